This is an optimization exercise on Yosys and OpenROAD, whose aim is small area, not a production implementation.
In this exercise RTL edits were held to simulation tests only and were not proved equivalent to the original.
Order is by start time. A run may have started before the one above it ended, and the first run may already hold edits.
Some runs may be left out. An edit can pass the tests and still lose a function that they never use.
No activity file was given, so power comes from the tool's default toggle rates.

### run.sh
#!/bin/bash
# synth_recipe.tcl (not shown) runs the flow's synth.tcl, then flattens the netlist and writes it again
# the make line also repeats each setting of config.mk as NAME=value (left out here)
make -C /OpenROAD-flow-scripts/flow DESIGN_CONFIG=/design/flow/config.mk WORK_HOME=/design/flow/orfs CLKGATE_MAP_FILE= SYNTH_SCRIPT=/design/flow/synth_recipe.tcl finish
### config.mk
export PLATFORM = sky130hd
export DESIGN_NAME = cpuTop
export DESIGN_NICKNAME = cpuTop
export VERILOG_FILES = /design/flow/design.v
export SDC_FILE = /design/flow/constraint.sdc
export NUM_CORES = 4
export LEC_CHECK = 0
export CAP_MARGIN = 20
export CORE_MARGIN = 2
export CORE_UTILIZATION = 40
export SLEW_MARGIN = 20
### constraint.sdc
create_clock -name core_clock -period 8.0 [get_ports {clk}]
set_input_delay 1.6000 -clock core_clock [delete_from_list [all_inputs] [get_ports {clk}]]
set_output_delay 1.6000 -clock core_clock [all_outputs]
set_load 0.01 [all_outputs]
### design.v
package isaPkg;
   typedef logic [31:0] dataWord;
   typedef logic [4:0]  regIndex;
   typedef logic [5:0]  opcodeField;
   typedef logic [5:0]  functField;
   localparam opcodeField opcodeRFormat = 6'h00;
   localparam opcodeField opcodeAddi    = 6'h03;
   localparam opcodeField opcodeSubi    = 6'h02;
   localparam opcodeField opcodeXori    = 6'h01;
   localparam opcodeField opcodeAndi    = 6'h0F;
   localparam opcodeField opcodeOri     = 6'h0C;
   localparam opcodeField opcodeSw      = 6'h1F;
   localparam opcodeField opcodeLw      = 6'h1E;
   localparam opcodeField opcodeBeq     = 6'h30;
   localparam opcodeField opcodeBne     = 6'h31;
   localparam functField functAdd = 6'h03;
   localparam functField functSub = 6'h02;
   localparam functField functXor = 6'h01;
   localparam functField functAnd = 6'h07;
   localparam functField functOr  = 6'h04;
   localparam functField functSlt = 6'h36;
   localparam functField functSle = 6'h37;
   localparam int opcodeMsb = 31;
   localparam int opcodeLsb = 26;
   localparam int rsMsb     = 25;
   localparam int rsLsb     = 21;
   localparam int rtMsb     = 20;
   localparam int rtLsb     = 16;
   localparam int rdMsb     = 15;
   localparam int rdLsb     = 11;
   localparam int immMsb    = 15;
   localparam int immLsb    = 0;
   localparam int functMsb  = 5;
   localparam int functLsb  = 0;
   localparam dataWord instrBytes = 32'd4;
endpackage
package pipePkg;
   typedef enum logic [2:0] {
      opAdd,
      opSub,
      opXor,
      opAnd,
      opOr,
      opSlt,
      opSle
   } aluOp;
   typedef struct packed {
      logic            taken;
      logic [31:0] offset;
   } branchCtrl;
   typedef struct packed {
      aluOp            op;
      logic [31:0] operandA;
      logic [31:0] operandB;
      logic [31:0] storeData;
      logic [4:0] destReg;
      logic            regWrite;
      logic            memRead;
      logic            memWrite;
   } idExBundle;
   typedef struct packed {
      logic [31:0] aluResult;
      logic [31:0] storeData;
      logic [4:0] destReg;
      logic            regWrite;
      logic            memRead;
      logic            memWrite;
   } exMemBundle;
   typedef struct packed {
      logic            enable;
      logic [4:0] index;
      logic [31:0] value;
   } regWritePort;
endpackage
`timescale 1ns/10ps
module fetchStage #(
   parameter isaPkg::dataWord resetAddr = '0
) (
   input  logic               clk,
   input  logic               reset,
   input  pipePkg::branchCtrl branch,
   output isaPkg::dataWord    instrAddr,
   input  isaPkg::dataWord    instrIn,
   output isaPkg::dataWord    instr,
   output isaPkg::dataWord    nextPc
);
   isaPkg::dataWord seqAddr;
   isaPkg::dataWord branchTarget;
   assign seqAddr = instrAddr + isaPkg::instrBytes;
   assign branchTarget = nextPc + (branch.offset << 2);
   always_ff @(posedge clk) begin
      if (reset) begin
         instrAddr <= resetAddr;
      end else if (branch.taken) begin
         instrAddr <= branchTarget;
      end else begin
         instrAddr <= seqAddr;
      end
   end
   always_ff @(posedge clk) begin
      nextPc <= seqAddr;
      if (reset) begin
         instr <= '0;
      end else begin
         instr <= instrIn;
      end
   end
endmodule
`timescale 1ns/10ps
module decodeStage (
   input  logic               clk,
   input  logic               reset,
   input  isaPkg::dataWord    instr,
   input  isaPkg::dataWord    nextPc,
   output isaPkg::regIndex    readA,
   output isaPkg::regIndex    readB,
   input  isaPkg::dataWord    dataA,
   input  isaPkg::dataWord    dataB,
   output pipePkg::branchCtrl branch,
   output pipePkg::idExBundle toExecute
);
   isaPkg::opcodeField opcode;
   isaPkg::functField  funct;
   isaPkg::regIndex    rd;
   isaPkg::dataWord    immExt;
   pipePkg::aluOp      op;
   logic               useImm;
   logic               destIsRt;
   logic               regWrite;
   logic               memRead;
   logic               memWrite;
   logic               isBeq;
   logic               isBne;
   assign opcode = instr[isaPkg::opcodeMsb:isaPkg::opcodeLsb];
   assign funct  = instr[isaPkg::functMsb:isaPkg::functLsb];
   assign readA  = instr[isaPkg::rsMsb:isaPkg::rsLsb];
   assign readB  = instr[isaPkg::rtMsb:isaPkg::rtLsb];
   assign rd     = instr[isaPkg::rdMsb:isaPkg::rdLsb];
   assign immExt = {{16{instr[isaPkg::immMsb]}}, instr[isaPkg::immMsb:isaPkg::immLsb]};
   always_comb begin
      op       = pipePkg::opAdd;
      useImm   = 1'b1;
      destIsRt = 1'b1;
      regWrite = 1'b0;
      memRead  = 1'b0;
      memWrite = 1'b0;
      isBeq    = 1'b0;
      isBne    = 1'b0;
      case (opcode)
         isaPkg::opcodeAddi: regWrite = 1'b1;
         isaPkg::opcodeSubi: begin
            op       = pipePkg::opSub;
            regWrite = 1'b1;
         end
         isaPkg::opcodeXori: begin
            op       = pipePkg::opXor;
            regWrite = 1'b1;
         end
         isaPkg::opcodeAndi: begin
            op       = pipePkg::opAnd;
            regWrite = 1'b1;
         end
         isaPkg::opcodeOri: begin
            op       = pipePkg::opOr;
            regWrite = 1'b1;
         end
         isaPkg::opcodeLw: begin
            regWrite = 1'b1;
            memRead  = 1'b1;
         end
         isaPkg::opcodeSw:  memWrite = 1'b1;
         isaPkg::opcodeBeq: isBeq = 1'b1;
         isaPkg::opcodeBne: isBne = 1'b1;
         isaPkg::opcodeRFormat: begin
            useImm   = 1'b0;
            destIsRt = 1'b0;
            regWrite = 1'b1;
            case (funct)
               isaPkg::functAdd: op = pipePkg::opAdd;
               isaPkg::functSub: op = pipePkg::opSub;
               isaPkg::functXor: op = pipePkg::opXor;
               isaPkg::functAnd: op = pipePkg::opAnd;
               isaPkg::functOr:  op = pipePkg::opOr;
               isaPkg::functSlt: op = pipePkg::opSlt;
               isaPkg::functSle: op = pipePkg::opSle;
               default:          regWrite = 1'b0;
            endcase
         end
         default: ;
      endcase
   end
   assign branch.taken  = (isBeq && dataA == dataB) || (isBne && dataA != dataB);
   assign branch.offset = immExt;
   always_ff @(posedge clk) begin
      toExecute.op        <= op;
      toExecute.operandA  <= dataA;
      toExecute.operandB  <= useImm ? immExt : dataB;
      toExecute.storeData <= dataB;
      toExecute.destReg   <= destIsRt ? readB : rd;
      if (reset) begin
         toExecute.regWrite <= 1'b0;
         toExecute.memRead  <= 1'b0;
         toExecute.memWrite <= 1'b0;
      end else begin
         toExecute.regWrite <= regWrite;
         toExecute.memRead  <= memRead;
         toExecute.memWrite <= memWrite;
      end
   end
endmodule
`timescale 1ns/10ps
module regFile (
   input  logic                 clk,
   input  logic                 reset,
   input  isaPkg::regIndex      readA,
   input  isaPkg::regIndex      readB,
   output isaPkg::dataWord      dataA,
   output isaPkg::dataWord      dataB,
   input  pipePkg::regWritePort write
);
   isaPkg::dataWord regs [31:1];
   function automatic isaPkg::dataWord readPort(isaPkg::regIndex idx);
      if (idx == '0) begin
         readPort = '0;
      end else if (write.enable && write.index == idx) begin
         readPort = write.value;
      end else begin
         readPort = regs[idx];
      end
   endfunction
   always_ff @(posedge clk) begin
      if (reset) begin
         for (int i = 1; i < 32; i++) begin
            regs[i] <= '0;
         end
      end else if (write.enable && write.index != '0) begin
         regs[write.index] <= write.value;
      end
   end
   always_comb begin
      dataA = readPort(readA);
      dataB = readPort(readB);
   end
endmodule
`timescale 1ns/10ps
module executeStage (
   input  logic                clk,
   input  logic                reset,
   input  pipePkg::idExBundle  fromDecode,
   output pipePkg::exMemBundle toWriteback,
   output isaPkg::dataWord     dataAddr,
   output isaPkg::dataWord     writeData,
   output logic                storeEn
);
   isaPkg::dataWord a;
   isaPkg::dataWord b;
   isaPkg::dataWord aluResult;
   assign a = fromDecode.operandA;
   assign b = fromDecode.operandB;
   always_comb begin
      case (fromDecode.op)
         pipePkg::opAdd: aluResult = a + b;
         pipePkg::opSub: aluResult = a - b;
         pipePkg::opXor: aluResult = a ^ b;
         pipePkg::opAnd: aluResult = a & b;
         pipePkg::opOr:  aluResult = a | b;
         pipePkg::opSlt: aluResult = {31'b0, a < b};
         pipePkg::opSle: aluResult = {31'b0, a <= b};
         default:        aluResult = a + b;
      endcase
   end
   always_ff @(posedge clk) begin
      toWriteback.aluResult <= aluResult;
      toWriteback.storeData <= fromDecode.storeData;
      toWriteback.destReg   <= fromDecode.destReg;
      if (reset) begin
         toWriteback.regWrite <= 1'b0;
         toWriteback.memRead  <= 1'b0;
         toWriteback.memWrite <= 1'b0;
      end else begin
         toWriteback.regWrite <= fromDecode.regWrite;
         toWriteback.memRead  <= fromDecode.memRead;
         toWriteback.memWrite <= fromDecode.memWrite;
      end
   end
   assign dataAddr  = toWriteback.aluResult;
   assign writeData = toWriteback.storeData;
   assign storeEn   = toWriteback.memWrite;
endmodule
`timescale 1ns/10ps
module writebackStage (
   input  logic                 clk,
   input  logic                 reset,
   input  pipePkg::exMemBundle  fromExecute,
   input  isaPkg::dataWord      readData,
   output pipePkg::regWritePort write
);
   isaPkg::dataWord loadData;
   isaPkg::dataWord aluResult;
   isaPkg::regIndex destReg;
   logic            regWrite;
   logic            memRead;
   always_ff @(posedge clk) begin
      loadData  <= readData;
      aluResult <= fromExecute.aluResult;
      destReg   <= fromExecute.destReg;
      if (reset) begin
         regWrite <= 1'b0;
         memRead  <= 1'b0;
      end else begin
         regWrite <= fromExecute.regWrite;
         memRead  <= fromExecute.memRead;
      end
   end
   always_comb begin
      write.enable = regWrite;
      write.index  = destReg;
      write.value  = memRead ? loadData : aluResult;
   end
endmodule
`timescale 1ns/10ps
module cpuTop #(
   parameter isaPkg::dataWord resetAddr = '0
) (
   input  logic            clk,
   input  logic            reset,
   output isaPkg::dataWord instrAddr,
   input  isaPkg::dataWord instr,
   output isaPkg::dataWord dataAddr,
   output isaPkg::dataWord writeData,
   output logic            storeEn,
   input  isaPkg::dataWord readData
);
   pipePkg::branchCtrl   branch;
   isaPkg::dataWord      decodeInstr;
   isaPkg::dataWord      decodeNextPc;
   isaPkg::regIndex      readA;
   isaPkg::regIndex      readB;
   isaPkg::dataWord      dataA;
   isaPkg::dataWord      dataB;
   pipePkg::idExBundle   idEx;
   pipePkg::exMemBundle  exMem;
   pipePkg::regWritePort rfWrite;
   fetchStage #(
      .resetAddr(resetAddr)
   ) i_fetchStage (
      .clk(clk),
      .reset(reset),
      .branch(branch),
      .instrAddr(instrAddr),
      .instrIn(instr),
      .instr(decodeInstr),
      .nextPc(decodeNextPc)
   );
   decodeStage i_decodeStage (
      .clk(clk),
      .reset(reset),
      .instr(decodeInstr),
      .nextPc(decodeNextPc),
      .readA(readA),
      .readB(readB),
      .dataA(dataA),
      .dataB(dataB),
      .branch(branch),
      .toExecute(idEx)
   );
   regFile i_regFile (
      .clk(clk),
      .reset(reset),
      .readA(readA),
      .readB(readB),
      .dataA(dataA),
      .dataB(dataB),
      .write(rfWrite)
   );
   executeStage i_executeStage (
      .clk(clk),
      .reset(reset),
      .fromDecode(idEx),
      .toWriteback(exMem),
      .dataAddr(dataAddr),
      .writeData(writeData),
      .storeEn(storeEn)
   );
   writebackStage i_writebackStage (
      .clk(clk),
      .reset(reset),
      .fromExecute(exMem),
      .readData(readData),
      .write(rfWrite)
   );
endmodule
==> metrics.md, run 1 <==
| Metric | Value |
|---|---|
| Via count of the first global-routing pass | `48300` |
| Post-Syn Area | `0.0694 mm2` |
| CTS tree | `done` |
| Critical Path AT | `7120 ps` |
| Half-perimeter wire length after placement | `157000 um` |
| GR Util All Layers | `28.4%` |
| Yosys Warn Count | `5` |
| NumNets Final | `5559` |
| Grt total ovfl | `0` |
| Htree depth | `4` |
| Final Max Tran Viols | `0` |
| Max Clock Skew | `40.9 ps` |
| Post-CTS sizing | `0` |
| Post-placement cell count | `7526` |
| Largest cells by area after synthesis | `edfxtp_1, mux4_2, dfxtp_1` |
| Commonest cells post-synth | `nor2_1, edfxtp_1, mux4_2` |
| Layout filler cell count | `15300` |
| Die H | `421 um` |
| Slew Limit Headroom | `18.7%` |
| FMAX | `156 MHz` |
| Die width | `421 um` |
| CTS sink cnt | `1370` |
| Actual slew at the worst max-slew pin | `1220 ps` |
| Final WS setup | `1590 ps` |
| Worst Setup End Kind | `flop` |
| #FFs+latches synth | `1370` |
| Final worst-path cycle share | `80.1%` |
| Rows | `152` |
| DR pass1 iterations | `8` |
| Clock latency (worst-skew pair) | `840 ps` |
| Post-Route Setup TNS | `0 ps` |
| Worst Path Max Fanout | `24` |
| Clock Tree Buf Depth | `3` |
| Most frequent cell after synthesis | `nor2_1` |
| Initial antenna violation count | `6` |
| Top_reg_cell synth | `edfxtp_1` |
| Yosys top cell by area | `edfxtp_1` |
| Worst hold path type | `flop to flop` |
| Final GP Congestion | `0.982` |
| Synth top area share | `44.3%` |
| Die ar. | `0.177 mm2` |
| # Post-CTS Setup Buffers | `0` |
| Peak VDD IR | `203 uV` |
| Final setup viols | `0` |
| Mapped Cells | `5410` |
| Outcome | `no timing/DRC/antenna violations` |
| IO Port Bufs | `162` |
| Total design power | `19.3 mW` |
| Syn_area_per_cell | `12.8 um2` |
| Power Density | `247 mW/mm2` |
| CTS Buf Count | `144` |
| Synth async-reset ratio | `0%` |
| CTS clk-pin slew, worst paths | `70 ps` |
| RSZ-0062 raised after global routing | `false` |
| CTS root buf | `clkbuf_16` |
| Max_cap viols | `0` |
| # DRC | `0` |
| Fin. Hold Viols | `0` |
| # IOs | `163` |
| Routed WL | `253000 um` |
| Static Leak | `28.4 nW` |
| Register area share after synthesis | `54.2%` |
| Minimum clock period | `6410 ps` |
| EDFF count, synth | `1024` |
| Setup CP Type | `flop to flop` |
| Hold_buf cts | `0` |
| Yosys cell types | `93` |
| Starting Density | `40.4%` |
| ANT nets after route | `0` |
| Data required, critical path | `8710 ps` |
| First-pass GRT wire length | `355000 um` |
| DR vias | `49400` |
| Average via count per standard cell | `6.34` |
| Layout cell share with drive strength beyond 1 | `19.3%` |
| Routed len/inst | `32.5 um` |
| Initial drt markers | `7890` |
| Fin cells | `7791` |
| Dpl ws | `1910 ps` |
| Largest net degree at the start of global routing | `98` |
| Core box area | `0.172 mm2` |
| P&R area growth vs syn | `12.5%` |
| Critical path startpoint category | `flop` |
==> cell usage in the layout, fill, tap and decap left out, types with 24 or more instances in the layout <==
| master | count |
|---|---|
| nor2_1 | 1137 |
| edfxtp_1 | 1024 |
| mux4_2 | 547 |
| dfxtp_1 | 335 |
| nand2_1 | 225 |
| clkdlybuf4s50_1 | 161 |
| inv_1 | 157 |
| clkbuf_16 | 151 |
| buf_4 | 132 |
| a21oi_1 | 131 |
| ha_1 | 126 |
| a22oi_1 | 109 |
| mux2i_1 | 88 |
| nor2b_1 | 70 |
| o21ai_0 | 69 |
| o22ai_1 | 60 |
| xnor2_1 | 57 |
| a211oi_1 | 51 |
| nand3_1 | 44 |
| a21o_1 | 35 |
| xor2_1 | 33 |
| nor3_1 | 32 |
| mux2i_4 | 32 |
| conb_1 | 32 |
| o211ai_1 | 31 |
| nand2_2 | 31 |
| clkbuf_1 | 31 |
| o21a_1 | 30 |
| clkinv_1 | 29 |
| nand2_4 | 26 |
| a221o_1 | 24 |
==> report_power, final <==
part / switching [mW] / leakage (nW) / total [mW] / internal (mW)
logic: 2.59 / 12.6 / 3.92 / 1.33
registers: 0.383 / 13.4 / 8.51 / 8.13
clock network: 2.95 / 2.31 / 6.89 / 3.93
total: 5.92 / 28.4 / 19.3 / 13.4
==> cell families (layout without fill, tap and decap cells) <==
group | after synthesis | in the layout | share of synthesized area, %
AO/OA/AOI/OAI | 738 | 738 | 7.48
adder cells (fa/ha/maj) | 129 | 129 | 2.36
AND/OR/NAND/NOR | 1719 | 1719 | 10.4
multiplexers | 670 | 670 | 19.5
flip-flops | 1370 | 1370 | 54.2
other | 1 | 34 | 0.00540
XOR/XNOR | 91 | 91 | 1.16
buffers and inverters | 692 | 730 | 4.84
==> cell type report <==
cell class              instances  area [um2]  share of cell area, %
clock buffers                 191        4020                   5.14
repair buffers                308        2920                   3.73
well taps                    2310        2890                   3.70
inverters                     161         604                  0.773
flip-flops and latches       1370       37700                   48.3
multi-input cells            3379       29300                   37.5
clock inverters                70         732                  0.937
diodes                          2        5.00                0.00640
==> registers in the layout, indices dropped and copies added, names as in the netlist <==
register	flops
i_regFile.regs	1024
i_decodeStage.toExecute	107
i_executeStage.toWriteback	72
i_fetchStage.instrAddr	32
i_fetchStage.instr	32
i_fetchStage.nextPc	32
i_writebackStage.aluResult	32
i_writebackStage.loadData	32
i_writebackStage.destReg	5
i_writebackStage.memRead	1
i_writebackStage.regWrite	1
==> path summary, 6_finish.rpt <==
check,slack (ps),start,endpoint,cells past startpoint
setup / recovery,1590,i_fetchStage.instr[20]$_SDFF_PP0_,i_fetchStage.instrAddr[21]$_SDFF_PP0_,14
hold / removal,320,i_executeStage.toWriteback[6]$_DFF_P_,i_writebackStage.destReg[3]$_DFF_P_,0
setup reg to reg,1590,i_fetchStage.instr[20]$_SDFF_PP0_,i_fetchStage.instrAddr[21]$_SDFF_PP0_,14
hold reg to reg,320,i_executeStage.toWriteback[6]$_DFF_P_,i_writebackStage.destReg[3]$_DFF_P_,0
==> critical path: stages (launching register included) <==
cell and delay (ps):
dfxtp_4 640, buf_4 570, buf_4 380, nor2b_1 220
buf_4 280, a22oi_1 170, nand2_1 250, o22ai_1 160
a211oi_1 800, xor2_1 150, nor4_1 990, and4_4 490
and3_1 560, nor2_4 190, o41ai_2 350
==> per-layer routing <==
layer  vias to the layer above  share of wire (%)  track usage, %
li1                      20000                  -               -
met1                     25100                 37            38.1
met2                      3588                 44            42.1
met3                       696                 13            7.28
met4                         2                6.1            15.8
met5                         -             0.0055               0
==> through the flow <==
step | hold slack, ps | cell area (um2) | util, %
after detailed placement | 312 | 73400 | 42.6
after floorplan | 310 | 69600 | -
after global routing | 334 | 78200 | 45.4
final | 323 | 78200 | 45.4
after CTS | 326 | 78100 | 45.4
after global placement | 311 | 73300 | 42.6
==> run 2, diff against run 1 <==
==> design.v (replaced) <==
package isaPkg;
   typedef logic [31:0] dataWord;
   typedef logic [4:0]  regIndex;
   typedef logic [5:0]  opcodeField;
   typedef logic [5:0]  functField;
   localparam opcodeField opcodeRFormat = 6'h00;
   localparam opcodeField opcodeAddi    = 6'h03;
   localparam opcodeField opcodeSubi    = 6'h02;
   localparam opcodeField opcodeXori    = 6'h01;
   localparam opcodeField opcodeAndi    = 6'h0F;
   localparam opcodeField opcodeOri     = 6'h0C;
   localparam opcodeField opcodeSw      = 6'h1F;
   localparam opcodeField opcodeLw      = 6'h1E;
   localparam opcodeField opcodeBeq     = 6'h30;
   localparam opcodeField opcodeBne     = 6'h31;
   localparam functField functAdd = 6'h03;
   localparam functField functSub = 6'h02;
   localparam functField functXor = 6'h01;
   localparam functField functAnd = 6'h07;
   localparam functField functOr  = 6'h04;
   localparam functField functSlt = 6'h36;
   localparam functField functSle = 6'h37;
   localparam int opcodeMsb = 31;
   localparam int opcodeLsb = 26;
   localparam int rsMsb     = 25;
   localparam int rsLsb     = 21;
   localparam int rtMsb     = 20;
   localparam int rtLsb     = 16;
   localparam int rdMsb     = 15;
   localparam int rdLsb     = 11;
   localparam int immMsb    = 15;
   localparam int immLsb    = 0;
   localparam int functMsb  = 5;
   localparam int functLsb  = 0;
   localparam dataWord instrBytes = 32'd4;
endpackage
package pipePkg;
   typedef struct packed {
      logic sum;
      logic bitXor;
      logic bitAnd;
      logic bitOr;
      logic compare;
   } aluSel;
   typedef struct packed {
      logic [31:0] result;
      logic [31:0] storeData;
      logic [4:0]  destReg;
      logic        regWrite;
      logic        memRead;
      logic        memWrite;
   } resultBundle;
endpackage
`timescale 1ns/10ps
module fetchStage #(
   parameter isaPkg::dataWord resetAddr = '0
) (
   input  logic            clk,
   input  logic            reset,
   input  logic            taken,
   input  logic [29:0]     target,
   output isaPkg::dataWord instrAddr,
   input  isaPkg::dataWord instrIn,
   output isaPkg::dataWord instr,
   output logic [29:0]     nextPc
);
   logic [29:0] pc;
   logic [29:0] seqPc;
   assign instrAddr = {pc, resetAddr[1:0]};
   assign seqPc     = pc + 30'd1;
   always_ff @(posedge clk) begin
      if (reset) begin
         pc <= resetAddr[31:2];
      end else if (taken) begin
         pc <= target;
      end else begin
         pc <= seqPc;
      end
   end
   always_ff @(posedge clk) begin
      nextPc      <= seqPc;
      instr[25:0] <= instrIn[25:0];
      if (reset) begin
         instr[31:26] <= 6'h3F;
      end else begin
         instr[31:26] <= instrIn[31:26];
      end
   end
endmodule
`timescale 1ns/10ps
module decodeStage (
   input  logic                 clk,
   input  logic                 reset,
   input  isaPkg::dataWord      instr,
   input  logic [29:0]          nextPc,
   output isaPkg::regIndex      readA,
   output isaPkg::regIndex      readB,
   input  isaPkg::dataWord      dataA,
   input  isaPkg::dataWord      dataB,
   output logic                 taken,
   output logic [29:0]          target,
   output pipePkg::resultBundle toExecute
);
   isaPkg::opcodeField opcode;
   isaPkg::functField  funct;
   isaPkg::regIndex    rd;
   isaPkg::dataWord    immExt;
   pipePkg::aluSel     sel;
   logic               invert;
   logic               carryIn;
   logic               useImm;
   logic               destIsRt;
   logic               regWrite;
   logic               memRead;
   logic               memWrite;
   logic               isBeq;
   logic               isBne;
   isaPkg::dataWord    b;
   isaPkg::dataWord    bx;
   isaPkg::dataWord    result;
   assign opcode = instr[isaPkg::opcodeMsb:isaPkg::opcodeLsb];
   assign funct  = instr[isaPkg::functMsb:isaPkg::functLsb];
   assign readA  = instr[isaPkg::rsMsb:isaPkg::rsLsb];
   assign readB  = instr[isaPkg::rtMsb:isaPkg::rtLsb];
   assign rd     = instr[isaPkg::rdMsb:isaPkg::rdLsb];
   assign immExt = {{16{instr[isaPkg::immMsb]}}, instr[isaPkg::immMsb:isaPkg::immLsb]};
   always_comb begin
      sel      = '0;
      sel.sum  = 1'b1;
      invert   = 1'b0;
      carryIn  = 1'b0;
      useImm   = 1'b1;
      destIsRt = 1'b1;
      regWrite = 1'b0;
      memRead  = 1'b0;
      memWrite = 1'b0;
      isBeq    = 1'b0;
      isBne    = 1'b0;
      case (opcode)
         isaPkg::opcodeAddi: regWrite = 1'b1;
         isaPkg::opcodeSubi: begin
            invert   = 1'b1;
            carryIn  = 1'b1;
            regWrite = 1'b1;
         end
         isaPkg::opcodeXori: begin
            sel      = '0;
            sel.bitXor = 1'b1;
            regWrite = 1'b1;
         end
         isaPkg::opcodeAndi: begin
            sel      = '0;
            sel.bitAnd = 1'b1;
            regWrite = 1'b1;
         end
         isaPkg::opcodeOri: begin
            sel      = '0;
            sel.bitOr = 1'b1;
            regWrite = 1'b1;
         end
         isaPkg::opcodeLw: begin
            regWrite = 1'b1;
            memRead  = 1'b1;
         end
         isaPkg::opcodeSw:  memWrite = 1'b1;
         isaPkg::opcodeBeq: isBeq = 1'b1;
         isaPkg::opcodeBne: isBne = 1'b1;
         isaPkg::opcodeRFormat: begin
            useImm   = 1'b0;
            destIsRt = 1'b0;
            regWrite = 1'b1;
            case (funct)
               isaPkg::functAdd: ;
               isaPkg::functSub: begin
                  invert  = 1'b1;
                  carryIn = 1'b1;
               end
               isaPkg::functXor: begin
                  sel        = '0;
                  sel.bitXor = 1'b1;
               end
               isaPkg::functAnd: begin
                  sel        = '0;
                  sel.bitAnd = 1'b1;
               end
               isaPkg::functOr: begin
                  sel       = '0;
                  sel.bitOr = 1'b1;
               end
               isaPkg::functSlt: begin
                  sel         = '0;
                  sel.compare = 1'b1;
                  invert      = 1'b1;
                  carryIn     = 1'b1;
               end
               isaPkg::functSle: begin
                  sel         = '0;
                  sel.compare = 1'b1;
                  invert      = 1'b1;
               end
               default: regWrite = 1'b0;
            endcase
         end
         default: ;
      endcase
   end
   assign taken  = (isBeq && dataA == dataB) || (isBne && dataA != dataB);
   assign target = nextPc + immExt[29:0];
   assign b  = useImm ? immExt : dataB;
   assign bx = invert ? ~b : b;
   isaPkg::dataWord gen;
   isaPkg::dataWord prop;
   isaPkg::dataWord carry;
   logic            carryOut;
   assign gen  = dataA & bx;
   assign prop = dataA ^ bx;
   prefixCarry #(.width(32)) i_carry (
      .gen(gen),
      .prop(prop),
      .carryIn(carryIn),
      .carry(carry),
      .carryOut(carryOut)
   );
   assign result = ({32{sel.sum}}     & (prop ^ carry))
                 | ({32{sel.bitXor}}  & prop)
                 | ({32{sel.bitAnd}}  & gen)
                 | ({32{sel.bitOr}}   & (prop | gen))
                 | ({32{sel.compare}} & {31'b0, ~carryOut});
   always_ff @(posedge clk) begin
      toExecute.result    <= result;
      toExecute.storeData <= dataB;
      toExecute.destReg   <= destIsRt ? readB : rd;
      if (reset) begin
         toExecute.regWrite <= 1'b0;
         toExecute.memRead  <= 1'b0;
         toExecute.memWrite <= 1'b0;
      end else begin
         toExecute.regWrite <= regWrite;
         toExecute.memRead  <= memRead;
         toExecute.memWrite <= memWrite;
      end
   end
endmodule
module prefixCarry #(
   parameter int width = 32   
) (
   input  logic [width-1:0] gen,
   input  logic [width-1:0] prop,
   input  logic             carryIn,
   output logic [width-1:0] carry,
   output logic             carryOut
);
   logic [width-1:0] g;
   logic [width-1:0] p;
   always_comb begin
      g    = gen;
      p    = prop;
      g[0] = gen[0] | (prop[0] & carryIn);
      for (int l = 0; (1 << l) < width; l++) begin
         for (int i = (2 << l) - 1; i < width; i += (2 << l)) begin
            g[i] = g[i] | (p[i] & g[i - (1 << l)]);
            p[i] = p[i] & p[i - (1 << l)];
         end
      end
      for (int l = 4; l >= 0; l--) begin
         for (int i = 3 * (1 << l) - 1; i < width; i += (2 << l)) begin
            g[i] = g[i] | (p[i] & g[i - (1 << l)]);
            p[i] = p[i] & p[i - (1 << l)];
         end
      end
   end
   assign carry    = {g[width-2:0], carryIn};
   assign carryOut = g[width-1];
endmodule
`timescale 1ns/10ps
module regFile (
   input  logic            clk,
   input  logic            reset,
   input  isaPkg::regIndex readA,
   input  isaPkg::regIndex readB,
   output isaPkg::dataWord dataA,
   output isaPkg::dataWord dataB,
   input  logic            wrEnable,
   input  isaPkg::regIndex wrIndex,
   input  isaPkg::dataWord wrValue
);
   logic [31:1][31:0] regs;
   isaPkg::dataWord value;
   assign value = wrValue & {32{~reset}};
   for (genvar i = 1; i < 32; i++) begin : g_reg
      logic load;
      assign load = reset | (wrEnable && wrIndex == i);
      always_ff @(posedge clk) begin
         if (load) begin
            regs[i] <= value;
         end
      end
   end
   logic [31:1] hotA;
   logic [31:1] hotB;
   regDecode i_decodeA (.index(readA), .hot(hotA));
   regDecode i_decodeB (.index(readB), .hot(hotB));
   regSelect i_selectA (.hot(hotA), .regs(regs), .data(dataA));
   regSelect i_selectB (.hot(hotB), .regs(regs), .data(dataB));
endmodule
module regDecode (
   input  isaPkg::regIndex index,
   output logic [31:1]     hot
);
   always_comb begin
      for (int i = 1; i < 32; i++) begin
         hot[i] = index == i;
      end
   end
endmodule
module regSelect (
   input  logic [31:1]       hot,
   input  logic [31:1][31:0] regs,
   output isaPkg::dataWord   data
);
   logic [10:0][31:0] groupN;
   for (genvar g = 0; g < 10; g++) begin : g_group
      selectGroup3 i_group (
         .hot(hot[3*g+3:3*g+1]),
         .regs(regs[3*g+3:3*g+1]),
         .dataN(groupN[g])
      );
   end
   selectGroup1 i_last (
      .hot(hot[31]),
      .regs(regs[31]),
      .dataN(groupN[10])
   );
   selectMerge i_merge (
      .groupN(groupN),
      .data(data)
   );
endmodule
module selectGroup3 (
   input  logic [3:1]       hot,
   input  logic [3:1][31:0] regs,
   output isaPkg::dataWord  dataN
);
   assign dataN = ~(({32{hot[1]}} & regs[1]) | ({32{hot[2]}} & regs[2]) | ({32{hot[3]}} & regs[3]));
endmodule
module selectGroup1 (
   input  logic            hot,
   input  isaPkg::dataWord regs,
   output isaPkg::dataWord dataN
);
   assign dataN = ~({32{hot}} & regs);
endmodule
module selectMerge (
   input  logic [10:0][31:0] groupN,
   output isaPkg::dataWord   data
);
   always_comb begin
      data = '0;
      for (int g = 0; g < 11; g++) begin
         data = data | ~groupN[g];
      end
   end
endmodule
`timescale 1ns/10ps
module executeStage (
   input  logic                 clk,
   input  logic                 reset,
   input  pipePkg::resultBundle fromDecode,
   output pipePkg::resultBundle toWriteback,
   output isaPkg::dataWord      dataAddr,
   output isaPkg::dataWord      writeData,
   output logic                 storeEn
);
   always_ff @(posedge clk) begin
      toWriteback.result    <= fromDecode.result;
      toWriteback.storeData <= fromDecode.storeData;
      toWriteback.destReg   <= fromDecode.destReg;
      if (reset) begin
         toWriteback.regWrite <= 1'b0;
         toWriteback.memRead  <= 1'b0;
         toWriteback.memWrite <= 1'b0;
      end else begin
         toWriteback.regWrite <= fromDecode.regWrite;
         toWriteback.memRead  <= fromDecode.memRead;
         toWriteback.memWrite <= fromDecode.memWrite;
      end
   end
   assign dataAddr  = toWriteback.result;
   assign writeData = toWriteback.storeData;
   assign storeEn   = toWriteback.memWrite;
endmodule
`timescale 1ns/10ps
module writebackStage (
   input  pipePkg::resultBundle fromExecute,
   input  isaPkg::dataWord      readData,
   output logic                 wrEnable,
   output isaPkg::regIndex      wrIndex,
   output isaPkg::dataWord      wrValue
);
   assign wrEnable = fromExecute.regWrite;
   assign wrIndex  = fromExecute.destReg;
   assign wrValue  = fromExecute.memRead ? readData : fromExecute.result;
endmodule
`timescale 1ns/10ps
module cpuTop #(
   parameter isaPkg::dataWord resetAddr = '0
) (
   input  logic            clk,
   input  logic            reset,
   output isaPkg::dataWord instrAddr,
   input  isaPkg::dataWord instr,
   output isaPkg::dataWord dataAddr,
   output isaPkg::dataWord writeData,
   output logic            storeEn,
   input  isaPkg::dataWord readData
);
   logic                 taken;
   logic [29:0]          target;
   isaPkg::dataWord      decodeInstr;
   logic [29:0]          decodeNextPc;
   isaPkg::regIndex      readA;
   isaPkg::regIndex      readB;
   isaPkg::dataWord      dataA;
   isaPkg::dataWord      dataB;
   pipePkg::resultBundle idEx;
   pipePkg::resultBundle exMem;
   logic                 wrEnable;
   isaPkg::regIndex      wrIndex;
   isaPkg::dataWord      wrValue;
   fetchStage #(
      .resetAddr(resetAddr)
   ) i_fetchStage (
      .clk(clk),
      .reset(reset),
      .taken(taken),
      .target(target),
      .instrAddr(instrAddr),
      .instrIn(instr),
      .instr(decodeInstr),
      .nextPc(decodeNextPc)
   );
   decodeStage i_decodeStage (
      .clk(clk),
      .reset(reset),
      .instr(decodeInstr),
      .nextPc(decodeNextPc),
      .readA(readA),
      .readB(readB),
      .dataA(dataA),
      .dataB(dataB),
      .taken(taken),
      .target(target),
      .toExecute(idEx)
   );
   regFile i_regFile (
      .clk(clk),
      .reset(reset),
      .readA(readA),
      .readB(readB),
      .dataA(dataA),
      .dataB(dataB),
      .wrEnable(wrEnable),
      .wrIndex(wrIndex),
      .wrValue(wrValue)
   );
   executeStage i_executeStage (
      .clk(clk),
      .reset(reset),
      .fromDecode(idEx),
      .toWriteback(exMem),
      .dataAddr(dataAddr),
      .writeData(writeData),
      .storeEn(storeEn)
   );
   writebackStage i_writebackStage (
      .fromExecute(exMem),
      .readData(readData),
      .wrEnable(wrEnable),
      .wrIndex(wrIndex),
      .wrValue(wrValue)
   );
endmodule
--- a/config.mk
+++ b/config.mk
@@ -6,6 +6,9 @@
 export NUM_CORES = 4
 export LEC_CHECK = 0
-export CAP_MARGIN = 20
+export CAP_MARGIN = 10
 export CORE_MARGIN = 2
-export CORE_UTILIZATION = 40
-export SLEW_MARGIN = 20
+export CORE_UTILIZATION = 55
+export CTS_BUF_LIST = sky130_fd_sc_hd__clkbuf_4 sky130_fd_sc_hd__clkbuf_8
+export SLEW_MARGIN = 10
+export SYNTH_HIERARCHICAL = 1
+export SYNTH_MINIMUM_KEEP_SIZE = 0
==> run 2 against run 1 <==
  * Highest routed layer unchanged
  * Core utilization rose by 16 points
  * Flip-flop and latch count fell by 142
  * Register-to-register slack improved by 80 ps
  * Sequential share of layout area rose by 9.5 points
  * Synthesized area fell by 23%
  * Largest cell class unchanged
  * Die area fell by 43%
  * Synthesized cell count fell by 32%
  * Via count fell by 20%
  * Largest power group unchanged
  * Still clean
==> metrics.md, run 2 <==
| Metric | Value |
|---|---|
| Fin cells | `5292 (-32%)` |
| Routed len/inst | `37.0 um (+14%)` |
| Core box area | `0.0967 mm2 (-44%)` |
| Critical path startpoint category | `flop` |
| Hold_ws | `303 ps (-19.8 ps)` |
| NumNets Final | `4011 (-28%)` |
| Mapped Cells | `3704 (-32%)` |
| Clock Tree Buf Depth | `3 (unchanged)` |
| CTS sink cnt | `1228 (-10%)` |
| Slew Limit Headroom | `17.7% (-1.0 points)` |
| Reg-to-reg startpoint | `i_fetchStage.instr[16]$_DFF_P_` |
| First-pass GRT wire length | `272000 um (-24%)` |
| Post-route cell area | `0.0598 mm2 (-24%)` |
| Actual slew at the worst max-slew pin | `1230 ps (+12.5 ps)` |
| Hold_buf cts | `0 (unchanged)` |
| CTS root buf | `clkbuf_8` |
| Worst hold path type | `flop to flop` |
| ANT nets after route | `0 (unchanged)` |
| Max Clock Skew | `51.4 ps (+10.5 ps)` |
| CTS Buf Count | `195 (+35%)` |
| FF-to-FF path depth | `22 (+8)` |
| Cell Area, Placed | `0.0556 mm2 (-24%)` |
| Static Leak | `21.5 nW (-24%)` |
| CP Capture Point | `i_decodeStage.toExecute[40]$_DFF_P_` |
| R2R setup slack | `1670 ps (+80 ps)` |
| Clock latency (worst-skew pair) | `910 ps (+70 ps)` |
| Final core occ | `61.8% (+16 points)` |
| Initial drt markers | `9007 (+14%)` |
| DR vias | `39500 (-20%)` |
| Die ar. | `0.100 mm2 (-43%)` |
| Final setup viols | `0 (unchanged)` |
| Minimum clock period | `6330 ps (-77.9 ps)` |
| Half-perimeter wire length after placement | `121000 um (-23%)` |
| Crit path launch | `i_fetchStage.instr[16]$_DFF_P_` |
| Peak VDD IR | `213 uV (+5.1%)` |
| Post-placement cell count | `4928 (-35%)` |
| Critical Path AT | `7080 ps (-40 ps)` |
| Post-CTS sizing | `0 (unchanged)` |
| Syn_area_per_cell | `14.5 um2 (+13%)` |
| Die width | `316 um (-25%)` |
| CTS clk-pin slew, worst paths | `60 ps (about the same)` |
| Post-Syn Area | `0.0536 mm2 (-23%)` |
| Largest net degree at the start of global routing | `38 (-61%)` |
| Layout cell share with drive strength beyond 1 | `16.8% (-2.5 points)` |
| Average via count per standard cell | `7.46 (+18%)` |
| Grt total ovfl | `0 (unchanged)` |
| Die H | `316 um (-25%)` |
| Max_cap viols | `0 (unchanged)` |
| Rows | `114 (-25%)` |
| Outcome | `no timing/DRC/antenna violations` |
| RR Endpoint | `i_decodeStage.toExecute[40]$_DFF_P_` |
| Most flops, register | `i_regFile.regs` |
| Dpl ws | `1820 ps (-90.3 ps)` |
| FMAX | `158 MHz (+1.2%)` |
| Commonest cells after routing, fill and taps aside | `edfxtp_1, a222oi_1, dfxtp_1` |
| Largest regs | `i_regFile.regs x992, i_decodeStage.toExecute x72, i_executeStage.toWriteback x72` |
| Final Max Tran Viols | `0 (unchanged)` |
| Data required, critical path | `8750 ps (+40 ps)` |
| Yosys Warn Count | `13 (+8)` |
| CTS tree | `done` |
| P&R area growth vs syn | `11.5%` |
| Worst Setup End Kind | `flop` |
| Starting Density | `55.5% (+15 points)` |
| Worst Path Max Fanout | `19 (-21%)` |
| Power Density | `292 mW/mm2 (+18%)` |
| Htree depth | `4 (unchanged)` |
| Final WS setup | `1670 ps (+77.9 ps)` |
| Hold Crit Start | `i_decodeStage.toExecute[6]$_DFF_P_` |
| Max FFs per register | `992 (-3.1%)` |
| Commonest non-fill, non-tap cell in the layout | `edfxtp_1` |
| Final worst-path cycle share | `79.2% (-0.97 points)` |
| Total design power | `17.5 mW (-9.5%)` |
| Routed WL | `196000 um (-23%)` |
| GR Util All Layers | `38.4% (+10 points)` |
| # IOs | `163 (unchanged)` |
| Setup CP Type | `flop to flop` |
| Via count of the first global-routing pass | `38200 (-21%)` |
| # DRC | `0 (unchanged)` |
| Fin. Hold Viols | `0 (unchanged)` |
| Final GP Congestion | `0.972 (-1.0%)` |
| Post-Route Setup TNS | `0 ps (unchanged)` |
| IO Port Bufs | `160 (-1.2%)` |
| Initial antenna violation count | `19 (+13)` |
| # Post-CTS Setup Buffers | `0 (unchanged)` |
| RSZ-0062 raised after global routing | `false` |
| DR pass1 iterations | `13 (+5)` |
[run 2: cell type report]
| type | instances | area (um2) |
|---|---|---|
| diodes | 5 | 12.5 |
| clock buffers | 299 | 3620 |
| clock inverters | 59 | 484 |
| fillers | 7346 | 36900 |
| inverters | 123 | 462 |
| multi-input cells | 2005 | 16500 |
| flip-flops and latches | 1228 | 34500 |
| well taps | 1276 | 1600 |
| repair buffers | 297 | 2640 |
[run 2: per-layer routing]
layer	part of all wire (%)	track usage, %	vias to the layer above
met5	0.031	0	-
met4	6.4	22.8	10
met3	14	10.7	562
li1	-	-	16000
met2	43	56.1	3496
met1	36	51.4	19400
[run 2: worst min-delay path by stage]
| stage | to | cells past startpoint | slack, ps |
|---|---|---|---|
| global placement | i_executeStage.toWriteback[21]$_DFF_P_ | 0 | 310 |
| CTS | i_executeStage.toWriteback[6]$_DFF_P_ | 0 | 310 |
| global route | i_executeStage.toWriteback[6]$_DFF_P_ | 0 | 310 |
| floorplan | i_executeStage.toWriteback[10]$_DFF_P_ | 0 | 310 |
| detailed placement | i_executeStage.toWriteback[7]$_DFF_P_ | 0 | 310 |
| finish | i_executeStage.toWriteback[6]$_DFF_P_ | 0 | 300 |
[run 2: worst max-delay path: stages (launching register included)]
cell and delay [ps]:
dfxtp_1 480, or3b_4 480, nor2_2 730, buf_4 480
a222oi_1 200, nand3_1 140, or3_1 400, mux2i_1 190
xnor2_1 230, inv_1 70, ha_1 380, a21oi_1 120
o21a_1 200, o21ai_0 370, a211oi_1 160, a21oi_2 280
a221o_1 310, a31oi_4 130, o21ai_1 200, nand4b_1 130
nor2_1 60, a221oi_1 210, o221ai_1 160
[run 2: where the power goes]
group | switching (mW) | total (mW) | internal [mW] | leakage (nW)
Sequential | 0.671 | 9.20 | 8.53 | 12.1
Clock | 2.53 | 5.64 | 3.11 | 2.18
Combinational | 1.74 | 2.64 | 0.897 | 7.28
Total | 4.95 | 17.5 | 12.5 | 21.5
==> run 3, diff against run 2 <==
==> flow/run.sh (new file) <==
#!/bin/bash
# Standard layout, with two changes to how it is made: ports are buffered
# with the smallest buffer, and clock tree synthesis adds no dummy loads.
set -euo pipefail
export BUFFER_PORTS_ARGS="-buffer_cell sky130_fd_sc_hd__buf_1"
export CTS_ARGS="-sink_clustering_enable -repair_clock_nets -dont_use_dummy_load -buf_list sky130_fd_sc_hd__clkbuf_8 -sink_clustering_size 16 -sink_clustering_max_diameter 80"
bash standard.sh > standard.log 2>&1
==> standard.sh (new file) <==
#!/bin/bash
# synth_recipe.tcl (not shown) runs the flow's synth.tcl, then flattens the netlist and writes it again
# the make line also repeats each setting of config.mk as NAME=value (left out here)
make -C /OpenROAD-flow-scripts/flow DESIGN_CONFIG=/design/flow/config.mk WORK_HOME=/design/flow/orfs CLKGATE_MAP_FILE= SYNTH_SCRIPT=/design/flow/synth_recipe.tcl "${@:-finish}"
--- a/config.mk
+++ b/config.mk
@@ -8,6 +8,9 @@
 export CAP_MARGIN = 10
 export CORE_MARGIN = 2
-export CORE_UTILIZATION = 55
-export CTS_BUF_LIST = sky130_fd_sc_hd__clkbuf_4 sky130_fd_sc_hd__clkbuf_8
+export CORE_UTILIZATION = 40
+export CTS_BUF_LIST = sky130_fd_sc_hd__clkbuf_8
+export CTS_CLUSTER_DIAMETER = 80
+export CTS_CLUSTER_SIZE = 16
+export PLACE_DENSITY = 0.5
 export SLEW_MARGIN = 10
 export SYNTH_HIERARCHICAL = 1
removed: run.sh
==> run 3 against run 2 <==
  * Cell area decreased by 4.3%
  * Critical endpoint is now i_fetchStage.pc[26]$_SDFF_PP0_
  * Largest power group unchanged
  * Synthesized area unchanged
  * Sequential power about the same
  * Die area increased by 37%
  * Worst setup slack got worse by 83 ps
  * Non-clock buffer count increased by 51
  * Final cell count increased by 5.4%
  * Clock power decreased by 46%
==> metrics.md, run 3 <==
| Metric | Value |
|---|---|
| Outcome | `no timing/DRC/antenna violations` |
| Final Max Tran Viols | `0 (unchanged)` |
| Post-route cell area | `0.0572 mm2 (-4.3%)` |
| Flop pwr share | `62.3% (+9.7 points)` |
| Commonest cells after routing, fill and taps aside | `edfxtp_1, a222oi_1, dfxtp_1` |
| Buf/Inv on CP | `2 (unchanged)` |
| RSZ-0062 raised after global routing | `false` |
| Worst Setup End Kind | `flop` |
| CTS clk-pin slew, worst paths | `100 ps (+40 ps)` |
| Final GP Congestion | `0.943 (-3.0%)` |
| Die ar. | `0.137 mm2 (+37%)` |
| Clock Tree Buf Depth | `3 (unchanged)` |
| Static Leak | `19.9 nW (-7.6%)` |
| Mapped Cells | `3704 (unchanged)` |
| Grt total ovfl | `0 (unchanged)` |
| Routed len/inst | `37.9 um (+2.4%)` |
| CTS Buf Count | `91 (-53%)` |
| Cell Int Power | `10.3 mW (-18%)` |
| Die H | `370 um (+17%)` |
| CTS root buf | `clkbuf_8` |
| CTS sink cnt | `1228 (unchanged)` |
| First-pass GRT wire length | `289000 um (+6.4%)` |
| Initial antenna violation count | `21 (+2)` |
| Setup CP Type | `flop to flop` |
| Commonest non-fill, non-tap cell in the layout | `edfxtp_1` |
| Top Usage Layer GRT | `met2` |
| DR pass1 iterations | `17 (+4)` |
| Max_cap viols | `0 (unchanged)` |
| Clock latency (worst-skew pair) | `860 ps (-50 ps)` |
| Rows | `134 (+18%)` |
| Layout cell share with drive strength beyond 1 | `12.7% (-4.1 points)` |
| ANT nets after route | `0 (unchanged)` |
| Cell Area, Placed | `0.0559 mm2 (+0.58%)` |
| GR Util All Layers | `30.0% (-8.4 points)` |
| P&R area growth vs syn | `6.71%` |
| Hold_ws | `324 ps (+20.5 ps)` |
| Htree depth | `3 (-1)` |
| Final worst-path cycle share | `80.2% (+1.0 points)` |
| Crit path launch | `i_fetchStage.instr[20]$_DFF_P_` |
| M1 GR Usage | `39.4% (-12 points)` |
| Fin. Hold Viols | `0 (unchanged)` |
| Max FFs per register | `992 (unchanged)` |
| NumNets Final | `3958 (-1.3%)` |
| Final setup viols | `0 (unchanged)` |
| Worst path slowest cell | `inv_1` |
| Via count of the first global-routing pass | `36900 (-3.3%)` |
| Hold_buf cts | `0 (unchanged)` |
| Data required, critical path | `8740 ps (about the same)` |
| Minimum clock period | `6420 ps (+82.9 ps)` |
| Half-perimeter wire length after placement | `140000 um (+15%)` |
| Slew Limit Headroom | `21.3% (+3.6 points)` |
| Average via count per standard cell | `6.99 (-6.4%)` |
| # Post-CTS Setup Buffers | `0 (unchanged)` |
| Initial drt markers | `9062 (+0.61%)` |
| Cell mode on critical path | `nand4_1` |
| Critical Path AT | `7160 ps (+80 ps)` |
| Clock Power Share | `20.7% (-12 points)` |
| Worst hold path type | `flop to flop` |
| Core box area | `0.133 mm2 (+38%)` |
| # DRC | `0 (unchanged)` |
| Dpl ws | `1700 ps (-117 ps)` |
| Post-Route Setup TNS | `0 ps (unchanged)` |
| Critical path startpoint category | `flop` |
| CTS tree | `done` |
| Post-CTS sizing | `0 (unchanged)` |
| Critical path's top delay family | `simple AND/OR/NAND/NOR gates` |
| Final WS setup | `1580 ps (-82.9 ps)` |
| Net Sw Frac | `30.5% (+2.2 points)` |
| Most flops, register | `i_regFile.regs` |
| CP max stage delay | `770 ps (+40 ps)` |
| Fin cells | `5576 (+5.4%)` |
| Routed WL | `211000 um (+7.9%)` |
| Largest regs | `i_regFile.regs x992, i_decodeStage.toExecute x72, i_executeStage.toWriteback x72` |
| Post-Syn Area | `0.0536 mm2 (unchanged)` |
| Power Density | `258 mW/mm2 (-12%)` |
| DR vias | `39000 (-1.3%)` |
| GRT met2 Usage | `45.9% (-10 points)` |
| Max Clock Skew | `116 ps (+64.1 ps)` |
| Peak VDD IR | `147 uV (-31%)` |
| Critical Path, Cell by Cell | `nand2b_1, nor2_4, buf_4, a222oi_1, nand4_1, or3_1, xor2_1, nor4_1, nand4_1, nor2_1, xnor2_1, nor3_2, inv_1, nand2_1, or4_1, o2111a_1` |
| Actual slew at the worst max-slew pin | `1180 ps (-51.4 ps)` |
| Syn_area_per_cell | `14.5 um2 (unchanged)` |
| FMAX | `156 MHz (-1.3%)` |
| Die width | `370 um (+17%)` |
| IO Port Bufs | `160 (unchanged)` |
| Worst Path Max Fanout | `31 (+12)` |
| Grt met3 use | `6.91% (-3.7 points)` |
| Starting Density | `40.2% (-15 points)` |
| Post-placement cell count | `5472 (+11%)` |
| Hold Crit Start | `i_decodeStage.toExecute[52]$_DFF_P_` |
| Largest net degree at the start of global routing | `38 (unchanged)` |
| Switching power total | `4.50 mW (-9.1%)` |
| Comb pwr share | `17.0% (+1.9 points)` |
| # IOs | `163 (unchanged)` |
| Yosys Warn Count | `13 (unchanged)` |
| Reg-to-reg startpoint | `i_fetchStage.instr[20]$_DFF_P_` |
## run 3: stage by stage
stage	util (%)	total power, mW
2_1_floorplan	-	10.5
3_3_place_gp	42.0	11.8
3_5_place_dp	42.0	11.8
4_1_cts	42.9	14.8
5_1_grt	42.9	15.2
6_report	42.9	14.8
## run 3: worst paths after layout
path | to | slack, ps | depth (start not counted)
worst max register to register | i_fetchStage.pc[26]$_SDFF_PP0_ | 1580 | 16
worst max-delay path | i_fetchStage.pc[26]$_SDFF_PP0_ | 1580 | 16
worst min-delay path | i_executeStage.toWriteback[52]$_DFF_P_ | 320 | 0
worst min register to register | i_executeStage.toWriteback[52]$_DFF_P_ | 320 | 0
## run 3: metal layers
metal	vias up	routed length [um]
li1	15700	-
met2	3037	94800
met1	19700	78300
met4	10	12800
met5	-	62
met3	491	25100
## run 3: area by class of cell
class                           count  area [um2]
Timing Repair Buffer              348        2090
Multi-Input combinational cell   2005       16700
Inverter                          123         462
Sequential cell                  1228       34500
Fill cell                       12100       76100
Tap cell                         1768        2210
Antenna cell                       13        32.5
Clock buffer                       91        1250
## run 3: power by group through the flow
stage | logic (mW) | registers, mW | clock network (mW)
2_1_floorplan | 1.43 | 9.08 | 0
3_3_place_gp | 2.47 | 9.32 | 0
3_5_place_dp | 2.47 | 9.32 | 0
4_1_cts | 2.47 | 9.18 | 3.11
5_1_grt | 2.62 | 9.31 | 3.29
6_report | 2.51 | 9.20 | 3.05
==> run 4, diff against run 3 <==
--- a/design.v
+++ b/design.v
@@ -79,10 +79,9 @@
    end
    always_ff @(posedge clk) begin
-      nextPc      <= seqPc;
-      instr[25:0] <= instrIn[25:0];
+      nextPc <= seqPc;
       if (reset) begin
-         instr[31:26] <= 6'h3F;
+         instr <= '0;
       end else begin
-         instr[31:26] <= instrIn[31:26];
+         instr <= instrIn;
       end
    end
--- a/config.mk
+++ b/config.mk
@@ -7,4 +7,6 @@
 export LEC_CHECK = 0
 export CAP_MARGIN = 10
+export CELL_PAD_IN_SITES_DETAIL_PLACEMENT = 1
+export CELL_PAD_IN_SITES_GLOBAL_PLACEMENT = 1
 export CORE_MARGIN = 2
 export CORE_UTILIZATION = 40
==> run 4 against run 3 <==
  * Clock power up 2%
  * Die area is 0.32% higher
  * First-iteration DRC count down 18%
  * Maximum frequency is 5.6% lower
  * Largest power group unchanged
  * Highest routed layer unchanged
  * Critical path type unchanged
  * Power is 0.75% lower
  * Worst setup slack worse by 380 ps
  * Sequential power fell by 1%
==> metrics.md, run 4 <==
| Metric | Value |
|---|---|
| Outcome | `no timing/DRC/antenna violations` |
| Fin. Hold Viols | `0 (unchanged)` |
| Mapped Cells | `3733 (+0.78%)` |
| Die ar. | `0.137 mm2 (+0.32%)` |
| Minimum clock period | `6800 ps (+381 ps)` |
| Commonest non-fill, non-tap cell in the layout | `edfxtp_1` |
| Initial drt markers | `7401 (-18%)` |
| Worst Path Max Fanout | `15 (-52%)` |
| Final GP Congestion | `0.870 (-7.8%)` |
| Largest regs | `i_regFile.regs x992, i_decodeStage.toExecute x72, i_executeStage.toWriteback x72` |
| Post-Syn Area | `0.0538 mm2 (+0.32%)` |
| Register area | `0.0345 mm2 (unchanged)` |
| Power Density | `257 mW/mm2 (-0.43%)` |
| Final worst-path cycle share | `85.0% (+4.8 points)` |
| ANT nets after route | `0 (unchanged)` |
| Layout cell share with drive strength beyond 1 | `11.9% (-0.80 points)` |
| CTS root buf | `clkbuf_8` |
| FMAX | `147 MHz (-5.6%)` |
| Hold_buf cts | `0 (unchanged)` |
| Hold_ws | `290 ps (-33.7 ps)` |
| WL met2 | `101000 um (+6.4%)` |
| FF-to-FF path depth | `22 (+6)` |
| Data required, critical path | `8720 ps (-20 ps)` |
| CP Capture Point | `i_decodeStage.toExecute[40]$_DFF_P_` |
| RR Endpoint | `i_decodeStage.toExecute[40]$_DFF_P_` |
| Yosys Warn Count | `13 (unchanged)` |
| IO Port Bufs | `160 (unchanged)` |
| Worst path slowest cell | `a222oi_1` |
| Critical path startpoint category | `flop` |
| Routed len/inst | `39.3 um (+3.9%)` |
| Max Clock Skew | `84.4 ps (-31.1 ps)` |
| Worst Setup End Kind | `flop` |
| Die H | `371 um (+0.16%)` |
| Setup CP Type | `flop to flop` |
| Critical Path AT | `7510 ps (+350 ps)` |
| Slew Limit Headroom | `18.7% (-2.7 points)` |
| Top layer in use | `met5` |
| Final setup viols | `0 (unchanged)` |
| Half-perimeter wire length after placement | `143000 um (+1.9%)` |
| Average via count per standard cell | `6.94 (-0.69%)` |
| Critical Path, Cell by Cell | `nand2b_1, nor2_2, buf_4, a222oi_1, nand4_1, or3_1, mux2i_1, xnor2_1, inv_1, ha_1, a21oi_1, o21a_1, o21ai_0, a211oi_1, a21oi_2, a221o_1, a31oi_4, o21ai_1, nand4b_1, nor2_1, a221oi_1, o221ai_1` |
| Post-Route Setup TNS | `0 ps (unchanged)` |
| Initial antenna violation count | `15 (-29%)` |
| # DRC | `0 (unchanged)` |
| GR Util All Layers | `31.1% (+1.2 points)` |
| Routed WL | `219000 um (+3.8%)` |
| DR vias | `38700 (-0.80%)` |
| Reg-to-reg startpoint | `i_fetchStage.instr[20]$_SDFF_PP0_` |
| Peak VDD IR | `164 uV (+12%)` |
| CP max stage delay | `820 ps (+50 ps)` |
| Largest net degree at the start of global routing | `38 (unchanged)` |
| Htree depth | `3 (unchanged)` |
| Multi-input gate area | `0.0167 mm2 (about the same)` |
| Metal3 WL | `21000 um (-17%)` |
| Grt total ovfl | `0 (unchanged)` |
| R2R setup slack | `1200 ps (-380 ps)` |
| NumNets Final | `3960 (+0.051%)` |
| Worst hold path type | `flop to flop` |
| P&R area growth vs syn | `6.02%` |
| Clock Tree Buf Depth | `3 (unchanged)` |
| Core box area | `0.133 mm2 (+0.13%)` |
| Clock latency (worst-skew pair) | `850 ps (about the same)` |
| Final Max Tran Viols | `0 (unchanged)` |
| CTS sink cnt | `1228 (unchanged)` |
| Max_cap viols | `0 (unchanged)` |
| WL met1 | `85700 um (+9.4%)` |
| CTS clk-pin slew, worst paths | `100 ps (about the same)` |
| CTS tree | `done` |
| Die width | `371 um (+0.16%)` |
| Post-CTS sizing | `0 (unchanged)` |
| Via count of the first global-routing pass | `39400 (+6.6%)` |
| DR pass1 iterations | `13 (-4)` |
| Max FFs per register | `992 (unchanged)` |
| Static Leak | `19.9 nW (about the same)` |
| Layout filler cell count | `13500 (+12%)` |
| RSZ-0062 raised after global routing | `false` |
| CTS Buf Count | `95 (+4.4%)` |
| # Post-CTS Setup Buffers | `0 (unchanged)` |
| Rows | `134 (unchanged)` |
| First-pass GRT wire length | `302000 um (+4.5%)` |
| Crit path launch | `i_fetchStage.instr[20]$_SDFF_PP0_` |
| Syn_area_per_cell | `14.4 um2 (-0.46%)` |
| Most flops, register | `i_regFile.regs` |
| Starting Density | `40.3% (+0.080 points)` |
| Actual slew at the worst max-slew pin | `1220 ps (+39.7 ps)` |
| # IOs | `163 (unchanged)` |
| Commonest cells after routing, fill and taps aside | `edfxtp_1, a222oi_1, dfxtp_1` |
-- run 4: worst max-delay path, delay by kind of cell (launching register included) --
family                   cells  cell delay, ps
AO/OA/AOI/OAI               11            3240
AND/OR/NAND/NOR              6            1830
flip-flops                   1             400
adder cells (fa/ha/maj)      1             380
buffers and inverters        2             330
multiplexers                 1             240
XOR/XNOR                     1             210
-- run 4: layer usage --
metal | GRT usage (%) | vias to the layer above
met1 | 41.2 | 20100
met2 | 49.7 | 2427
met4 | 15.0 | 4
li1 | - | 15700
met3 | 5.22 | 405
met5 | 0.629 | -
-- run 4: layout make-up --
class                      instances  area share, %
sequential                      1228           60.5
antenna                            5         0.0219
multi-input combinational       2031           29.2
tap                             1768           3.88
clock buffer                      95           2.29
timing repair buffer             320           3.27
inverter                         123          0.809
-- run 4: report_power, final --
part           internal [mW]  leakage (nW)  switching (mW)
registers               8.46          12.1           0.636
logic                  0.706          7.11            1.74
clock network           1.06         0.683            2.05
total                   10.2          19.9            4.42
-- run 4: worst min-delay path by stage --
stage	from	to	slack [ps]	cells after the start
2_1_floorplan	i_decodeStage.toExecute[10]$_DFF_P_	i_executeStage.toWriteback[10]$_DFF_P_	310	0
3_3_place_gp	i_decodeStage.toExecute[26]$_DFF_P_	i_executeStage.toWriteback[26]$_DFF_P_	310	0
3_5_place_dp	i_decodeStage.toExecute[49]$_DFF_P_	i_executeStage.toWriteback[49]$_DFF_P_	310	0
4_1_cts	i_decodeStage.toExecute[45]$_DFF_P_	i_executeStage.toWriteback[45]$_DFF_P_	290	0
5_1_grt	i_decodeStage.toExecute[45]$_DFF_P_	i_executeStage.toWriteback[45]$_DFF_P_	290	0
6_report	i_decodeStage.toExecute[45]$_DFF_P_	i_executeStage.toWriteback[45]$_DFF_P_	290	0
-- run 4: stage by stage --
step	instances	area [um2]	util (%)	power (mW)	worst slack [ps]
after CTS	5565	57000	42.7	14.7	1300
final	5570	57000	42.7	14.6	1200
after global placement	5470	55700	41.7	11.6	1350
after detailed placement	5470	55700	41.7	11.7	1340
after floorplan	3734	53800	-	10.4	3300
after global routing	5568	57000	42.7	15.2	790
==> run 5, diff against run 4 <==
--- a/design.v
+++ b/design.v
@@ -282,9 +282,11 @@
    input  logic            wrEnable,
    input  isaPkg::regIndex wrIndex,
-   input  isaPkg::dataWord wrValue
+   input  logic            wrLoad,
+   input  isaPkg::dataWord wrResult,
+   input  isaPkg::dataWord wrLoadData
 );
    logic [31:1][31:0] regs;
    isaPkg::dataWord value;
-   assign value = wrValue & {32{~reset}};
+   assign value = (wrLoad ? wrLoadData : wrResult) & {32{~reset}};
    for (genvar i = 1; i < 32; i++) begin : g_reg
       logic load;
@@ -395,9 +397,13 @@
    output logic                 wrEnable,
    output isaPkg::regIndex      wrIndex,
-   output isaPkg::dataWord      wrValue
-);
-   assign wrEnable = fromExecute.regWrite;
-   assign wrIndex  = fromExecute.destReg;
-   assign wrValue  = fromExecute.memRead ? readData : fromExecute.result;
+   output logic                 wrLoad,
+   output isaPkg::dataWord      wrResult,
+   output isaPkg::dataWord      wrLoadData
+);
+   assign wrEnable   = fromExecute.regWrite;
+   assign wrIndex    = fromExecute.destReg;
+   assign wrLoad     = fromExecute.memRead;
+   assign wrResult   = fromExecute.result;
+   assign wrLoadData = readData;
 endmodule
 `timescale 1ns/10ps
@@ -426,5 +432,7 @@
    logic                 wrEnable;
    isaPkg::regIndex      wrIndex;
-   isaPkg::dataWord      wrValue;
+   logic                 wrLoad;
+   isaPkg::dataWord      wrResult;
+   isaPkg::dataWord      wrLoadData;
    fetchStage #(
       .resetAddr(resetAddr)
@@ -461,5 +469,7 @@
       .wrEnable(wrEnable),
       .wrIndex(wrIndex),
-      .wrValue(wrValue)
+      .wrLoad(wrLoad),
+      .wrResult(wrResult),
+      .wrLoadData(wrLoadData)
    );
    executeStage i_executeStage (
@@ -477,5 +487,7 @@
       .wrEnable(wrEnable),
       .wrIndex(wrIndex),
-      .wrValue(wrValue)
+      .wrLoad(wrLoad),
+      .wrResult(wrResult),
+      .wrLoadData(wrLoadData)
    );
 endmodule
==> flow/run.sh (replaced) <==
#!/bin/bash
# Standard layout, with two changes to how it is made: ports are buffered
# with the smallest buffer, and clock tree synthesis adds no dummy loads.
set -euo pipefail
export BUFFER_PORTS_ARGS="-buffer_cell sky130_fd_sc_hd__buf_1"
export CTS_ARGS="-sink_clustering_enable -repair_clock_nets -dont_use_dummy_load -buf_list sky130_fd_sc_hd__clkbuf_8 -sink_clustering_size 14 -sink_clustering_max_diameter 70"
bash standard.sh > standard.log 2>&1
--- a/config.mk
+++ b/config.mk
@@ -10,9 +10,9 @@
 export CELL_PAD_IN_SITES_GLOBAL_PLACEMENT = 1
 export CORE_MARGIN = 2
-export CORE_UTILIZATION = 40
+export CORE_UTILIZATION = 45
 export CTS_BUF_LIST = sky130_fd_sc_hd__clkbuf_8
-export CTS_CLUSTER_DIAMETER = 80
-export CTS_CLUSTER_SIZE = 16
-export PLACE_DENSITY = 0.5
+export CTS_CLUSTER_DIAMETER = 70
+export CTS_CLUSTER_SIZE = 14
+export PLACE_DENSITY = 0.55
 export SLEW_MARGIN = 10
 export SYNTH_HIERARCHICAL = 1
==> run 5 against run 4 <==
  * Highest routed layer unchanged
  * Flip-flop and latch count unchanged
  * Worst hold slack better by 3.1 ps
  * Critical path depth shrank 3
  * Critical path type unchanged
  * Die area shrank 11%
  * Sequential share of layout area increased by 0.52 points
  * Power up 0.28%
  * Combinational power is 4% lower
  * First-iteration DRC count is 5.1% higher
  * Largest power group unchanged
  * Register-to-register slack gained 190 ps
==> metrics.md, run 5 <==
| Metric | Value |
|---|---|
| Outcome | `no timing/DRC/antenna violations` |
| Cell mode on critical path | `buf_4` |
| Syn_area_per_cell | `14.3 um2 (-0.97%)` |
| Hold_buf cts | `0 (unchanged)` |
| DR vias | `39000 (+0.80%)` |
| RSZ-0062 raised after global routing | `false` |
| CP max stage delay | `910 ps (+90 ps)` |
| Critical Path, Cell by Cell | `or3b_4, nor2_2, buf_4, buf_4, a222oi_1, nand4_1, or3_1, xor2_1, nor4_1, nand4_1, nor2_1, xnor2_1, nor3_2, buf_4, inv_1, buf_4, nand2_1, or4_1, o2111a_1` |
| Initial drt markers | `7777 (+5.1%)` |
| Via count of the first global-routing pass | `39400 (+0.076%)` |
| Peak VDD IR | `196 uV (+19%)` |
| Fin. Hold Viols | `0 (unchanged)` |
| Max FFs per register | `992 (unchanged)` |
| Final Max Tran Viols | `0 (unchanged)` |
| Worst Setup End Kind | `flop` |
| Largest net degree at the start of global routing | `40 (+5.3%)` |
| Die H | `350 um (-5.6%)` |
| ANT nets after route | `0 (unchanged)` |
| Critical path startpoint category | `flop` |
| Post-Route Setup TNS | `0 ps (unchanged)` |
| Slew Limit Headroom | `20.4% (+1.7 points)` |
| IO Port Bufs | `160 (unchanged)` |
| NumNets Final | `3934 (-0.66%)` |
| Most flops, register | `i_regFile.regs` |
| Clock latency (worst-skew pair) | `860 ps (about the same)` |
| Final GP Congestion | `0.907 (+4.2%)` |
| Half-perimeter wire length after placement | `138000 um (-3.1%)` |
| Post-Syn Area | `0.0539 mm2 (+0.22%)` |
| GR Util All Layers | `34.4% (+3.2 points)` |
| Max Clock Skew | `91.1 ps (+6.69 ps)` |
| CTS clk-pin slew, worst paths | `100 ps (about the same)` |
| Die ar. | `0.123 mm2 (-11%)` |
| Power Density | `260 mW/mm2 (+1.1%)` |
| CTS sink cnt | `1228 (unchanged)` |
| Layout cell share with drive strength beyond 1 | `10.8% (-1.1 points)` |
| Multi-input gate area | `0.0165 mm2 (-1.1%)` |
| Core box area | `0.119 mm2 (-11%)` |
| Htree depth | `3 (unchanged)` |
| Setup CP Type | `flop to flop` |
| Static Leak | `19.6 nW (-1.6%)` |
| Rows | `127 (-5.2%)` |
| Layout filler cell count | `11800 (-13%)` |
| Max_cap viols | `0 (unchanged)` |
| Commonest non-fill, non-tap cell in the layout | `edfxtp_1` |
| WHS Path Cells | `0 (unchanged)` |
| Worst hold path type | `flop to flop` |
| Final core occ | `47.4% (+4.7 points)` |
| First-pass GRT wire length | `297000 um (-1.6%)` |
| Starting Density | `45.2% (+4.9 points)` |
| CTS root buf | `clkbuf_8` |
| Critical Path AT | `7310 ps (-200 ps)` |
| Final WS setup | `1400 ps (+193 ps)` |
| Register area | `0.0345 mm2 (unchanged)` |
| CTS Buf Count | `105 (+11%)` |
| Routed len/inst | `39.9 um (+1.4%)` |
| Mapped Cells | `3778 (+1.2%)` |
| Dpl ws | `1450 ps (+118 ps)` |
| Largest regs | `i_regFile.regs x992, i_decodeStage.toExecute x72, i_executeStage.toWriteback x72` |
| Data required, critical path | `8700 ps (-20 ps)` |
| Worst Path Max Fanout | `32 (+17)` |
| FF-to-FF path depth | `19 (-14%)` |
| Clock Tree Buf Depth | `3 (unchanged)` |
| Post-CTS sizing | `0 (unchanged)` |
| # IOs | `163 (unchanged)` |
| P&R area growth vs syn | `4.88%` |
| Actual slew at the worst max-slew pin | `1190 ps (-24.6 ps)` |
| # DRC | `0 (unchanged)` |
| Final setup viols | `0 (unchanged)` |
| Grt total ovfl | `0 (unchanged)` |
| # Post-CTS Setup Buffers | `0 (unchanged)` |
| FMAX | `151 MHz (+2.9%)` |
| Worst path slowest cell | `nor2_2` |
| Final worst-path cycle share | `82.5% (-2.4 points)` |
| Minimum clock period | `6600 ps (-193 ps)` |
| CTS tree | `done` |
| Die width | `350 um (-5.6%)` |
| Yosys Warn Count | `13 (unchanged)` |
| Routed WL | `215000 um (-1.9%)` |
| DR pass1 iterations | `10 (-3)` |
| Average via count per standard cell | `7.23 (+4.2%)` |
| Initial antenna violation count | `3 (-12)` |
| Commonest cells after routing, fill and taps aside | `edfxtp_1, a222oi_1, dfxtp_1` |
## run 5: cell count changes in the layout (fill, tap and decap cells not counted), moves of 27 or more
| cell | previous run | this run |
|---|---|---|
| mux2_4 | 30 | 0 |
| a222oi_1 | 671 | 640 |
| inv_1 | 122 | 83 |
| mux2i_1 | 20 | 50 |
| a221oi_1 | 1 | 34 |
| nor2_1 | 47 | 74 |
## run 5: worst max-delay path: cells and delay by family, from the launching register on
| kind | cells | cell delay (ps) |
|---|---|---|
| buf+inv | 5 | 1550 |
| xor+xnor | 2 | 380 |
| compound gates | 2 | 290 |
| flops | 1 | 490 |
| simple gates | 10 | 3710 |
## run 5: area by class of cell
cell class	count	area share, %
tap	1612	3.57
multi-input combinational	2054	29.1
timing repair buffer	299	3.13
inverter	85	0.564
clock buffer	105	2.56
sequential	1228	61.0
antenna	5	0.0221
## run 5: final timing paths
check | start | endpoint | slack [ps]
worst min register to register | i_decodeStage.toExecute[71]$_DFF_P_ | i_executeStage.toWriteback[71]$_DFF_P_ | 290
worst min-delay path | i_decodeStage.toExecute[71]$_DFF_P_ | i_executeStage.toWriteback[71]$_DFF_P_ | 290
worst max register to register | i_fetchStage.instr[16]$_SDFF_PP0_ | i_fetchStage.pc[26]$_SDFF_PP0_ | 1400
worst max-delay path | i_fetchStage.instr[16]$_SDFF_PP0_ | i_fetchStage.pc[26]$_SDFF_PP0_ | 1400
## run 5: power by group
group / switching (mW) / internal, mW / leakage (nW)
combinational: 1.76 / 0.584 / 6.73
sequential: 0.643 / 8.46 / 12.1
clock: 2.07 / 1.16 / 0.755
## run 5: per-stage QoR
stage,total power [mW],hold slack (ps),instances,instance area (um2)
6_report,14.7,293,5388,56600
5_1_grt,15.2,296,5384,56500
4_1_cts,14.7,294,5382,56500
3_5_place_dp,11.5,313,5277,55000
3_3_place_gp,11.4,311,5277,55000
2_1_floorplan,10.4,310,3779,53900
## run 5: routing by layer
metal  GRT usage (%)  routed length, um  part of all wire [%]
met5               0                 26                 0.012
met4            18.0              13100                   6.1
met3            6.80              23600                    11
met2            54.2              97600                    45
met1            45.0              80700                    38
==> run 6, diff against run 5 <==
==> flow/run.sh (replaced) <==
#!/bin/bash
# Standard layout, with these changes to how it is made: ports are buffered
# with the smallest buffer, clock tree synthesis adds no dummy loads, the
# resizer may swap a cell for one of another footprint, and gates off the
# critical paths are downsized after global routing.
set -euo pipefail
export BUFFER_PORTS_ARGS="-buffer_cell sky130_fd_sc_hd__buf_1"
export CTS_ARGS="-sink_clustering_enable -repair_clock_nets -dont_use_dummy_load -buf_list sky130_fd_sc_hd__clkbuf_8 -sink_clustering_size 14 -sink_clustering_max_diameter 70"
bash standard.sh MATCH_CELL_FOOTPRINT=0 RECOVER_POWER=100 finish > standard.log 2>&1
==> run 6 against run 5 <==
  * Now fails the layout checks on capacitance limit, slew limit
  * Worst setup slack worse by 600 ps
  * Non-clock buffer count stayed put
  * Via count is 0.18% lower
  * Clock skew hardly changed
  * Combinational power is 3% lower
  * Clock-buffer cell count stayed put
  * First-iteration DRC count is 2.1% lower
  * Sequential power is 0.5% higher
  * Power is 0.14% lower
  * Maximum frequency is 8.3% lower
  * Final cell count hardly changed
  * Largest cell class unchanged
  * Largest power group unchanged
==> metrics.md, run 6 <==
| Metric | Value |
|---|---|
| Worst hold path type | `flop to flop` |
| Die ar. | `0.123 mm2 (unchanged)` |
| Worst Setup End Kind | `flop` |
| Fin. Hold Viols | `0 (unchanged)` |
| GR Util All Layers | `34.4% (unchanged)` |
| Routed len/inst | `39.9 um (about the same)` |
| Core box area | `0.119 mm2 (unchanged)` |
| Die width | `350 um (unchanged)` |
| Most flops, register | `i_regFile.regs` |
| Initial drt markers | `7617 (-2.1%)` |
| Clock latency (worst-skew pair) | `860 ps (about the same)` |
| Max FFs per register | `992 (unchanged)` |
| Largest regs | `i_regFile.regs x992, i_decodeStage.toExecute x72, i_executeStage.toWriteback x72` |
| Worst path slowest cell | `nor2_1` |
| First-pass GRT wire length | `297000 um (unchanged)` |
| Grt total ovfl | `0 (unchanged)` |
| Final Max Tran Viols | `2160 (+2160)` |
| CTS tree | `done` |
| Die H | `350 um (unchanged)` |
| Post-Syn Area | `0.0539 mm2 (unchanged)` |
| Peak VDD IR | `204 uV (+4.3%)` |
| CTS Buf Count | `105 (unchanged)` |
| Largest net degree at the start of global routing | `40 (unchanged)` |
| DR pass1 iterations | `12 (+2)` |
| Rows | `127 (unchanged)` |
| R2R setup slack | `800 ps (-600 ps)` |
| Htree depth | `3 (unchanged)` |
| Final core occ | `47.0% (-0.37 points)` |
| Via count of the first global-routing pass | `39400 (unchanged)` |
| Hold_ws | `283 ps (-9.90 ps)` |
| Actual slew at the worst max-slew pin | `3640 ps (+2440 ps)` |
| Data required, critical path | `8700 ps (about the same)` |
| CTS sink cnt | `1228 (unchanged)` |
| # Post-CTS Setup Buffers | `0 (unchanged)` |
| Final worst-path cycle share | `90.0% (+7.5 points)` |
| Post-Route Setup TNS | `0 ps (unchanged)` |
| Yosys Warn Count | `13 (unchanged)` |
| Mapped Cells | `3778 (unchanged)` |
| CTS clk-pin slew, worst paths | `90 ps (about the same)` |
| CP max stage delay | `1460 ps (+550 ps)` |
| Cell mode on critical path | `buf_4` |
| Critical Path, Cell by Cell | `or3b_4, nor2_1, buf_4, buf_4, a222oi_1, nand4_1, or3_1, xor2_1, nor4_1, nand4_1, nor2_1, xnor2_1, nor3_1, buf_4, inv_1, buf_4, nand2_1, or4_1, o2111a_1` |
| Final setup viols | `0 (unchanged)` |
| Starting Density | `45.2% (unchanged)` |
| NumNets Final | `3934 (unchanged)` |
| Layout cell share with drive strength beyond 1 | `8.49% (-2.3 points)` |
| Half-perimeter wire length after placement | `138000 um (unchanged)` |
| Outcome | `complete, but fails checks` |
| Commonest non-fill, non-tap cell in the layout | `edfxtp_1` |
| Max Clock Skew | `91.0 ps (-0.144 ps)` |
| Post-CTS sizing | `0 (unchanged)` |
| Clock Tree Buf Depth | `3 (unchanged)` |
| CTS root buf | `clkbuf_8` |
| Minimum clock period | `7200 ps (+598 ps)` |
| Power Density | `261 mW/mm2 (+0.64%)` |
| Routed WL | `215000 um (about the same)` |
| # DRC | `0 (unchanged)` |
| P&R area growth vs syn | `4.07%` |
| Total design power | `14.7 mW (-0.14%)` |
| Critical Path AT | `7900 ps (+590 ps)` |
| Max_cap viols | `71 (+71)` |
| SO Faults | `capacitance limit, slew limit` |
| Static Leak | `19.4 nW (-1.2%)` |
| Final GP Congestion | `0.907 (unchanged)` |
| Critical path startpoint category | `flop` |
| DR vias | `38900 (-0.18%)` |
| Syn_area_per_cell | `14.3 um2 (unchanged)` |
| FMAX | `139 MHz (-8.3%)` |
| Commonest cells after routing, fill and taps aside | `edfxtp_1, a222oi_1, dfxtp_1` |
| ANT nets after route | `0 (unchanged)` |
| Critical path's top delay family | `simple AND/OR/NAND/NOR gates` |
| Worst Path Max Fanout | `32 (unchanged)` |
| Buf/Inv on CP | `5 (unchanged)` |
| Slew Limit Headroom | `-142% (-160 points)` |
| RSZ-0062 raised after global routing | `false` |
| # IOs | `163 (unchanged)` |
| Average via count per standard cell | `7.22 (-0.15%)` |
| Setup CP Type | `flop to flop` |
| IO Port Bufs | `160 (unchanged)` |
| Initial antenna violation count | `3 (unchanged)` |
| Hold_buf cts | `0 (unchanged)` |
## run 6: layer usage
layer	global-route usage, %	routed length (um)
met2	54.2	97600
met4	18.0	13000
met3	6.80	23900
met5	0	26
met1	45.0	80400
## run 6: path summary, 6_finish.rpt
check                                           start                                      to  cells after the start
hold reg to reg   i_decodeStage.toExecute[71]$_DFF_P_  i_executeStage.toWriteback[71]$_DFF_P_                      0
setup reg to reg    i_fetchStage.instr[16]$_SDFF_PP0_          i_fetchStage.pc[26]$_SDFF_PP0_                     19
setup / recovery    i_fetchStage.instr[16]$_SDFF_PP0_          i_fetchStage.pc[26]$_SDFF_PP0_                     19
hold / removal    i_decodeStage.toExecute[71]$_DFF_P_  i_executeStage.toWriteback[71]$_DFF_P_                      0
## run 6: layout make-up
cell class / instances / area [um2]
Tap cell: 1612 / 2020
Sequential cell: 1228 / 34500
Multi-Input combinational cell: 2054 / 16200
Timing Repair Buffer: 299 / 1570
Fill cell: 11800 / 63200
Antenna cell: 3 / 7.51
Inverter: 85 / 319
Clock buffer: 105 / 1450
## run 6: report_power, final
part / internal [mW] / total [mW] / switching [mW]
clock network: 1.16 / 3.23 / 2.06
logic: 0.543 / 2.28 / 1.74
registers: 8.52 / 9.16 / 0.641
## run 6: metrics by stage
stage | instances | instance area (um2) | setup slack [ps]
finish | 5386 | 56100 | 800
global route | 5384 | 56100 | 686
CTS | 5382 | 56500 | 1380
detailed placement | 5277 | 55000 | 1450
global placement | 5277 | 55000 | 1520
floorplan | 3779 | 53900 | 3380
## run 6: worst reg2reg max path, cell delays in order, from the launching register on
cell and delay [ps]:
dfxtp_1 500, or3b_4 480, nor2_1 1460, buf_4 410, buf_4 300, a222oi_1 180, nand4_1 250, or3_1 380
xor2_1 160, nor4_1 490, nand4_1 160, nor2_1 420, xnor2_1 210, nor3_1 100, buf_4 240, inv_1 350
buf_4 340, nand2_1 90, or4_1 410, o2111a_1 150
==> run 7, diff against run 6 <==
--- a/design.v
+++ b/design.v
@@ -68,5 +68,10 @@
    logic [29:0] seqPc;
    assign instrAddr = {pc, resetAddr[1:0]};
-   assign seqPc     = pc + 30'd1;
+   logic [30:0] seqCarry;
+   assign seqCarry[0] = 1'b1;
+   for (genvar i = 0; i < 30; i++) begin : g_inc
+      assign seqPc[i]      = pc[i] ^ seqCarry[i];
+      assign seqCarry[i+1] = pc[i] & seqCarry[i];
+   end
    always_ff @(posedge clk) begin
       if (reset) begin
@@ -79,9 +84,12 @@
    end
    always_ff @(posedge clk) begin
-      nextPc <= seqPc;
+      nextPc       <= seqPc;
+      instr[15:6]  <= instrIn[15:6];
       if (reset) begin
-         instr <= '0;
+         instr[31:16] <= '0;
+         instr[5:0]   <= '0;
       end else begin
-         instr <= instrIn;
+         instr[31:16] <= instrIn[31:16];
+         instr[5:0]   <= instrIn[5:0];
       end
    end
@@ -205,5 +213,7 @@
    end
    assign taken  = (isBeq && dataA == dataB) || (isBne && dataA != dataB);
-   assign target = nextPc + immExt[29:0];
+   logic [16:0] targetLow;
+   assign targetLow = {1'b0, nextPc[15:0]} + {1'b0, instr[15:0]};
+   assign target    = {nextPc[29:16] + {14{instr[15]}} + {13'b0, targetLow[16]}, targetLow[15:0]};
    assign b  = useImm ? immExt : dataB;
    assign bx = invert ? ~b : b;
@@ -221,8 +231,11 @@
       .carryOut(carryOut)
    );
+   logic takeProp;
+   logic takeGen;
+   assign takeProp = sel.bitXor | sel.bitOr;
+   assign takeGen  = sel.bitAnd | sel.bitOr;
    assign result = ({32{sel.sum}}     & (prop ^ carry))
-                 | ({32{sel.bitXor}}  & prop)
-                 | ({32{sel.bitAnd}}  & gen)
-                 | ({32{sel.bitOr}}   & (prop | gen))
+                 | ({32{takeProp}}    & prop)
+                 | ({32{takeGen}}     & gen)
                  | ({32{sel.compare}} & {31'b0, ~carryOut});
    always_ff @(posedge clk) begin
==> flow/run.sh (replaced) <==
#!/bin/bash
# Standard layout, with two changes to how it is made: ports are buffered
# with the smallest buffer, and clock tree synthesis adds no dummy loads.
set -euo pipefail
export BUFFER_PORTS_ARGS="-buffer_cell sky130_fd_sc_hd__buf_1"
export CTS_ARGS="-sink_clustering_enable -repair_clock_nets -dont_use_dummy_load -buf_list sky130_fd_sc_hd__clkbuf_8 -sink_clustering_size 14 -sink_clustering_max_diameter 70"
bash standard.sh > standard.log 2>&1
==> run 7 against run 6 <==
  * Core utilization is 0.15 points higher
  * Largest cell class unchanged
  * Highest routed layer unchanged
  * Synthesized area is 3.0% lower
  * Via count is 7.8% lower
  * Now clean on timing, DRC and antenna
  * Synthesized cell count is 7.9% lower
  * Combinational power hardly changed
  * Register-to-register slack better by 960 ps
  * Flip-flop and latch count stayed put
==> metrics.md, run 7 <==
| Metric | Value |
|---|---|
| Clock Tree Buf Depth | `3 (unchanged)` |
| Hold_ws | `311 ps (+27.8 ps)` |
| Grt total ovfl | `0 (unchanged)` |
| Initial antenna violation count | `6 (+3)` |
| Die ar. | `0.119 mm2 (-2.9%)` |
| Final Max Tran Viols | `0 (-100%)` |
| CP max stage delay | `900 ps (-560 ps)` |
| Post-CTS sizing | `0 (unchanged)` |
| R2R setup slack | `1760 ps (+960 ps)` |
| Peak VDD IR | `146 uV (-29%)` |
| Starting Density | `45.2% (about the same)` |
| Critical path's top delay family | `compound AO/OA/AOI/OAI gates` |
| Worst Setup End Kind | `flop` |
| Setup CP Type | `flop to flop` |
| Via count of the first global-routing pass | `36600 (-7.0%)` |
| IO Port Bufs | `160 (unchanged)` |
| CTS Buf Count | `106 (+0.95%)` |
| Worst path slowest cell | `nor2_4` |
| Final core occ | `47.2% (+0.15 points)` |
| Buf/Inv on CP | `1 (-4)` |
| Power Density | `268 mW/mm2 (+2.6%)` |
| ANT nets after route | `0 (unchanged)` |
| FMAX | `160 MHz (+15%)` |
| Max Clock Skew | `70.4 ps (-20.6 ps)` |
| Minimum clock period | `6240 ps (-960 ps)` |
| Data required, critical path | `8710 ps (about the same)` |
| Most flops, register | `i_regFile.regs` |
| Max FFs per register | `992 (unchanged)` |
| Hold Crit Start | `i_decodeStage.toExecute[5]$_DFF_P_` |
| Post-Route Setup TNS | `0 ps (unchanged)` |
| Half-perimeter wire length after placement | `121000 um (-13%)` |
| Yosys Warn Count | `13 (unchanged)` |
| Slew Limit Headroom | `20.4% (+160 points)` |
| DR vias | `35900 (-7.8%)` |
| Max_cap viols | `0 (-100%)` |
| CTS tree | `done` |
| Actual slew at the worst max-slew pin | `1190 ps (-2440 ps)` |
| Syn_area_per_cell | `15.0 um2 (+5.4%)` |
| Static Leak | `19.0 nW (-1.9%)` |
| Fin. Hold Viols | `0 (unchanged)` |
| DR pass1 iterations | `10 (-2)` |
| CTS sink cnt | `1228 (unchanged)` |
| Layout filler cell count | `11300 (-4.6%)` |
| # DRC | `0 (unchanged)` |
| CTS root buf | `clkbuf_8` |
| First-pass GRT wire length | `274000 um (-7.7%)` |
| Routed len/inst | `39.8 um (-0.18%)` |
| Largest regs | `i_regFile.regs x992, i_decodeStage.toExecute x72, i_executeStage.toWriteback x72` |
| Mapped Cells | `3478 (-7.9%)` |
| Critical Path, Cell by Cell | `or3b_4, nor2_4, buf_4, a222oi_1, nand4_1, or3_1, a21oi_1, xnor2_1, ha_1, a21oi_1, o21a_1, o21ai_0, a211oi_1, a21oi_2, a221o_1, a31oi_4, o21ai_1, nor4_1, a21oi_1, o21ai_0` |
| Die width | `345 um (-1.5%)` |
| Final GP Congestion | `0.854 (-5.8%)` |
| Cell Area, Placed | `0.0530 mm2 (-3.6%)` |
| Post-Syn Area | `0.0523 mm2 (-3.0%)` |
| Post-route cell area | `0.0546 mm2 (-2.7%)` |
| Final setup viols | `0 (unchanged)` |
| # IOs | `163 (unchanged)` |
| RSZ-0062 raised after global routing | `false` |
| GR Util All Layers | `32.7% (-1.6 points)` |
| Initial drt markers | `6827 (-10%)` |
| NumNets Final | `3633 (-7.7%)` |
| Multi-input gate area | `0.0151 mm2 (-7.0%)` |
| Worst hold path type | `flop to flop` |
| Htree depth | `3 (unchanged)` |
| RR Endpoint | `i_decodeStage.toExecute[40]$_DFF_P_` |
| WHS Path Cells | `0 (unchanged)` |
| Worst Path Max Fanout | `23 (-28%)` |
| Die H | `345 um (-1.5%)` |
| Cell mode on critical path | `a21oi_1` |
| # Post-CTS Setup Buffers | `0 (unchanged)` |
| Critical path startpoint category | `flop` |
| Routed WL | `199000 um (-7.3%)` |
| Clock latency (worst-skew pair) | `820 ps (-40 ps)` |
| Rows | `125 (-1.6%)` |
| Critical Path AT | `6950 ps (-950 ps)` |
| Hold_buf cts | `0 (unchanged)` |
| Layout cell share with drive strength beyond 1 | `10.9% (+2.5 points)` |
| Commonest non-fill, non-tap cell in the layout | `edfxtp_1` |
| P&R area growth vs syn | `4.35%` |
| CTS clk-pin slew, worst paths | `100 ps (about the same)` |
| Outcome | `no timing/DRC/antenna violations` |
| Largest net degree at the start of global routing | `50 (+25%)` |
| Final worst-path cycle share | `78.0% (-12 points)` |
| Reg-to-reg startpoint | `i_fetchStage.instr[17]$_SDFF_PP0_` |
| FF-to-FF path depth | `20 (+1)` |
| Commonest cells after routing, fill and taps aside | `edfxtp_1, a222oi_1, dfxtp_1` |
| Endpoint, Worst Hold | `i_executeStage.toWriteback[5]$_DFF_P_` |
| Register area | `0.0345 mm2 (unchanged)` |
| Core box area | `0.116 mm2 (-3.0%)` |
| Average via count per standard cell | `7.17 (-0.68%)` |
## run 7: report_power, final
group | internal [mW] | leakage (nW) | switching (mW) | total, mW
combinational | 0.590 | 6.13 | 1.71 | 2.30
sequential | 8.51 | 12.1 | 0.626 | 9.13
clock | 1.18 | 0.762 | 2.03 | 3.20
## run 7: worst max-delay path by stage
stage	depth (start not counted)	startpoint	end	slack, ps
CTS	20	i_fetchStage.instr[20]$_SDFF_PP0_	i_decodeStage.toExecute[40]$_DFF_P_	1900
global placement	30	i_fetchStage.pc[0]$_SDFF_PP0_	i_fetchStage.pc[29]$_SDFF_PP0_	1900
floorplan	30	i_fetchStage.pc[0]$_SDFF_PP0_	i_fetchStage.pc[29]$_SDFF_PP0_	2360
detailed placement	30	i_fetchStage.pc[0]$_SDFF_PP0_	i_fetchStage.pc[29]$_SDFF_PP0_	1930
finish	20	i_fetchStage.instr[17]$_SDFF_PP0_	i_decodeStage.toExecute[40]$_DFF_P_	1760
global route	20	i_fetchStage.instr[20]$_SDFF_PP0_	i_decodeStage.toExecute[40]$_DFF_P_	1520
## run 7: layer usage
layer  vias to the layer above  track usage, %  part of all wire [%]  routed length [um]
li1                      14600               -                     -                   -
met1                     18400            42.1                    37               74000
met2                      2312            51.3                    46               90800
met3                       499            6.16                    10               20300
met4                         4            20.3                   7.0               14000
met5                         -               0                 0.013                  25
## run 7: area by class of cell
| type | instances | share of cell area (%) |
|---|---|---|
| inverters | 20 | 0.138 |
| clock buffers | 106 | 2.67 |
| well taps | 1524 | 3.49 |
| multi-input cells | 1841 | 27.7 |
| repair buffers | 279 | 2.78 |
| flip-flops and latches | 1228 | 63.2 |
| diodes | 4 | 0.0183 |
## run 7: metrics by stage
stage / cells / power (mW) / setup slack, ps
floorplan: 3479 / 10.5 / 2360
global placement: 4889 / 11.4 / 1900
detailed placement: 4889 / 11.5 / 1930
CTS: 4995 / 14.7 / 1900
global route: 5000 / 15.1 / 1520
finish: 5002 / 14.6 / 1760
==> run 8, diff against run 7 <==
==> flow/run.sh (replaced) <==
#!/bin/bash
# Standard layout, with two changes to how it is made: ports are buffered
# with the smallest buffer, and clock tree synthesis adds no dummy loads.
set -euo pipefail
export BUFFER_PORTS_ARGS="-buffer_cell sky130_fd_sc_hd__buf_1"
export CTS_ARGS="-sink_clustering_enable -repair_clock_nets -dont_use_dummy_load -buf_list sky130_fd_sc_hd__clkbuf_4 -sink_clustering_size 9 -sink_clustering_max_diameter 50"
bash standard.sh > standard.log 2>&1
--- a/config.mk
+++ b/config.mk
@@ -10,9 +10,9 @@
 export CELL_PAD_IN_SITES_GLOBAL_PLACEMENT = 1
 export CORE_MARGIN = 2
-export CORE_UTILIZATION = 45
-export CTS_BUF_LIST = sky130_fd_sc_hd__clkbuf_8
-export CTS_CLUSTER_DIAMETER = 70
-export CTS_CLUSTER_SIZE = 14
-export PLACE_DENSITY = 0.55
+export CORE_UTILIZATION = 50
+export CTS_BUF_LIST = sky130_fd_sc_hd__clkbuf_4
+export CTS_CLUSTER_DIAMETER = 50
+export CTS_CLUSTER_SIZE = 9
+export PLACE_DENSITY = 0.62
 export SLEW_MARGIN = 10
 export SYNTH_HIERARCHICAL = 1
==> run 8 against run 7 <==
  * Maximum frequency is 1.6% higher
  * First-iteration DRC count is 1.8% higher
  * Synthesized area stayed put
  * Global-route usage is 2.1 points higher
  * Largest cell class unchanged
  * Largest power group unchanged
==> metrics.md, run 8 <==
| Metric | Value |
|---|---|
| Outcome | `no timing/DRC/antenna violations` |
| Routed WL | `190000 um (-4.5%)` |
| First-pass GRT wire length | `266000 um (-3.1%)` |
| IO Port Bufs | `160 (unchanged)` |
| Power Density | `266 mW/mm2 (-0.98%)` |
| FMAX | `163 MHz (+1.6%)` |
| P&R area growth vs syn | `3.35%` |
| Register area | `0.0345 mm2 (unchanged)` |
| Static Leak | `19.0 nW (-0.22%)` |
| NumNets Final | `3687 (+1.5%)` |
| Multi-input gate area | `0.0150 mm2 (-0.45%)` |
| Critical Path AT | `7140 ps (+190 ps)` |
| Largest net degree at the start of global routing | `40 (-20%)` |
| Post-CTS sizing | `0 (unchanged)` |
| Layout cell share with drive strength beyond 1 | `12.3% (+1.3 points)` |
| Initial antenna violation count | `8 (+2)` |
| Most flops, register | `i_regFile.regs` |
| Slew Limit Headroom | `10.1% (-10 points)` |
| Worst Setup End Kind | `flop` |
| Grt total ovfl | `0 (unchanged)` |
| Rows | `118 (-5.6%)` |
| Max FFs per register | `992 (unchanged)` |
| Cell mode on critical path | `nand3_1` |
| Htree depth | `4 (+1)` |
| Core box area | `0.104 mm2 (-10%)` |
| Largest regs | `i_regFile.regs x992, i_decodeStage.toExecute x72, i_executeStage.toWriteback x72` |
| CTS root buf | `clkbuf_4` |
| Yosys Warn Count | `13 (unchanged)` |
| CTS tree | `done` |
| Final GP Congestion | `0.869 (+1.7%)` |
| Final worst-path cycle share | `76.8% (-1.3 points)` |
| ANT nets after route | `0 (unchanged)` |
| Starting Density | `50.5% (+5.3 points)` |
| Worst hold path type | `flop to flop` |
| Actual slew at the worst max-slew pin | `1350 ps (+153 ps)` |
| Half-perimeter wire length after placement | `117000 um (-2.9%)` |
| Final core occ | `52.2% (+5.0 points)` |
| Minimum clock period | `6140 ps (-100 ps)` |
| Data required, critical path | `9000 ps (+290 ps)` |
| Commonest non-fill, non-tap cell in the layout | `edfxtp_1` |
| Routed len/inst | `38.7 um (-2.8%)` |
| Max_cap viols | `0 (unchanged)` |
| Hold_buf cts | `0 (unchanged)` |
| # Post-CTS Setup Buffers | `0 (unchanged)` |
| # DRC | `0 (unchanged)` |
| Setup CP Type | `flop to flop` |
| Average via count per standard cell | `7.41 (+3.4%)` |
| DR vias | `36400 (+1.5%)` |
| Clock Tree Buf Depth | `3 (unchanged)` |
| Syn_area_per_cell | `15.0 um2 (unchanged)` |
| Critical Path, Cell by Cell | `nand3_1, nor2_2, buf_4, a222oi_1, nand3_1, or3_1, mux2i_1, xnor2_1, ha_1, and4_1, and2_1, a211o_2, nand4_2, a21oi_2, a221o_1, a31oi_4, o21ai_1, nor4_1, a21oi_1, o21ai_0` |
| Via count of the first global-routing pass | `37900 (+3.4%)` |
| CTS clk-pin slew, worst paths | `110 ps (about the same)` |
| Initial drt markers | `6947 (+1.8%)` |
| Post-Syn Area | `0.0523 mm2 (unchanged)` |
| GR Util All Layers | `34.8% (+2.1 points)` |
| Layout filler cell count | `9997 (-12%)` |
| Worst path slowest cell | `nor2_2` |
| DR pass1 iterations | `12 (+2)` |
| Fin. Hold Viols | `0 (unchanged)` |
| Final setup viols | `0 (unchanged)` |
| # IOs | `163 (unchanged)` |
| Die ar. | `0.107 mm2 (-9.9%)` |
| Clock latency (worst-skew pair) | `1140 ps (+320 ps)` |
| Die width | `327 um (-5.1%)` |
| Max Clock Skew | `111 ps (+40.5 ps)` |
| CTS sink cnt | `1228 (unchanged)` |
| Mapped Cells | `3478 (unchanged)` |
| Post-Route Setup TNS | `0 ps (unchanged)` |
| RSZ-0062 raised after global routing | `false` |
| Worst Path Max Fanout | `25 (+8.7%)` |
| Commonest cells after routing, fill and taps aside | `edfxtp_1, a222oi_1, dfxtp_1` |
| CTS Buf Count | `163 (+54%)` |
| Final Max Tran Viols | `0 (unchanged)` |
| CP max stage delay | `620 ps (-280 ps)` |
| Critical path startpoint category | `flop` |
| Peak VDD IR | `158 uV (+8.3%)` |
| Die H | `327 um (-5.1%)` |
## run 8: changes by cell type in the layout (fill, tap and decap cells not counted), moves of 2 or more
| cell | before | now |
|---|---|---|
| buf_8 | 3 | 1 |
| clkbuf_4 | 1 | 164 |
| diode_2 | 4 | 2 |
| nor2_4 | 28 | 20 |
| a31o_4 | 3 | 0 |
| a31o_2 | 4 | 7 |
| clkbuf_8 | 106 | 0 |
| nor2_2 | 66 | 74 |
## run 8: metal layers
layer / GRT usage [%] / part of all wire, % / vias up
li1: - / - / 14800
met1: 44.1 / 35 / 18400
met2: 54.6 / 46 / 2669
met3: 7.64 / 12 / 510
met4: 22.0 / 6.6 / 2
met5: 0 / 0.0068 / -
## run 8: cell type report
class                      count  share of cell area (%)
multi-input combinational   1841                    27.8
inverter                      20                   0.139
tap                         1380                    3.19
clock buffer                 163                    2.26
antenna                        2                 0.00926
sequential                  1228                    63.8
timing repair buffer         276                    2.74
## run 8: path summary, 6_finish.rpt
path	slack (ps)	from	cells after the start	end
worst max register to register	1860	i_fetchStage.instr[16]$_SDFF_PP0_	20	i_decodeStage.toExecute[40]$_DFF_P_
worst min register to register	280	i_decodeStage.toExecute[58]$_DFF_P_	0	i_executeStage.toWriteback[58]$_DFF_P_
worst max-delay path	1860	i_fetchStage.instr[16]$_SDFF_PP0_	20	i_decodeStage.toExecute[40]$_DFF_P_
worst min-delay path	280	i_decodeStage.toExecute[58]$_DFF_P_	0	i_executeStage.toWriteback[58]$_DFF_P_
## run 8: worst max-delay path, delay by kind of cell (launching register included)
kind            cells  cell delay [ps]
compound gates      8             1870
flops               1              520
mux                 1              160
fa+ha+maj           1              390
buf+inv             1              590
simple gates        8             2300
xor+xnor            1              160
## run 8: where the power goes
group / internal [mW] / switching [mW]
logic: 0.575 / 1.67
registers: 8.51 / 0.642
clock network: 0.934 / 2.03
## run 8: through the flow
step | area, um2 | power (mW) | instances | setup WS, ps | hold WS [ps]
after floorplan | 52300 | 10.5 | 3479 | 2360 | 310
after global placement | 52800 | 11.3 | 4744 | 1940 | 315
after detailed placement | 52800 | 11.5 | 4744 | 1980 | 313
after CTS | 54000 | 14.4 | 4907 | 1910 | 280
after global routing | 54100 | 14.9 | 4910 | 1640 | 280
final | 54100 | 14.4 | 4910 | 1860 | 281
==> run 9, diff against run 8 <==
--- a/design.v
+++ b/design.v
@@ -215,5 +215,16 @@
    logic [16:0] targetLow;
    assign targetLow = {1'b0, nextPc[15:0]} + {1'b0, instr[15:0]};
-   assign target    = {nextPc[29:16] + {14{instr[15]}} + {13'b0, targetLow[16]}, targetLow[15:0]};
+   logic        targetMove;
+   logic [13:0] targetFlip;
+   logic [14:0] targetRipple;
+   logic [13:0] targetHigh;
+   assign targetMove      = targetLow[16] ^ instr[15];
+   assign targetFlip      = nextPc[29:16] ^ {14{instr[15]}};
+   assign targetRipple[0] = targetMove;
+   for (genvar i = 0; i < 14; i++) begin : g_high
+      assign targetHigh[i]     = targetFlip[i] ^ targetRipple[i] ^ instr[15];
+      assign targetRipple[i+1] = targetFlip[i] & targetRipple[i];
+   end
+   assign target = {targetHigh, targetLow[15:0]};
    assign b  = useImm ? immExt : dataB;
    assign bx = invert ? ~b : b;
==> run 9 against run 8 <==
  * Critical path depth unchanged
  * Via count down 1.8%
  * Clock power hardly changed
  * Power down 0.12%
==> metrics.md, run 9 <==
| Metric | Value |
|---|---|
| Outcome | `no timing/DRC/antenna violations` |
| RSZ-0062 raised after global routing | `false` |
| Max_cap viols | `0 (unchanged)` |
| CTS tree | `done` |
| Final WS setup | `1870 ps (+14.6 ps)` |
| # DRC | `0 (unchanged)` |
| Commonest non-fill, non-tap cell in the layout | `edfxtp_1` |
| Final worst-path cycle share | `76.6% (-0.18 points)` |
| Yosys Warn Count | `13 (unchanged)` |
| Final GP Congestion | `0.885 (+1.9%)` |
| Average via count per standard cell | `7.34 (-1.0%)` |
| Crit path launch | `i_fetchStage.instr[20]$_SDFF_PP0_` |
| CTS clk-pin slew, worst paths | `110 ps (about the same)` |
| Fin. Hold Viols | `0 (unchanged)` |
| CP max stage delay | `620 ps (about the same)` |
| Layout cell share with drive strength beyond 1 | `12.4% (+0.14 points)` |
| Routed WL | `183000 um (-3.5%)` |
| Syn_area_per_cell | `15.2 um2 (+1.0%)` |
| Die ar. | `0.107 mm2 (about the same)` |
| Hold_ws | `270 ps (-10.3 ps)` |
| Max Clock Skew | `135 ps (+23.9 ps)` |
| Slew Limit Headroom | `14.1% (+4.1 points)` |
| Initial drt markers | `7194 (+3.6%)` |
| Dpl ws | `1930 ps (-42.5 ps)` |
| Setup CP Type | `flop to flop` |
| Mapped Cells | `3445 (-0.95%)` |
| Initial antenna violation count | `6 (-2)` |
| Clock Tree Buf Depth | `3 (unchanged)` |
| GR Util All Layers | `33.7% (-1.2 points)` |
| Final Max Tran Viols | `0 (unchanged)` |
| Total design power | `14.3 mW (-0.12%)` |
| P&R area growth vs syn | `3.43% (about the same)` |
| CTS root buf | `clkbuf_4` |
| FMAX | `163 MHz (+0.24%)` |
| IO Port Bufs | `160 (unchanged)` |
| Worst Setup End Kind | `flop` |
| Cell mode on critical path | `a21oi_1` |
| Fin cells | `4871 (-0.79%)` |
| Minimum clock period | `6130 ps (-14.6 ps)` |
| Worst path slowest cell | `nand2b_1` |
| Post-placement cell count | `4704 (-0.84%)` |
| Routed len/inst | `37.6 um (-2.8%)` |
| CTS sink cnt | `1228 (unchanged)` |
| Post-CTS sizing | `0 (unchanged)` |
| Data required, critical path | `8990 ps (about the same)` |
| Max FFs per register | `992 (unchanged)` |
| Worst hold path type | `flop to flop` |
| CTS Buf Count | `163 (unchanged)` |
| Post-route cell area | `0.0542 mm2 (+0.16%)` |
| Hold Crit Start | `i_decodeStage.toExecute[49]$_DFF_P_` |
| Static Leak | `18.8 nW (-0.64%)` |
| Power Density | `265 mW/mm2 (-0.28%)` |
| NumNets Final | `3647 (-1.1%)` |
| Clock latency (worst-skew pair) | `1140 ps (about the same)` |
| Grt total ovfl | `0 (unchanged)` |
| Hold_buf cts | `0 (unchanged)` |
| Largest net degree at the start of global routing | `39 (-2.5%)` |
| Layout filler cell count | `9964 (-0.33%)` |
| Reg-to-reg startpoint | `i_fetchStage.instr[20]$_SDFF_PP0_` |
| # IOs | `163 (unchanged)` |
| ANT nets after route | `0 (unchanged)` |
| # Post-CTS Setup Buffers | `0 (unchanged)` |
| Cell Area, Placed | `0.0528 mm2 (about the same)` |
| Peak VDD IR | `175 uV (+11%)` |
| Rows | `118 (unchanged)` |
| Worst Path Max Fanout | `27 (+8.0%)` |
| Final setup viols | `0 (unchanged)` |
| Largest regs | `i_regFile.regs x992, i_decodeStage.toExecute x72, i_executeStage.toWriteback x72` |
| Critical Path, Cell by Cell | `nand2b_1, nor2_4, buf_4, a222oi_1, nand4_1, or3_1, mux2i_1, xnor2_1, ha_1, a21oi_1, o21a_1, o21ai_0, a211oi_1, a21oi_2, a221o_1, a31oi_4, o21ai_1, nor4_1, a21oi_1, o221ai_1` |
| First-pass GRT wire length | `259000 um (-2.5%)` |
| Actual slew at the worst max-slew pin | `1290 ps (-61.0 ps)` |
| Most flops, register | `i_regFile.regs` |
| DR vias | `35700 (-1.8%)` |
| Die H | `328 um (about the same)` |
| Critical Path AT | `7120 ps (-20 ps)` |
| Htree depth | `4 (unchanged)` |
| DR pass1 iterations | `13 (+1)` |
| Final core occ | `52.2% (+0.082 points)` |
| Post-Route Setup TNS | `0 ps (unchanged)` |
| Critical path startpoint category | `flop` |
| Die width | `328 um (about the same)` |
| Half-perimeter wire length after placement | `115000 um (-2.3%)` |
| Post-Syn Area | `0.0524 mm2 (about the same)` |
| Commonest cells after routing, fill and taps aside | `edfxtp_1, a222oi_1, dfxtp_1` |
| Starting Density | `50.5% (about the same)` |
| Via count of the first global-routing pass | `36900 (-2.7%)` |
| Core box area | `0.104 mm2 (unchanged)` |
run 9: area by class of cell:
type | instances | area (um2) | share of cell area (%)
timing repair buffer | 276 | 1490 | 2.75
clock buffer | 163 | 1220 | 2.26
sequential | 1228 | 34500 | 63.7
tap | 1380 | 1730 | 3.19
inverter | 13 | 48.8 | 0.0901
multi-input combinational | 1809 | 15100 | 28.0
antenna | 2 | 5.00 | 0.00924
run 9: worst paths after layout:
check / to / slack (ps) / cells after the start
worst min-delay path: i_executeStage.toWriteback[49]$_DFF_P_ / 270 / 0
worst max register to register: i_decodeStage.toExecute[40]$_DFF_P_ / 1870 / 20
worst max-delay path: i_decodeStage.toExecute[40]$_DFF_P_ / 1870 / 20
worst min register to register: i_executeStage.toWriteback[49]$_DFF_P_ / 270 / 0
run 9: power breakdown:
| group | total [mW] | internal [mW] | switching [mW] | leakage (nW) |
|---|---|---|---|---|
| sequential | 9.13 | 8.50 | 0.631 | 12.1 |
| combinational | 2.27 | 0.606 | 1.67 | 6.00 |
| clock | 2.94 | 0.935 | 2.00 | 0.750 |
run 9: critical path: cells and delay by family (launching register included):
| family | cells | cell delay, ps |
|---|---|---|
| AOI/OAI and AO/OA | 11 | 2460 |
| xor gates and xnor gates | 1 | 90 |
| adders and majority gates | 1 | 380 |
| buffers and inverters | 1 | 350 |
| DFF | 1 | 390 |
| muxes | 1 | 230 |
| and+or+nand+nor | 5 | 2070 |
run 9: metal layers:
metal,GRT usage (%),share of wire (%),vias to the layer above,wire length (um)
li1,-,-,14700,-
met2,52.8,46,2460,84700
met4,21.4,7.0,2,12900
met3,6.53,11,479,19700
met1,43.1,36,18100,66100
met5,0,0.0060,-,11
==> run 10, diff against run 9 <==
==> flow/run.sh (replaced) <==
#!/bin/bash
# Standard layout, with two changes to how it is made: ports are buffered
# with the smallest buffer, and clock tree synthesis adds no dummy loads.
set -euo pipefail
export BUFFER_PORTS_ARGS="-buffer_cell sky130_fd_sc_hd__buf_1"
export CTS_ARGS="-sink_clustering_enable -repair_clock_nets -dont_use_dummy_load -buf_list sky130_fd_sc_hd__clkbuf_8 -sink_clustering_size 14 -sink_clustering_max_diameter 70"
bash standard.sh > standard.log 2>&1
--- a/config.mk
+++ b/config.mk
@@ -10,9 +10,9 @@
 export CELL_PAD_IN_SITES_GLOBAL_PLACEMENT = 1
 export CORE_MARGIN = 2
-export CORE_UTILIZATION = 50
-export CTS_BUF_LIST = sky130_fd_sc_hd__clkbuf_4
-export CTS_CLUSTER_DIAMETER = 50
-export CTS_CLUSTER_SIZE = 9
-export PLACE_DENSITY = 0.62
+export CORE_UTILIZATION = 45
+export CTS_BUF_LIST = sky130_fd_sc_hd__clkbuf_8
+export CTS_CLUSTER_DIAMETER = 70
+export CTS_CLUSTER_SIZE = 14
+export PLACE_DENSITY = 0.55
 export SLEW_MARGIN = 10
 export SYNTH_HIERARCHICAL = 1
==> run 10 against run 9 <==
  * Highest routed layer is now met4
  * Maximum frequency shrank 2.6%
  * Critical path type unchanged
  * Core utilization shrank 5.0 points
  * Register-to-register slack lost 160 ps
  * Final cell count grew 2.0%
  * Largest cell class unchanged
==> metrics.md, run 10 <==
| Metric | Value |
|---|---|
| Setup CP Type | `flop to flop` |
| DR pass1 iterations | `10 (-3)` |
| Worst path slowest cell | `nor2_2` |
| ANT nets after route | `0 (unchanged)` |
| CTS clk-pin slew, worst paths | `100 ps (about the same)` |
| Most flops, register | `i_regFile.regs` |
| Static Leak | `18.9 nW (+0.31%)` |
| Commonest cells after routing, fill and taps aside | `edfxtp_1, a222oi_1, dfxtp_1` |
| Clock latency (worst-skew pair) | `840 ps (-300 ps)` |
| First-pass GRT wire length | `271000 um (+4.6%)` |
| Grt total ovfl | `0 (unchanged)` |
| Slew Limit Headroom | `16.2% (+2.0 points)` |
| Peak VDD IR | `146 uV (-17%)` |
| Largest regs | `i_regFile.regs x992, i_decodeStage.toExecute x72, i_executeStage.toWriteback x72` |
| Fin. Hold Viols | `0 (unchanged)` |
| # DRC | `0 (unchanged)` |
| Layout cell share with drive strength beyond 1 | `11.2% (-1.2 points)` |
| Die width | `345 um (+5.3%)` |
| Total design power | `14.6 mW (+2.1%)` |
| Hold_buf cts | `0 (unchanged)` |
| Routed WL | `194000 um (+5.6%)` |
| CTS root buf | `clkbuf_8` |
| Mapped Cells | `3445 (unchanged)` |
| Critical Path, Cell by Cell | `or3b_4, nor2_2, buf_4, a222oi_1, nand3_1, or3_1, mux2i_1, xnor2_1, ha_1, a21o_1, a31o_1, a211o_2, nand4_2, a21oi_2, a221o_1, a31oi_4, o21ai_1, nor4_1, a21oi_1, o221ai_1` |
| Final setup viols | `0 (unchanged)` |
| Final GP Congestion | `0.901 (+1.7%)` |
| Syn_area_per_cell | `15.2 um2 (unchanged)` |
| Yosys Warn Count | `13 (unchanged)` |
| Average via count per standard cell | `7.14 (-2.7%)` |
| Clock Tree Buf Depth | `3 (unchanged)` |
| # Post-CTS Setup Buffers | `0 (unchanged)` |
| Minimum clock period | `6290 ps (+165 ps)` |
| Critical path startpoint category | `flop` |
| Largest net degree at the start of global routing | `107 (+170%)` |
| DR vias | `35500 (-0.72%)` |
| Routed len/inst | `39.0 um (+3.5%)` |
| FMAX | `159 MHz (-2.6%)` |
| Post-Syn Area | `0.0524 mm2 (unchanged)` |
| RSZ-0062 raised after global routing | `false` |
| Half-perimeter wire length after placement | `121000 um (+5.6%)` |
| Post-Route Setup TNS | `0 ps (unchanged)` |
| CTS sink cnt | `1228 (unchanged)` |
| # IOs | `163 (unchanged)` |
| Initial antenna violation count | `4 (-2)` |
| GR Util All Layers | `31.7% (-2.0 points)` |
| Starting Density | `45.2% (-5.3 points)` |
| Die H | `345 um (+5.3%)` |
| Outcome | `no timing/DRC/antenna violations` |
| CP max stage delay | `900 ps (+280 ps)` |
| Power Density | `268 mW/mm2 (+1.2%)` |
| Worst hold path type | `flop to flop` |
| P&R area growth vs syn | `4.34%` |
| Worst Setup End Kind | `flop` |
| Max FFs per register | `992 (unchanged)` |
| CTS Buf Count | `105 (-36%)` |
| Post-CTS sizing | `0 (unchanged)` |
| Htree depth | `3 (-1)` |
| Die ar. | `0.119 mm2 (+11%)` |
| Data required, critical path | `8720 ps (-270 ps)` |
| Via count of the first global-routing pass | `36400 (-1.4%)` |
| Initial drt markers | `6605 (-8.2%)` |
| Final worst-path cycle share | `78.6% (+2.1 points)` |
| Max Clock Skew | `80.2 ps (-54.6 ps)` |
| Worst Path Max Fanout | `18 (-33%)` |
| Commonest non-fill, non-tap cell in the layout | `edfxtp_1` |
| Rows | `125 (+5.9%)` |
| IO Port Bufs | `160 (unchanged)` |
| Final Max Tran Viols | `0 (unchanged)` |
| Critical path's top delay family | `compound AO/OA/AOI/OAI gates` |
| Core box area | `0.116 mm2 (+12%)` |
| CTS tree | `done` |
| NumNets Final | `3599 (-1.3%)` |
| Critical Path AT | `7010 ps (-110 ps)` |
| Max_cap viols | `0 (unchanged)` |
| Layout filler cell count | `11300 (+13%)` |
| Actual slew at the worst max-slew pin | `1260 ps (-30.4 ps)` |
| Buf/Inv on CP | `1 (unchanged)` |
[run 10: changes by cell type in the layout (fill, tap and decap cells not counted), sizes merged]
cell	before	now
diode	2	4
buf	275	285
clkbuf	164	106
[run 10: where the power goes]
part           internal, mW  total [mW]  switching (mW)  leakage [nW]
logic                 0.618        2.33            1.71          6.05
clock network          1.16        3.19            2.03         0.755
registers              8.50        9.12           0.621          12.1
[run 10: cell type report]
type                       count  area, um2  share of cell area (%)
clock buffer                 105       1450                    2.65
antenna                        4       10.0                  0.0183
multi-input combinational   1809      15100                    27.7
timing repair buffer         286       1580                    2.89
tap                         1524       1910                    3.49
sequential                  1228      34500                    63.2
inverter                      13       48.8                  0.0893
[run 10: worst reg2reg max path: cells and delay by family (launching register included)]
family	cells	cell delay (ps)
DFF	1	470
muxes	1	150
and+or+nand+nor	6	2240
xor gates and xnor gates	1	160
adders and majority gates	1	340
AOI/OAI and AO/OA	10	2300
buffers and inverters	1	500
[run 10: worst paths after layout]
kind | from | to | slack, ps | cells after the start
worst max-delay path | i_fetchStage.instr[16]$_SDFF_PP0_ | i_decodeStage.toExecute[40]$_DFF_P_ | 1710 | 20
worst min-delay path | i_decodeStage.toExecute[9]$_DFF_P_ | i_executeStage.toWriteback[9]$_DFF_P_ | 310 | 0
worst max register to register | i_fetchStage.instr[16]$_SDFF_PP0_ | i_decodeStage.toExecute[40]$_DFF_P_ | 1710 | 20
worst min register to register | i_decodeStage.toExecute[9]$_DFF_P_ | i_executeStage.toWriteback[9]$_DFF_P_ | 310 | 0
[run 10: routing by layer]
metal	GRT usage (%)	share of wire [%]
met2	51.8	48
met4	17.9	5.9
met5	0	0
met1	40.5	37
met3	4.51	9.3
[run 10: metrics by stage]
step	util, %	hold slack, ps	instances	cell area (um2)	worst slack, ps
after detailed placement	45.9	313	4858	53100	1910
after CTS	47.1	310	4963	54500	1850
after global routing	47.2	310	4968	54600	1540
after global placement	45.9	311	4858	53100	1910
after floorplan	-	310	3446	52400	2360
final	47.2	315	4969	54600	1710

-- static timing again, ports no longer ideal --
In the flow no input, the clock included, has a driving cell. The finished layouts below were timed again as built, in two steps. Step 1, drivers: a clkbuf_16 drives clk and a buf_2 each remaining input, both assumed. Step 2 adds t to the input delays and takes it off the output delays; t is the mean of the earliest and latest rising clock arrival at the registers after step 1. Input paths then give back, and output paths get back, about the clock's delay inside the block. Slacks: no drivers / after step 1 / after step 2; pairs: no drivers / after step 1.
run | t, ns | setup WS [ns] | hold slack, ns | worst setup path at the end | clock arrival spread, ns
run 1 | 0.905 | 1.590 / 1.590 / 1.590 | 0.323 / 0.323 / 0.323 | register to register | 0.041 / 0.041
run 2 | 0.965 | 1.668 / 1.668 / 1.668 | 0.303 / 0.303 / 0.303 | register to register | 0.058 / 0.059
run 3 | 0.877 | 1.585 / 1.585 / 1.585 | 0.324 / 0.324 / 0.324 | register to register | 0.120 / 0.120
run 4 | 0.868 | 1.204 / 1.204 / 1.204 | 0.290 / 0.290 / 0.290 | register to register | 0.100 / 0.100
run 5 | 0.881 | 1.397 / 1.397 / 1.397 | 0.293 / 0.293 / 0.293 | register to register | 0.091 / 0.091
run 6 | 0.883 | 0.800 / 0.800 / 0.566 | 0.283 / 0.283 / 0.283 | input to register | 0.091 / 0.091
run 7 | 0.859 | 1.759 / 1.759 / 1.759 | 0.311 / 0.311 / 0.311 | register to register | 0.071 / 0.071
run 8 | 1.143 | 1.859 / 1.859 / 1.859 | 0.281 / 0.281 / 0.281 | register to register | 0.111 / 0.111
run 9 | 1.138 | 1.874 / 1.874 / 1.874 | 0.270 / 0.270 / 0.270 | register to register | 0.135 / 0.135
run 10 | 0.873 | 1.709 / 1.709 / 1.709 | 0.315 / 0.315 / 0.315 | register to register | 0.080 / 0.081
The setup slack of run 6, which loses most, moves by 0.000 ns with the drivers and by -0.234 ns with both steps.
